Background: an optimization exercise with open tools, aiming at a short achievable clock period and few clock cycles. Do not read the settings as production practice.
Only simulation tests tie the RTL to the original design; equivalence was not proved.
The runs stand in the order in which they began. Some may have run side by side, so a run need not build on the results above it, and the first need not be the original design.
Not every run is shown, and edits may drop behaviour that the tests do not exercise.

==> design.v <==
package rv_isa_pkg;
	localparam int XLEN       = 32;
	localparam int REG_ADDR_W = 5;
	localparam logic [6:0] OPC_LUI    = 7'b0110111;
	localparam logic [6:0] OPC_AUIPC  = 7'b0010111;
	localparam logic [6:0] OPC_JAL    = 7'b1101111;
	localparam logic [6:0] OPC_JALR   = 7'b1100111;
	localparam logic [6:0] OPC_BRANCH = 7'b1100011;
	localparam logic [6:0] OPC_LOAD   = 7'b0000011;
	localparam logic [6:0] OPC_STORE  = 7'b0100011;
	localparam logic [6:0] OPC_OP_IMM = 7'b0010011;
	localparam logic [6:0] OPC_OP     = 7'b0110011;
	typedef struct packed {
		logic [6:0] funct7;
		logic [4:0] rs2;
		logic [4:0] rs1;
		logic [2:0] funct3;
		logic [4:0] rd;
		logic [6:0] opcode;
	} r_fmt_t;
	typedef struct packed {
		logic [11:0] imm11_0;
		logic [4:0]  rs1;
		logic [2:0]  funct3;
		logic [4:0]  rd;
		logic [6:0]  opcode;
	} i_fmt_t;
	typedef struct packed {
		logic [6:0] imm11_5;
		logic [4:0] rs2;
		logic [4:0] rs1;
		logic [2:0] funct3;
		logic [4:0] imm4_0;
		logic [6:0] opcode;
	} s_fmt_t;
	typedef struct packed {
		logic       imm12;
		logic [5:0] imm10_5;
		logic [4:0] rs2;
		logic [4:0] rs1;
		logic [2:0] funct3;
		logic [3:0] imm4_1;
		logic       imm11;
		logic [6:0] opcode;
	} b_fmt_t;
	typedef struct packed {
		logic [19:0] imm31_12;
		logic [4:0]  rd;
		logic [6:0]  opcode;
	} u_fmt_t;
	typedef struct packed {
		logic       imm20;
		logic [9:0] imm10_1;
		logic       imm11;
		logic [7:0] imm19_12;
		logic [4:0] rd;
		logic [6:0] opcode;
	} j_fmt_t;
	typedef union packed {
		r_fmt_t r;
		i_fmt_t i;
		s_fmt_t s;
		b_fmt_t b;
		u_fmt_t u;
		j_fmt_t j;
	} instr_t;
	typedef enum logic [3:0] {
		ALU_ADD  = 4'd0,
		ALU_SUB  = 4'd1,
		ALU_SLL  = 4'd2,
		ALU_SLT  = 4'd3,
		ALU_SLTU = 4'd4,
		ALU_XOR  = 4'd5,
		ALU_SRL  = 4'd6,
		ALU_SRA  = 4'd7,
		ALU_OR   = 4'd8,
		ALU_AND  = 4'd9
	} alu_op_t;
endpackage
package cpu_ctrl_pkg;
	typedef enum logic [8:0] {
		S_INIT = 9'b000000001,
		S_IF   = 9'b000000010,  
		S_IW   = 9'b000000100,  
		S_ID   = 9'b000001000,
		S_EX   = 9'b000010000,
		S_LD   = 9'b000100000,
		S_ST   = 9'b001000000,
		S_RDW  = 9'b010000000,  
		S_WB   = 9'b100000000
	} state_t;
	typedef enum logic [2:0] {
		CLS_ALU    = 3'd0,
		CLS_LOAD   = 3'd1,
		CLS_STORE  = 3'd2,
		CLS_BRANCH = 3'd3,
		CLS_JUMP   = 3'd4,
		CLS_UPPER  = 3'd5
	} inst_class_t;
	localparam int EV_CYCLE      = 0;
	localparam int EV_FETCH      = 1;
	localparam int EV_LOAD       = 2;
	localparam int EV_STORE      = 3;
	localparam int EV_FETCH_WAIT = 4;
	localparam int EV_LOAD_WAIT  = 5;
	localparam int EV_STORE_WAIT = 6;
	localparam int EV_TAKEN      = 7;
	localparam int NUM_EVENTS    = 8;
endpackage
import rv_isa_pkg::*;
module alu
(
	input  logic [XLEN-1:0] a,
	input  logic [XLEN-1:0] b,
	input  rv_isa_pkg::alu_op_t         op,
	output logic [XLEN-1:0] result,
	output logic            zero
);
	logic [4:0] shamt;
	assign shamt = b[4:0];
	always_comb begin
		unique case (op)
			ALU_ADD:  result = a + b;
			ALU_SUB:  result = a - b;
			ALU_SLL:  result = a << shamt;
			ALU_SLT:  result = {{(XLEN-1){1'b0}}, $signed(a) < $signed(b)};
			ALU_SLTU: result = {{(XLEN-1){1'b0}}, a < b};
			ALU_XOR:  result = a ^ b;
			ALU_SRL:  result = a >> shamt;
			ALU_SRA:  result = $unsigned($signed(a) >>> shamt);  
			ALU_OR:   result = a | b;
			ALU_AND:  result = a & b;
			default:  result = '0;
		endcase
	end
	assign zero = (result == '0);
endmodule
import rv_isa_pkg::*;
module reg_file
(
	input  logic                  clk,
	input  logic                  wen,
	input  logic [REG_ADDR_W-1:0] waddr,
	input  logic [REG_ADDR_W-1:0] raddr1,
	input  logic [REG_ADDR_W-1:0] raddr2,
	input  logic [XLEN-1:0]       wdata,
	output logic [XLEN-1:0]       rdata1,
	output logic [XLEN-1:0]       rdata2
);
	logic [XLEN-1:0] regs [2**REG_ADDR_W];
	always_ff @(posedge clk) begin
		if (wen)
			regs[waddr] <= wdata;
	end
	assign rdata1 = (raddr1 == '0) ? '0 : regs[raddr1];
	assign rdata2 = (raddr2 == '0) ? '0 : regs[raddr2];
endmodule
module perf_counter #(
	parameter int CNT_W = 32
) (
	input  logic             clk,
	input  logic             rst,
	input  logic             event_hit,
	output logic [CNT_W-1:0] count
);
	always_ff @(posedge clk) begin
		if (rst)
			count <= '0;
		else if (event_hit)
			count <= count + CNT_W'(1);  
	end
endmodule
import cpu_ctrl_pkg::*;
module cpu_control
(
	input  logic                  clk,
	input  logic                  rst,
	output logic                  ctrl_inst_load,
	output logic                  ctrl_decode_latch,
	output logic                  ctrl_exec_latch,
	output logic                  ctrl_mem_latch,
	output logic                  ctrl_wb_en,
	input  cpu_ctrl_pkg::inst_class_t           ctrl_inst_class,
	input  logic                  ctrl_taken,
	input  logic                  ctrl_rd_nonzero_wen,
	output logic                  inst_req_valid,
	input  logic                  inst_req_ready,
	input  logic                  inst_valid,
	output logic                  inst_ready,
	output logic                  mem_read,
	output logic                  mem_write,
	input  logic                  mem_req_ready,
	input  logic                  read_data_valid,
	output logic                  read_data_ready,
	output logic                  retire_valid,
	output logic [NUM_EVENTS-1:0] events
);
	cpu_ctrl_pkg::state_t state;
	cpu_ctrl_pkg::state_t state_next;
	logic s_if, s_iw, s_id, s_ex, s_ld, s_st, s_rdw, s_wb;
	assign s_if  = (state == S_IF);
	assign s_iw  = (state == S_IW);
	assign s_id  = (state == S_ID);
	assign s_ex  = (state == S_EX);
	assign s_ld  = (state == S_LD);
	assign s_st  = (state == S_ST);
	assign s_rdw = (state == S_RDW);
	assign s_wb  = (state == S_WB);
	always_ff @(posedge clk) begin
		if (rst)
			state <= S_INIT;
		else
			state <= state_next;
	end
	always_comb begin
		state_next = state;  
		unique case (state)
			S_INIT: state_next = S_IF;
			S_IF:   if (inst_req_ready) state_next = S_IW;
			S_IW:   if (inst_valid) state_next = S_ID;
			S_ID:   state_next = S_EX;
			S_EX: begin
				unique case (ctrl_inst_class)
					CLS_LOAD:   state_next = S_LD;
					CLS_STORE:  state_next = S_ST;
					CLS_BRANCH: state_next = S_IF;  
					default:    state_next = S_WB;
				endcase
			end
			S_LD:   if (mem_req_ready) state_next = S_RDW;
			S_ST:   if (mem_req_ready) state_next = S_IF;
			S_RDW:  if (read_data_valid) state_next = S_WB;
			S_WB:   state_next = S_IF;
			default: state_next = S_INIT;
		endcase
	end
	assign inst_req_valid  = s_if;
	assign inst_ready      = s_iw;
	assign mem_read        = s_ld;
	assign mem_write       = s_st;
	assign read_data_ready = s_rdw;
	assign ctrl_inst_load    = s_iw & inst_valid;
	assign ctrl_decode_latch = s_id;
	assign ctrl_exec_latch   = s_ex;
	assign ctrl_mem_latch    = s_rdw & read_data_valid;
	assign ctrl_wb_en        = s_wb & ctrl_rd_nonzero_wen;
	assign retire_valid = s_wb
		| (s_ex & (ctrl_inst_class == CLS_BRANCH))
		| (s_st & mem_req_ready);
	always_comb begin
		events                = '0;
		events[EV_CYCLE]      = 1'b1;  
		events[EV_FETCH]      = s_if & inst_req_ready;
		events[EV_LOAD]       = s_ld & mem_req_ready;
		events[EV_STORE]      = s_st & mem_req_ready;
		events[EV_FETCH_WAIT] = s_if | s_iw;
		events[EV_LOAD_WAIT]  = s_ld | s_rdw;
		events[EV_STORE_WAIT] = s_st;
		events[EV_TAKEN]      = s_ex & ctrl_taken;
	end
endmodule
import rv_isa_pkg::*;
import cpu_ctrl_pkg::*;
module cpu_datapath
#(
	parameter logic [XLEN-1:0] RESET_PC = '0
) (
	input  logic                  clk,
	input  logic                  rst,
	input  logic                  ctrl_inst_load,
	input  logic                  ctrl_decode_latch,
	input  logic                  ctrl_exec_latch,
	input  logic                  ctrl_mem_latch,
	input  logic                  ctrl_wb_en,
	output cpu_ctrl_pkg::inst_class_t           ctrl_inst_class,
	output logic                  ctrl_taken,
	output logic                  ctrl_rd_nonzero_wen,
	input  logic [XLEN-1:0]       instruction,
	input  logic [XLEN-1:0]       read_data,
	output logic [XLEN-1:0]       pc,
	output logic [XLEN-1:0]       mem_address,
	output logic [XLEN-1:0]       write_data,
	output logic                  retire_wen,
	output logic [REG_ADDR_W-1:0] retire_rd,
	output logic [XLEN-1:0]       retire_data,
	output logic [XLEN-1:0]       retire_pc
);
	rv_isa_pkg::instr_t            ir;
	logic [XLEN-1:0]   inst_pc_q;   
	logic [XLEN-1:0]   pc_plus4_q;
	logic [XLEN-1:0]   op_a_q;
	logic [XLEN-1:0]   op_b_q;
	logic [XLEN-1:0]   target_q;
	logic [XLEN-1:0]   result_q;
	logic [XLEN-1:0]   mem_q;
	cpu_ctrl_pkg::inst_class_t       inst_class;
	rv_isa_pkg::alu_op_t           alu_op;
	logic [XLEN-1:0]   imm;
	logic [XLEN-1:0]   rdata1, rdata2;
	logic [XLEN-1:0]   alu_b, alu_result;
	logic              alu_zero;
	logic [XLEN-1:0]   target_sum;
	logic [XLEN-1:0]   wb_data;
	logic              is_jalr, is_op;
	assign is_jalr = (ir.r.opcode == OPC_JALR);
	assign is_op   = (ir.r.opcode == OPC_OP);
	always_comb begin
		unique case (ir.r.opcode)
			OPC_LOAD:          inst_class = CLS_LOAD;
			OPC_STORE:         inst_class = CLS_STORE;
			OPC_BRANCH:        inst_class = CLS_BRANCH;
			OPC_JAL, OPC_JALR: inst_class = CLS_JUMP;
			OPC_LUI, OPC_AUIPC: inst_class = CLS_UPPER;
			default:           inst_class = CLS_ALU;
		endcase
	end
	always_comb begin
		unique case (ir.r.opcode)
			OPC_STORE:
				imm = {{20{ir.s.imm11_5[6]}}, ir.s.imm11_5, ir.s.imm4_0};
			OPC_BRANCH:
				imm = {{19{ir.b.imm12}}, ir.b.imm12, ir.b.imm11, ir.b.imm10_5,
					ir.b.imm4_1, 1'b0};
			OPC_LUI, OPC_AUIPC:
				imm = {ir.u.imm31_12, 12'b0};
			OPC_JAL:
				imm = {{11{ir.j.imm20}}, ir.j.imm20, ir.j.imm19_12, ir.j.imm11,
					ir.j.imm10_1, 1'b0};
			default:
				imm = {{20{ir.i.imm11_0[11]}}, ir.i.imm11_0};
		endcase
	end
	always_comb begin
		alu_op = ALU_ADD;  
		if (inst_class == CLS_BRANCH) begin
			if (!ir.b.funct3[2])
				alu_op = ALU_SUB;
			else if (ir.b.funct3[1])
				alu_op = ALU_SLTU;
			else
				alu_op = ALU_SLT;
		end else if (inst_class == CLS_ALU) begin
			unique case (ir.r.funct3)
				3'b000: alu_op = (is_op && ir.r.funct7[5]) ? ALU_SUB : ALU_ADD;
				3'b001: alu_op = ALU_SLL;
				3'b010: alu_op = ALU_SLT;
				3'b011: alu_op = ALU_SLTU;
				3'b100: alu_op = ALU_XOR;
				3'b101: alu_op = ir.r.funct7[5] ? ALU_SRA : ALU_SRL;
				3'b110: alu_op = ALU_OR;
				default: alu_op = ALU_AND;
			endcase
		end
	end
	assign alu_b = (is_op || inst_class == CLS_BRANCH) ? op_b_q : imm;
	alu alu_inst (
		.a      (op_a_q),
		.b      (alu_b),
		.op     (alu_op),
		.result (alu_result),
		.zero   (alu_zero)
	);
	reg_file reg_file_inst (
		.clk    (clk),
		.wen    (ctrl_wb_en),
		.waddr  (ir.r.rd),
		.raddr1 (ir.r.rs1),
		.raddr2 (ir.r.rs2),
		.wdata  (wb_data),
		.rdata1 (rdata1),
		.rdata2 (rdata2)
	);
	assign target_sum = (is_jalr ? rdata1 : inst_pc_q) + imm;
	assign ctrl_inst_class     = inst_class;
	assign ctrl_taken          = (inst_class == CLS_JUMP)
		| ((inst_class == CLS_BRANCH) & (ir.b.funct3[2] ^ ir.b.funct3[0] ^ alu_zero));
	assign ctrl_rd_nonzero_wen = (inst_class != CLS_BRANCH) && (inst_class != CLS_STORE)
		&& (ir.r.rd != '0);
	always_ff @(posedge clk) begin
		if (ctrl_inst_load) begin
			ir         <= rv_isa_pkg::instr_t'(instruction);
			inst_pc_q  <= pc;
			pc_plus4_q <= pc + XLEN'(4);
		end
		if (ctrl_decode_latch) begin
			op_a_q   <= rdata1;
			op_b_q   <= rdata2;
			target_q <= {target_sum[XLEN-1:1], target_sum[0] & ~is_jalr};
		end
		if (ctrl_exec_latch) begin
			if (inst_class == CLS_UPPER)
				result_q <= (ir.r.opcode == OPC_LUI) ? imm : target_q;  
			else
				result_q <= alu_result;
		end
		if (ctrl_mem_latch)
			mem_q <= read_data;
	end
	always_ff @(posedge clk) begin
		if (rst)
			pc <= RESET_PC;
		else if (ctrl_exec_latch)
			pc <= ctrl_taken ? target_q : pc_plus4_q;
	end
	always_comb begin
		unique case (inst_class)
			CLS_JUMP: wb_data = pc_plus4_q;  
			CLS_LOAD: wb_data = mem_q;
			default:  wb_data = result_q;
		endcase
	end
	assign mem_address = result_q;
	assign write_data  = op_b_q;
	assign retire_wen  = ctrl_wb_en;
	assign retire_rd   = ir.r.rd;
	assign retire_data = wb_data;
	assign retire_pc   = inst_pc_q;
endmodule
import rv_isa_pkg::*;
import cpu_ctrl_pkg::*;
module riscv_multicycle_top
#(
	parameter int              CNT_W    = 32,
	parameter logic [XLEN-1:0] RESET_PC = '0
) (
	input  logic                                clk,
	input  logic                                rst,
	output logic [XLEN-1:0]                     pc,
	output logic                                inst_req_valid,
	input  logic                                inst_req_ready,
	input  logic [XLEN-1:0]                     instruction,
	input  logic                                inst_valid,
	output logic                                inst_ready,
	output logic [XLEN-1:0]                     mem_address,
	output logic                                mem_write,
	output logic [XLEN-1:0]                     write_data,
	output logic                                mem_read,
	input  logic                                mem_req_ready,
	input  logic [XLEN-1:0]                     read_data,
	input  logic                                read_data_valid,
	output logic                                read_data_ready,
	output logic                                retire_valid,
	output logic                                retire_wen,
	output logic [REG_ADDR_W-1:0]               retire_rd,
	output logic [XLEN-1:0]                     retire_data,
	output logic [XLEN-1:0]                     retire_pc,
	output logic [NUM_EVENTS-1:0][CNT_W-1:0]    perf_cnt
);
	logic [NUM_EVENTS-1:0] events;
	logic        ctrl_inst_load;
	logic        ctrl_decode_latch;
	logic        ctrl_exec_latch;
	logic        ctrl_mem_latch;
	logic        ctrl_wb_en;
	cpu_ctrl_pkg::inst_class_t ctrl_inst_class;
	logic        ctrl_taken;
	logic        ctrl_rd_nonzero_wen;
	cpu_control cpu_control_inst (
		.clk             (clk),
		.rst             (rst),
		.ctrl_inst_load      (ctrl_inst_load),
		.ctrl_decode_latch   (ctrl_decode_latch),
		.ctrl_exec_latch     (ctrl_exec_latch),
		.ctrl_mem_latch      (ctrl_mem_latch),
		.ctrl_wb_en          (ctrl_wb_en),
		.ctrl_inst_class     (ctrl_inst_class),
		.ctrl_taken          (ctrl_taken),
		.ctrl_rd_nonzero_wen (ctrl_rd_nonzero_wen),
		.inst_req_valid  (inst_req_valid),
		.inst_req_ready  (inst_req_ready),
		.inst_valid      (inst_valid),
		.inst_ready      (inst_ready),
		.mem_read        (mem_read),
		.mem_write       (mem_write),
		.mem_req_ready   (mem_req_ready),
		.read_data_valid (read_data_valid),
		.read_data_ready (read_data_ready),
		.retire_valid    (retire_valid),
		.events          (events)
	);
	cpu_datapath #(
		.RESET_PC (RESET_PC)
	) cpu_datapath_inst (
		.clk         (clk),
		.rst         (rst),
		.ctrl_inst_load      (ctrl_inst_load),
		.ctrl_decode_latch   (ctrl_decode_latch),
		.ctrl_exec_latch     (ctrl_exec_latch),
		.ctrl_mem_latch      (ctrl_mem_latch),
		.ctrl_wb_en          (ctrl_wb_en),
		.ctrl_inst_class     (ctrl_inst_class),
		.ctrl_taken          (ctrl_taken),
		.ctrl_rd_nonzero_wen (ctrl_rd_nonzero_wen),
		.instruction (instruction),
		.read_data   (read_data),
		.pc          (pc),
		.mem_address (mem_address),
		.write_data  (write_data),
		.retire_wen  (retire_wen),
		.retire_rd   (retire_rd),
		.retire_data (retire_data),
		.retire_pc   (retire_pc)
	);
	for (genvar i = 0; i < NUM_EVENTS; i++) begin : g_perf
		perf_counter #(
			.CNT_W (CNT_W)
		) perf_counter_inst (
			.clk       (clk),
			.rst       (rst),
			.event_hit (events[i]),
			.count     (perf_cnt[i])
		);
	end
endmodule
==> run.sh <==
#!/bin/bash
# synth_recipe.tcl (not shown) runs the flow's synth.tcl, then flattens the netlist and writes it again
# the make line also repeats each setting of config.mk as NAME=value (left out here)
make -C /OpenROAD-flow-scripts/flow DESIGN_CONFIG=/design/flow/config.mk WORK_HOME=/design/flow/orfs CLKGATE_MAP_FILE= SYNTH_SCRIPT=/design/flow/synth_recipe.tcl finish
==> config.mk <==
export PLATFORM = sky130hd
export DESIGN_NAME = riscv_multicycle_top
export DESIGN_NICKNAME = riscv_multicycle_top
export VERILOG_FILES = /design/flow/design.v
export SDC_FILE = /design/flow/constraint.sdc
export NUM_CORES = 4
export LEC_CHECK = 0
export CAP_MARGIN = 20
export CORE_MARGIN = 2
export CORE_UTILIZATION = 40
export SLEW_MARGIN = 20
==> constraint.sdc <==
create_clock -name core_clock -period 12.0 [get_ports {clk}]
set_input_delay 2.4000 -clock core_clock [delete_from_list [all_inputs] [get_ports {clk}]]
set_output_delay 2.4000 -clock core_clock [all_outputs]
set_load 0.01 [all_outputs]
==> summary.txt, run 1 <==
run status=finished clean; DRT antenna net count=0; Synth Flop Type=edfxtp_1; MaxCap Viol Count=0; final worst-path cycle share=80.93%; R2R setup slack=2.29 ns; worst hold path class=flop to flop; Crit. End Element=flop; Clock Sinks=1580; Max transition margin=20.95%; dpl cells=9089; vias=59600; layout net count=6783; clk slew on worst S/H paths=0.07 ns; hold_buf cts=0; Worst-Margin Slew=1.186 ns; clock period minus worst slack=9.712 ns; DR WL/cell=34.71 um; Synth area leaders=edfxtp_1, mux4_2, dfxtp_1; Unique masters post-synth=112; final WL=327300 um; Max clock buf depth=3; Port Buffers=497; cts bufs inserted=173; Final Util=47.27%; Max Clk Rate=103.0 MHz; final non-filler cell total=9429; most frequent cell after synthesis=edfxtp_1; post-synthesis register bit count=1580; async set-or-reset flop fraction in the synthesized netlist=0%; synthesized area=82330 um2; Reg2Reg Launch Point=cpu_datapath_inst.ir[5]; Pins Over Slew Limit=0; slowest CP cell=o31ai_1; Die Area=209500 um2; Area Growth Syn to Fin=17.45%; post-route cell area=96700 um2; crit-path cells=buf_4 -> nand3b_1 -> o31ai_1 -> nor2_1 -> nor2_1 -> inv_1 -> ha_1 -> nor4_1 -> o21ai_0 -> a22o_1 -> a2111o_1 -> a221oi_1 -> o211ai_1 -> nor3_1 -> nor4bb_1 -> nand4_1 -> nor4_1 -> nand3b_1 -> mux2i_1 -> or2_4 -> buf_4 -> mux2i_1 -> a211oi_1; average size of a mapped cell=13.52 um2; total grt overflow=0; post-synth top area cell=edfxtp_1; YS warnings=5; initial DRC count=7329; crit path max fanout=43; hpwl dp=226900 um; cts repair resizes=0; Final Hold Viols=0; Die Y-Extent=457.7 um; Critical Path RT=12.70 ns; Setup TNS=0 ns; htree depth=4; Placed Area=90940 um2; initial antenna violation count=18; GRT Overall Usage=30.62%; largest net degree at the start of global routing=154; CP delay by family, top=simple AND/OR/NAND/NOR gates; first-pass GRT wire length=454300 um; vias per inst=6.321; worst clock skew=0.06883 ns; CORE AREA=204600 um2; final RePlAce weighted congestion=0.9997; TritonRoute pass-1 iters=6; Clock Latency Late Sink=0.85 ns; drt drc=0; die width=457.7 um; RSZ-0062 raised after global routing=false; start point of the critical path=cpu_datapath_inst.ir[5]; Mapped Cells=6088; Top Ports=498; Fillers=17810; Critical Path AT=10.42 ns; Cell Rows=166; delay of the slowest cell on the worst path=1.17 ns; CP bufs+invs=3; top cell type's share of synthesized area=46.61%; Seq/Total Area, Yosys=53.96%; # Post-CTS Setup Buffers=0; Post-synth EDFFs=1278; vias in the first global route=57990; fraction of layout instances using a drive strength above 1=18.77%; Initial Utilization=40.24%; CTS tree=built; Post-synth top cells=edfxtp_1, mux4_2, nor2_1; critical hold path startpoint=cpu_datapath_inst.pc[0]; clk root buf=clkbuf_16; Final Setup Violations=0; startpoint types=flop; critical path class=flop to flop
cells in the final DEF, fill, tap and decap left out, drive strengths merged, types with 33 or more instances in the layout:
cell type,count
a211oi,96
a21o,35
a21oi,259
a22oi,46
and3,85
buf,185
clkbuf,223
clkdlybuf4s50,496
clkinv,86
dfxtp,302
edfxtp,1278
ha,131
inv,159
mux2,65
mux2i,201
mux4,648
nand2,426
nand3,158
nand4,75
nor2,594
nor2b,41
nor3,71
nor4,41
o211ai,53
o21ai,182
o22ai,33
or3,60
xnor2,103
xor2,154
worst register-to-register path, stage by stage, from the launching register on:
cell and delay (ns):
edfxtp_1 0.33, buf_4 0.50, nand3b_1 0.91, o31ai_1 1.17, nor2_1 0.17, nor2_1 0.25, inv_1 0.10, ha_1 0.46
nor4_1 0.69, o21ai_0 0.20, a22o_1 0.23, a2111o_1 0.42, a221oi_1 0.25, o211ai_1 0.14, nor3_1 0.39, nor4bb_1 0.41
nand4_1 0.21, nor4_1 0.66, nand3b_1 0.18, mux2i_1 0.31, or2_4 0.55, buf_4 0.58, mux2i_1 0.21, a211oi_1 0.28
sequential cells by signal (all words and copies together), names as in the netlist, named ones only:
register	cells
g_perf.perf_counter_inst.count	256
cpu_datapath_inst.mem_q	32
cpu_control_inst.state	9
cpu_datapath_inst.op_a_q	32
cpu_datapath_inst.pc	32
cpu_datapath_inst.reg_file_inst.regs	1024
cpu_datapath_inst.result_q	32
cpu_datapath_inst.target_q	32
cpu_datapath_inst.op_b_q	32
cpu_datapath_inst.pc_plus4_q	32
cpu_datapath_inst.inst_pc_q	30
cpu_datapath_inst.ir	32
area by class of cell:
| cell class | count | area (um2) | share of cell area, % |
|---|---|---|---|
| diodes | 11 | 27.53 | 0.02847 |
| clock buffers | 221 | 4622 | 4.780 |
| multi-input cells | 3985 | 36140 | 37.37 |
| clock inverters | 104 | 1064 | 1.100 |
| inverters | 157 | 600.6 | 0.6211 |
| well taps | 2688 | 3363 | 3.478 |
| repair buffers | 683 | 6447 | 6.667 |
| flip-flops and latches | 1580 | 44440 | 45.95 |
stage by stage:
step                      worst slack, ns  hold slack, ns
final                               2.288          0.4710
after floorplan                    0.1652          0.4561
after CTS                           2.498          0.4715
after global placement              2.471          0.4408
after detailed placement            2.550          0.4610
after global routing                2.025          0.4871
cell families (layout without fill, tap and decap cells):
kind of cell	count (synthesis)	in the layout	synth area share, %
DFF	1580	1580	53.96
buffers and inverters	554	1165	2.740
adders and majority gates	133	133	2.039
muxes	914	914	21.06
other	1	43	0.004555
xor gates and xnor gates	257	257	2.734
AOI/OAI and AO/OA	972	972	7.896
and+or+nand+nor	1677	1677	9.567
metal layers:
metal	wire length (um)	up-vias	global-route usage (%)	share of wire, %
met5	36	-	0	0.011
met2	152200	3226	48.41	47
met1	125800	30860	39.77	38
li1	-	24850	-	-
met4	22090	6	17.75	6.7
met3	27160	653	5.377	8.3
path summary, 6_finish.rpt:
check / cells past startpoint / end
worst max-delay path: 23 / cpu_datapath_inst.pc[1]
worst min-delay path: 0 / cpu_datapath_inst.pc_plus4_q[0]
worst max register to register: 23 / cpu_datapath_inst.pc[1]
worst min register to register: 0 / cpu_datapath_inst.pc_plus4_q[0]
Testbench counts, summed over its fixed seeds: cycles 142,922.
Power of run 1 is not shown: the default activity estimate is doubtful for this run.
==> run 2, diff against run 1 <==
==> design.v (replaced) <==
package rv_isa_pkg;
	localparam int XLEN       = 32;
	localparam int REG_ADDR_W = 5;
	localparam logic [6:0] OPC_LUI    = 7'b0110111;
	localparam logic [6:0] OPC_AUIPC  = 7'b0010111;
	localparam logic [6:0] OPC_JAL    = 7'b1101111;
	localparam logic [6:0] OPC_JALR   = 7'b1100111;
	localparam logic [6:0] OPC_BRANCH = 7'b1100011;
	localparam logic [6:0] OPC_LOAD   = 7'b0000011;
	localparam logic [6:0] OPC_STORE  = 7'b0100011;
	localparam logic [6:0] OPC_OP_IMM = 7'b0010011;
	localparam logic [6:0] OPC_OP     = 7'b0110011;
	typedef struct packed {
		logic [6:0] funct7;
		logic [4:0] rs2;
		logic [4:0] rs1;
		logic [2:0] funct3;
		logic [4:0] rd;
		logic [6:0] opcode;
	} r_fmt_t;
	typedef struct packed {
		logic [11:0] imm11_0;
		logic [4:0]  rs1;
		logic [2:0]  funct3;
		logic [4:0]  rd;
		logic [6:0]  opcode;
	} i_fmt_t;
	typedef struct packed {
		logic [6:0] imm11_5;
		logic [4:0] rs2;
		logic [4:0] rs1;
		logic [2:0] funct3;
		logic [4:0] imm4_0;
		logic [6:0] opcode;
	} s_fmt_t;
	typedef struct packed {
		logic       imm12;
		logic [5:0] imm10_5;
		logic [4:0] rs2;
		logic [4:0] rs1;
		logic [2:0] funct3;
		logic [3:0] imm4_1;
		logic       imm11;
		logic [6:0] opcode;
	} b_fmt_t;
	typedef struct packed {
		logic [19:0] imm31_12;
		logic [4:0]  rd;
		logic [6:0]  opcode;
	} u_fmt_t;
	typedef struct packed {
		logic       imm20;
		logic [9:0] imm10_1;
		logic       imm11;
		logic [7:0] imm19_12;
		logic [4:0] rd;
		logic [6:0] opcode;
	} j_fmt_t;
	typedef union packed {
		r_fmt_t r;
		i_fmt_t i;
		s_fmt_t s;
		b_fmt_t b;
		u_fmt_t u;
		j_fmt_t j;
	} instr_t;
	typedef enum logic [3:0] {
		ALU_ADD  = 4'd0,
		ALU_SUB  = 4'd1,
		ALU_SLL  = 4'd2,
		ALU_SLT  = 4'd3,
		ALU_SLTU = 4'd4,
		ALU_XOR  = 4'd5,
		ALU_SRL  = 4'd6,
		ALU_SRA  = 4'd7,
		ALU_OR   = 4'd8,
		ALU_AND  = 4'd9
	} alu_op_t;
endpackage
package cpu_ctrl_pkg;
	typedef enum logic [8:0] {
		S_INIT = 9'b000000001,
		S_IF   = 9'b000000010,  
		S_IW   = 9'b000000100,  
		S_ID   = 9'b000001000,
		S_EX   = 9'b000010000,
		S_LD   = 9'b000100000,
		S_ST   = 9'b001000000,
		S_RDW  = 9'b010000000,  
		S_WB   = 9'b100000000
	} state_t;
	typedef enum logic [2:0] {
		CLS_ALU    = 3'd0,
		CLS_LOAD   = 3'd1,
		CLS_STORE  = 3'd2,
		CLS_BRANCH = 3'd3,
		CLS_JUMP   = 3'd4,
		CLS_UPPER  = 3'd5
	} inst_class_t;
	localparam int EV_CYCLE      = 0;
	localparam int EV_FETCH      = 1;
	localparam int EV_LOAD       = 2;
	localparam int EV_STORE      = 3;
	localparam int EV_FETCH_WAIT = 4;
	localparam int EV_LOAD_WAIT  = 5;
	localparam int EV_STORE_WAIT = 6;
	localparam int EV_TAKEN      = 7;
	localparam int NUM_EVENTS    = 8;
endpackage
import rv_isa_pkg::*;
module alu
(
	input  logic [XLEN-1:0] a,
	input  logic [XLEN-1:0] b,
	input  logic [XLEN-1:0] imm,
	input  logic [XLEN-1:0] pc4,
	input  logic [XLEN-1:0] tgt,
	input  logic            sub,
	input  logic [2:0]      f3,
	input  logic            r_add,
	input  logic            r_slt,
	input  logic            r_sltu,
	input  logic            r_xor,
	input  logic            r_or,
	input  logic            r_and,
	input  logic            r_sll,
	input  logic            r_sr,
	input  logic            sra,
	input  logic            r_imm,
	input  logic            r_tgt,
	input  logic            r_link,
	output logic [XLEN-1:0] result,
	output logic [XLEN-1:0] sum,
	output logic            cond
);
	logic [4:0] shamt;
	logic       ltu, lt, eq;
	logic [XLEN-1:0] sll_r, sr_r;
	assign shamt = b[4:0];
	assign sum   = a + (sub ? ~b : b) + {{(XLEN-1){1'b0}}, sub};
	assign ltu   = a < b;
	assign lt    = (a[XLEN-1] ^ b[XLEN-1]) ? a[XLEN-1] : ltu;
	assign eq    = (a == b);
	assign sll_r = a << shamt;
	assign sr_r  = $unsigned($signed({sra & a[XLEN-1], a}) >>> shamt);
	always_comb begin
		unique case (f3)
			3'b000:  cond = eq;
			3'b001:  cond = ~eq;
			3'b100:  cond = lt;
			3'b101:  cond = ~lt;
			3'b110:  cond = ltu;
			3'b111:  cond = ~ltu;
			default: cond = 1'b0;
		endcase
	end
	assign result = ({XLEN{r_add}} & sum)
		| ({XLEN{r_slt}} & {{(XLEN-1){1'b0}}, lt})
		| ({XLEN{r_sltu}} & {{(XLEN-1){1'b0}}, ltu})
		| ({XLEN{r_xor}} & (a ^ b))
		| ({XLEN{r_or}} & (a | b))
		| ({XLEN{r_and}} & (a & b))
		| ({XLEN{r_sll}} & sll_r)
		| ({XLEN{r_sr}} & sr_r)
		| ({XLEN{r_imm}} & imm)
		| ({XLEN{r_tgt}} & tgt)
		| ({XLEN{r_link}} & pc4);
endmodule
import rv_isa_pkg::*;
module reg_file
(
	input  logic                  clk,
	input  logic                  wen,
	input  logic [REG_ADDR_W-1:0] waddr,
	input  logic [REG_ADDR_W-1:0] raddr1,
	input  logic [REG_ADDR_W-1:0] raddr2,
	input  logic [XLEN-1:0]       wdata,
	output logic [XLEN-1:0]       rdata1,
	output logic [XLEN-1:0]       rdata2
);
	logic [XLEN-1:0] regs [1:2**REG_ADDR_W-1];
	always_ff @(posedge clk) begin
		if (wen && waddr != '0)
			regs[waddr] <= wdata;
	end
	assign rdata1 = (raddr1 == '0) ? '0 : regs[raddr1];
	assign rdata2 = (raddr2 == '0) ? '0 : regs[raddr2];
endmodule
module perf_counter #(
	parameter int CNT_W = 32
) (
	input  logic             clk,
	input  logic             rst,
	input  logic             event_hit,
	output logic [CNT_W-1:0] count
);
	always_ff @(posedge clk) begin
		if (rst)
			count <= '0;
		else if (event_hit)
			count <= count + CNT_W'(1);  
	end
endmodule
import rv_isa_pkg::*;
module cpu_datapath
(
	input  logic                  clk,
	input  logic                  rst,
	output logic [XLEN-1:0]       pc,
	output logic                  inst_req_valid,
	input  logic                  inst_req_ready,
	input  logic [XLEN-1:0]       instruction,
	input  logic                  inst_valid,
	output logic                  inst_ready,
	output logic [XLEN-1:0]       mem_address,
	output logic                  mem_write,
	output logic [XLEN-1:0]       write_data,
	output logic                  mem_read,
	input  logic                  mem_req_ready,
	input  logic [XLEN-1:0]       read_data,
	input  logic                  read_data_valid,
	output logic                  read_data_ready,
	output logic                  retire_valid,
	output logic                  retire_wen,
	output logic [REG_ADDR_W-1:0] retire_rd,
	output logic [XLEN-1:0]       retire_data,
	output logic [XLEN-1:0]       retire_pc,
	output logic                  retire_taken
);
	logic [XLEN-1:0] pc_q;
	logic            req_q;       
	logic            pc_ok_q;     
	logic [2:0]      outst_q;     
	logic [2:0]      kill_q;      
	logic            rpend_q;     
	logic [XLEN-1:0] rpc_q;
	logic [XLEN-1:0] resp_pc_q;   
	logic [1:0]      ib_cnt_q;    
	logic [XLEN-1:0] ib0_ins_q, ib1_ins_q;
	logic [XLEN-1:0] ib0_pc_q, ib1_pc_q;
	logic            x_valid;
	logic [XLEN-1:0] x_pc, x_imm, x_pc4;
	logic [4:0]      x_rd, x_rs1, x_rs2;
	logic            x_wen, x_use1, x_use2;
	logic            x_load, x_store, x_branch, x_jal, x_jalr;
	logic [2:0]      x_f3;
	logic            x_bimm, x_sub;
	logic            x_r_add, x_r_slt, x_r_sltu, x_r_xor, x_r_or, x_r_and;
	logic            x_r_sll, x_r_sr, x_sra, x_r_imm, x_r_tgt, x_r_link;
	logic [XLEN-1:0] x_op_a, x_op_b;
	logic            x_fa_m, x_fa_w, x_fa_r, x_fb_m, x_fb_w, x_fb_r;
	logic            x_hz, x_rdone;
	logic            m_valid, m_wen, m_load, m_tk;
	logic [4:0]      m_rd;
	logic [XLEN-1:0] m_pc, m_result;
	logic            mem_read_q, mem_write_q;
	logic [XLEN-1:0] mem_addr_q, wdata_q;
	logic            w_valid, w_wen, w_load, w_have, w_tk;
	logic [4:0]      w_rd;
	logic [XLEN-1:0] w_pc, w_result;
	logic            r_valid, r_wen, r_tk;
	logic [4:0]      r_rd;
	logic [XLEN-1:0] r_data, r_pc;
	assign pc              = pc_q;
	assign inst_req_valid  = req_q & pc_ok_q;
	assign inst_ready      = 1'b1;
	assign read_data_ready = 1'b1;
	assign mem_read        = mem_read_q;
	assign mem_write       = mem_write_q;
	assign mem_address     = mem_addr_q;
	assign write_data      = wdata_q;
	assign retire_valid    = r_valid;
	assign retire_wen      = r_wen;
	assign retire_rd       = r_rd;
	assign retire_data     = r_data;
	assign retire_pc       = r_pc;
	assign retire_taken    = r_tk;
	logic bstall, xadv, x_hold;
	assign bstall = ((mem_read_q | mem_write_q) & ~mem_req_ready)
		| (w_valid & w_load & ~w_have & ~read_data_valid);
	assign x_hold = x_valid & x_hz;
	assign xadv   = ~bstall & ~x_hold;
	logic            acc, arr, arr_live, i_from_ib, i_valid, i_take;
	logic [XLEN-1:0] i_ins, i_pc;
	assign acc       = req_q & pc_ok_q & inst_req_ready;
	assign arr       = inst_valid;
	assign arr_live  = arr & (kill_q == 3'd0);
	assign i_from_ib = (ib_cnt_q != 2'd0);
	assign i_valid   = i_from_ib | arr_live;
	assign i_ins     = i_from_ib ? ib0_ins_q : instruction;
	assign i_pc      = i_from_ib ? ib0_pc_q : resp_pc_q;
	logic redirect;
	logic [XLEN-1:0] target;
	assign i_take = i_valid & xadv & ~redirect;
	logic [4:0] i_opc;
	logic [2:0] i_f3;
	logic [4:0] i_rd, i_rs1, i_rs2;
	logic i_lui, i_auipc, i_jal, i_jalr, i_branch, i_load, i_store, i_opimm, i_op;
	logic i_wen, i_use1, i_use2;
	logic [XLEN-1:0] i_imm;
	assign i_opc = i_ins[6:2];
	assign i_f3  = i_ins[14:12];
	assign i_rd  = i_ins[11:7];
	assign i_rs1 = i_ins[19:15];
	assign i_rs2 = i_ins[24:20];
	assign i_lui    = (i_opc == 5'b01101);
	assign i_auipc  = (i_opc == 5'b00101);
	assign i_jal    = (i_opc == 5'b11011);
	assign i_jalr   = (i_opc == 5'b11001);
	assign i_branch = (i_opc == 5'b11000);
	assign i_load   = (i_opc == 5'b00000);
	assign i_store  = (i_opc == 5'b01000);
	assign i_opimm  = (i_opc == 5'b00100);
	assign i_op     = (i_opc == 5'b01100);
	assign i_wen  = (i_lui | i_auipc | i_jal | i_jalr | i_load | i_opimm | i_op) & (i_rd != 5'd0);
	assign i_use1 = ~(i_lui | i_auipc | i_jal) & (i_rs1 != 5'd0);
	assign i_use2 = (i_op | i_branch | i_store) & (i_rs2 != 5'd0);
	always_comb begin
		if (i_store)
			i_imm = {{20{i_ins[31]}}, i_ins[31:25], i_ins[11:7]};
		else if (i_branch)
			i_imm = {{19{i_ins[31]}}, i_ins[31], i_ins[7], i_ins[30:25], i_ins[11:8], 1'b0};
		else if (i_lui | i_auipc)
			i_imm = {i_ins[31:12], 12'b0};
		else if (i_jal)
			i_imm = {{11{i_ins[31]}}, i_ins[31], i_ins[19:12], i_ins[20], i_ins[30:21], 1'b0};
		else
			i_imm = {{20{i_ins[31]}}, i_ins[31:20]};
	end
	logic i_alu;
	assign i_alu = i_op | i_opimm;
	logic [XLEN-1:0] rf_rdata1, rf_rdata2;
	logic            rf_wen;
	logic [XLEN-1:0] rf_wdata;
	reg_file reg_file_inst (
		.clk    (clk),
		.wen    (rf_wen),
		.waddr  (w_rd),
		.raddr1 (i_rs1),
		.raddr2 (i_rs2),
		.wdata  (rf_wdata),
		.rdata1 (rf_rdata1),
		.rdata2 (rf_rdata2)
	);
	logic [XLEN-1:0] fwd_a, fwd_b, alu_b, result, sum;
	logic            cond, x_tk;
	assign fwd_a = ({XLEN{x_fa_m}} & m_result) | ({XLEN{x_fa_w}} & w_result)
		| ({XLEN{x_fa_r}} & r_data) | ({XLEN{~(x_fa_m | x_fa_w | x_fa_r)}} & x_op_a);
	assign fwd_b = ({XLEN{x_fb_m}} & m_result) | ({XLEN{x_fb_w}} & w_result)
		| ({XLEN{x_fb_r}} & r_data) | ({XLEN{~(x_fb_m | x_fb_w | x_fb_r)}} & x_op_b);
	assign alu_b = x_bimm ? x_imm : fwd_b;
	logic [XLEN-1:0] tgt_pc;
	assign tgt_pc = x_pc + x_imm;
	alu alu_inst (
		.a      (fwd_a),
		.b      (alu_b),
		.imm    (x_imm),
		.pc4    (x_pc4),
		.tgt    (tgt_pc),
		.sub    (x_sub),
		.f3     (x_f3),
		.r_add  (x_r_add),
		.r_slt  (x_r_slt),
		.r_sltu (x_r_sltu),
		.r_xor  (x_r_xor),
		.r_or   (x_r_or),
		.r_and  (x_r_and),
		.r_sll  (x_r_sll),
		.r_sr   (x_r_sr),
		.sra    (x_sra),
		.r_imm  (x_r_imm),
		.r_tgt  (x_r_tgt),
		.r_link (x_r_link),
		.result (result),
		.sum    (sum),
		.cond   (cond)
	);
	assign x_tk     = x_jal | x_jalr | (x_branch & cond);
	assign redirect = x_valid & ~x_rdone & ~x_hz & x_tk;
	assign target   = x_jalr ? {sum[XLEN-1:1], 1'b0} : tgt_pc;
	logic mI_X1, mI_M1, mI_W1, mI_X2, mI_M2, mI_W2;
	logic mX_M1, mX_W1, mX_R1, mX_M2, mX_W2, mX_R2;
	assign mI_X1 = i_use1 & x_valid & x_wen & (i_rs1 == x_rd);
	assign mI_M1 = i_use1 & m_valid & m_wen & (i_rs1 == m_rd);
	assign mI_W1 = i_use1 & w_valid & w_wen & (i_rs1 == w_rd);
	assign mI_X2 = i_use2 & x_valid & x_wen & (i_rs2 == x_rd);
	assign mI_M2 = i_use2 & m_valid & m_wen & (i_rs2 == m_rd);
	assign mI_W2 = i_use2 & w_valid & w_wen & (i_rs2 == w_rd);
	assign mX_M1 = x_use1 & m_valid & m_wen & (x_rs1 == m_rd);
	assign mX_W1 = x_use1 & w_valid & w_wen & (x_rs1 == w_rd);
	assign mX_R1 = x_use1 & r_wen & (x_rs1 == r_rd);
	assign mX_M2 = x_use2 & m_valid & m_wen & (x_rs2 == m_rd);
	assign mX_W2 = x_use2 & w_valid & w_wen & (x_rs2 == w_rd);
	assign mX_R2 = x_use2 & r_wen & (x_rs2 == r_rd);
	logic c1_am, c1_aw, c1_ar, c1_bm, c1_bw, c1_br, c1_hz;
	assign c1_am = mI_X1;
	assign c1_aw = ~mI_X1 & mI_M1;
	assign c1_ar = ~mI_X1 & ~mI_M1 & mI_W1;
	assign c1_bm = mI_X2;
	assign c1_bw = ~mI_X2 & mI_M2;
	assign c1_br = ~mI_X2 & ~mI_M2 & mI_W2;
	assign c1_hz = (c1_am & x_load) | (c1_aw & m_load) | (c1_bm & x_load) | (c1_bw & m_load);
	logic c2_aw, c2_ar, c2_bw, c2_br, c2_hz;
	assign c2_aw = mX_M1;
	assign c2_ar = ~mX_M1 & (w_valid ? mX_W1 : mX_R1);
	assign c2_bw = mX_M2;
	assign c2_br = ~mX_M2 & (w_valid ? mX_W2 : mX_R2);
	assign c2_hz = (c2_aw | c2_bw) & m_load;
	logic c3_am, c3_aw, c3_ar, c3_bm, c3_bw, c3_br, c3_hz;
	assign c3_am = mX_M1;
	assign c3_aw = ~mX_M1 & mX_W1;
	assign c3_ar = ~mX_M1 & ~mX_W1 & mX_R1;
	assign c3_bm = mX_M2;
	assign c3_bw = ~mX_M2 & mX_W2;
	assign c3_br = ~mX_M2 & ~mX_W2 & mX_R2;
	assign c3_hz = ((c3_am | c3_bm) & m_load) | ((c3_aw | c3_bw) & w_load & ~w_have);
	logic [2:0] outst_n, kill_n;
	logic [1:0] ib_n;
	logic       pend, pend_n, req_n;
	logic [2:0] tokens_n;
	logic       pop, push;
	assign outst_n = outst_q + {2'b0, acc} - {2'b0, arr};
	assign pend    = req_q & pc_ok_q & ~acc;
	assign kill_n  = redirect ? (outst_n + {2'b0, pend})
		: (kill_q - {2'b0, arr & (kill_q != 3'd0)});
	assign pop     = i_take & i_from_ib;
	assign push    = arr_live & ~redirect & ~(i_take & ~i_from_ib);
	assign ib_n    = redirect ? 2'd0 : (ib_cnt_q - {1'b0, pop} + {1'b0, push});
	assign pend_n  = pend;
	assign tokens_n = outst_n + {2'b0, pend_n} - kill_n + {1'b0, ib_n};
	assign req_n   = pend_n | (tokens_n < 3'd2);
	logic [XLEN-1:0] pc_n;
	always_comb begin
		if (pend)
			pc_n = pc_q;
		else if (redirect)
			pc_n = target;
		else if (rpend_q)
			pc_n = rpc_q;
		else if (acc)
			pc_n = pc_q + XLEN'(4);
		else
			pc_n = pc_q;
	end
	always_ff @(posedge clk) begin
		if (rst) begin
			pc_q      <= '0;
			req_q     <= 1'b1;
			pc_ok_q   <= 1'b1;
			outst_q   <= '0;
			kill_q    <= '0;
			rpend_q   <= 1'b0;
			resp_pc_q <= '0;
			ib_cnt_q  <= '0;
		end else begin
			pc_q    <= pc_n;
			req_q   <= req_n;
			pc_ok_q <= (pc_n[XLEN-1:12] == '0);
			outst_q <= outst_n;
			kill_q  <= kill_n;
			if (pend & redirect) begin
				rpend_q <= 1'b1;
				rpc_q   <= target;
			end else if (~pend)
				rpend_q <= 1'b0;
			if (redirect)
				resp_pc_q <= target;
			else if (arr_live)
				resp_pc_q <= resp_pc_q + XLEN'(4);
			ib_cnt_q <= ib_n;
		end
	end
	always_ff @(posedge clk) begin
		if (pop) begin
			if (ib_cnt_q == 2'd2) begin
				ib0_ins_q <= ib1_ins_q;
				ib0_pc_q  <= ib1_pc_q;
				if (push) begin
					ib1_ins_q <= instruction;
					ib1_pc_q  <= resp_pc_q;
				end
			end else if (push) begin
				ib0_ins_q <= instruction;
				ib0_pc_q  <= resp_pc_q;
			end
		end else if (push) begin
			if (ib_cnt_q == 2'd0) begin
				ib0_ins_q <= instruction;
				ib0_pc_q  <= resp_pc_q;
			end else begin
				ib1_ins_q <= instruction;
				ib1_pc_q  <= resp_pc_q;
			end
		end
	end
	always_ff @(posedge clk) begin
		if (rst)
			x_valid <= 1'b0;
		else if (xadv)
			x_valid <= i_take;
	end
	always_ff @(posedge clk) begin
		if (xadv) begin
			x_pc     <= i_pc;
			x_pc4    <= i_pc + XLEN'(4);
			x_imm    <= i_imm;
			x_rd     <= i_rd;
			x_rs1    <= i_rs1;
			x_rs2    <= i_rs2;
			x_wen    <= i_wen;
			x_use1   <= i_use1;
			x_use2   <= i_use2;
			x_load   <= i_load;
			x_store  <= i_store;
			x_branch <= i_branch;
			x_jal    <= i_jal;
			x_jalr   <= i_jalr;
			x_f3     <= i_f3;
			x_bimm   <= ~(i_op | i_branch);
			x_sub    <= i_branch | (i_alu & (i_f3 == 3'b010 || i_f3 == 3'b011))
				| (i_op & (i_f3 == 3'b000) & i_ins[30]);
			x_r_add  <= (i_alu & (i_f3 == 3'b000)) | i_load | i_store;
			x_r_slt  <= i_alu & (i_f3 == 3'b010);
			x_r_sltu <= i_alu & (i_f3 == 3'b011);
			x_r_xor  <= i_alu & (i_f3 == 3'b100);
			x_r_or   <= i_alu & (i_f3 == 3'b110);
			x_r_and  <= i_alu & (i_f3 == 3'b111);
			x_r_sll  <= i_alu & (i_f3 == 3'b001);
			x_r_sr   <= i_alu & (i_f3 == 3'b101);
			x_sra    <= i_ins[30];
			x_r_imm  <= i_lui;
			x_r_tgt  <= i_auipc;
			x_r_link <= i_jal | i_jalr;
			x_op_a   <= rf_rdata1;
			x_op_b   <= rf_rdata2;
			x_rdone  <= 1'b0;
		end else begin
			x_op_a  <= fwd_a;
			x_op_b  <= fwd_b;
			x_rdone <= x_rdone | redirect;
		end
	end
	always_ff @(posedge clk) begin
		if (bstall) begin
			x_fa_m <= c3_am; x_fa_w <= c3_aw; x_fa_r <= c3_ar;
			x_fb_m <= c3_bm; x_fb_w <= c3_bw; x_fb_r <= c3_br;
			x_hz   <= c3_hz;
		end else if (x_hold) begin
			x_fa_m <= 1'b0;  x_fa_w <= c2_aw; x_fa_r <= c2_ar;
			x_fb_m <= 1'b0;  x_fb_w <= c2_bw; x_fb_r <= c2_br;
			x_hz   <= c2_hz;
		end else begin
			x_fa_m <= c1_am; x_fa_w <= c1_aw; x_fa_r <= c1_ar;
			x_fb_m <= c1_bm; x_fb_w <= c1_bw; x_fb_r <= c1_br;
			x_hz   <= c1_hz;
		end
	end
	always_ff @(posedge clk) begin
		if (rst) begin
			m_valid     <= 1'b0;
			mem_read_q  <= 1'b0;
			mem_write_q <= 1'b0;
		end else if (bstall) begin
			mem_read_q  <= mem_read_q & ~mem_req_ready;
			mem_write_q <= mem_write_q & ~mem_req_ready;
		end else begin
			m_valid     <= x_valid & ~x_hz;
			mem_read_q  <= x_valid & ~x_hz & x_load;
			mem_write_q <= x_valid & ~x_hz & x_store;
		end
	end
	always_ff @(posedge clk) begin
		if (~bstall) begin
			m_wen      <= x_wen;
			m_load     <= x_load;
			m_tk       <= x_tk;
			m_rd       <= x_rd;
			m_pc       <= x_pc;
			m_result   <= result;
			mem_addr_q <= sum;
			wdata_q    <= fwd_b;
		end
	end
	always_ff @(posedge clk) begin
		if (rst)
			w_valid <= 1'b0;
		else if (~bstall)
			w_valid <= m_valid;
	end
	always_ff @(posedge clk) begin
		if (~bstall) begin
			w_wen    <= m_wen;
			w_load   <= m_load;
			w_tk     <= m_tk;
			w_rd     <= m_rd;
			w_pc     <= m_pc;
			w_result <= m_result;
			w_have   <= 1'b0;
		end else if (w_valid & w_load & ~w_have & read_data_valid) begin
			w_result <= read_data;
			w_have   <= 1'b1;
		end
	end
	assign rf_wdata = (w_load & ~w_have) ? read_data : w_result;
	assign rf_wen   = w_valid & w_wen & ~bstall;
	always_ff @(posedge clk) begin
		if (rst) begin
			r_valid <= 1'b0;
			r_wen   <= 1'b0;
		end else begin
			r_valid <= w_valid & ~bstall;
			if (w_valid & ~bstall)
				r_wen <= w_wen;
		end
	end
	always_ff @(posedge clk) begin
		if (w_valid & ~bstall) begin
			r_rd   <= w_rd;
			r_data <= rf_wdata;
			r_pc   <= w_pc;
			r_tk   <= w_tk;
		end
	end
endmodule
import rv_isa_pkg::*;
import cpu_ctrl_pkg::*;
module riscv_multicycle_top
#(
	parameter int              CNT_W    = 32,
	parameter logic [XLEN-1:0] RESET_PC = '0
) (
	input  logic                                clk,
	input  logic                                rst,
	output logic [XLEN-1:0]                     pc,
	output logic                                inst_req_valid,
	input  logic                                inst_req_ready,
	input  logic [XLEN-1:0]                     instruction,
	input  logic                                inst_valid,
	output logic                                inst_ready,
	output logic [XLEN-1:0]                     mem_address,
	output logic                                mem_write,
	output logic [XLEN-1:0]                     write_data,
	output logic                                mem_read,
	input  logic                                mem_req_ready,
	input  logic [XLEN-1:0]                     read_data,
	input  logic                                read_data_valid,
	output logic                                read_data_ready,
	output logic                                retire_valid,
	output logic                                retire_wen,
	output logic [REG_ADDR_W-1:0]               retire_rd,
	output logic [XLEN-1:0]                     retire_data,
	output logic [XLEN-1:0]                     retire_pc,
	output logic [NUM_EVENTS-1:0][CNT_W-1:0]    perf_cnt
);
	logic [NUM_EVENTS-1:0] events;
	logic                  retire_taken;
	cpu_datapath cpu_datapath_inst (
		.clk             (clk),
		.rst             (rst),
		.pc              (pc),
		.inst_req_valid  (inst_req_valid),
		.inst_req_ready  (inst_req_ready),
		.instruction     (instruction),
		.inst_valid      (inst_valid),
		.inst_ready      (inst_ready),
		.mem_address     (mem_address),
		.mem_write       (mem_write),
		.write_data      (write_data),
		.mem_read        (mem_read),
		.mem_req_ready   (mem_req_ready),
		.read_data       (read_data),
		.read_data_valid (read_data_valid),
		.read_data_ready (read_data_ready),
		.retire_valid    (retire_valid),
		.retire_wen      (retire_wen),
		.retire_rd       (retire_rd),
		.retire_data     (retire_data),
		.retire_pc       (retire_pc),
		.retire_taken    (retire_taken)
	);
	always_comb begin
		events                = '0;
		events[EV_CYCLE]      = 1'b1;
		events[EV_FETCH]      = inst_req_valid & inst_req_ready;
		events[EV_LOAD]       = mem_read & mem_req_ready;
		events[EV_STORE]      = mem_write & mem_req_ready;
		events[EV_FETCH_WAIT] = inst_req_valid | inst_ready;
		events[EV_LOAD_WAIT]  = mem_read | read_data_ready;
		events[EV_STORE_WAIT] = mem_write;
		events[EV_TAKEN]      = retire_valid & retire_taken;
	end
	for (genvar i = 0; i < NUM_EVENTS; i++) begin : g_perf
		perf_counter #(
			.CNT_W (CNT_W)
		) perf_counter_inst (
			.clk       (clk),
			.rst       (rst),
			.event_hit (events[i]),
			.count     (perf_cnt[i])
		);
	end
endmodule
==> run 2 against run 1 <==
- global-route usage fell by 1.2 points
- clock skew grew 0.025 ns
- non-clock buffer count down 24
- design area grew 18%
- highest routed layer unchanged
- die area grew 20%
- largest cell class unchanged
- critical endpoint is now cpu_datapath_inst.req_q
- clock-buffer cell count is 60 higher
- maximum frequency is 17% higher
- wire length up 17%
- sequential share of layout area grew 2.3 points
- synthesized cell count up 66%
- first-iteration DRC count up 52%
- critical path depth grew 2
==> summary.txt, run 2 <==
run status=finished clean; Mapped Cells=10080; post-synth top area cell=edfxtp_1; total grt overflow=0; FF-to-FF End=cpu_datapath_inst.req_q; Max Clk Rate=120.1 MHz; Seq/Total Area, Yosys=55.79%; Critical Path RT=12.75 ns; Routed met3 length=37770 um; drt drc=0; Clock Sinks=1971; Cell Rows=182; DR WL met2=174200 um; die width=500.8 um; cts bufs inserted=209; cts repair resizes=0; Die Y-Extent=500.8 um; vias=82870; vias in the first global route=78100; DR WL/cell=27.92 um; most frequent cell after synthesis=nand2_1; CTS tree=built; Area Growth Syn to Fin=15.73%; wl on met1=143500 um; Synth area leaders=edfxtp_1, nand2_1, dfxtp_1; Critical Path AT=9.07 ns; Fillers=22390; Port Buffers=493; Final Setup Violations=0; Top Metal Used=met5; initial antenna violation count=48; crit path max fanout=42; RSZ-0062 raised after global routing=false; first-pass GRT wire length=544300 um; TritonRoute pass-1 iters=7; final WL=382500 um; MaxCap Viol Count=0; hold_buf cts=0; largest reg by FF count=cpu_datapath_inst.reg_file_inst.regs; Unique masters post-synth=85; # Post-CTS Setup Buffers=0; async set-or-reset flop fraction in the synthesized netlist=0%; R2R setup slack=3.68 ns; worst hold path class=flop to flop; Setup TNS=0 ns; Worst-Margin Slew=1.204 ns; Post-synth EDFFs=1560; Max clock buf depth=3; most common cell after layout, fill and taps aside=nand2_1; commonest non-fill, non-tap cells in the layout=nand2_1, edfxtp_1, nand3_1; Pins Over Slew Limit=0; YS warnings=5; fraction of layout instances using a drive strength above 1=6.786%; critical path class=flop to flop; final RePlAce weighted congestion=1.027; CORE AREA=245700 um2; initial DRC count=11140; average size of a mapped cell=9.796 um2; Final Hold Viols=0; Reg2Reg Launch Point=cpu_datapath_inst.x_fa_m; clk slew on worst S/H paths=0.06 ns; layout net count=10520; hold-critical path depth=0; critical hold path startpoint=cpu_datapath_inst.m_pc[19]; Top Ports=498; Post-synth top cells=nand2_1, edfxtp_1, nand3_1; Hold Crit Endpoint=cpu_datapath_inst.w_pc[19]; clock period minus worst slack=8.323 ns; largest net degree at the start of global routing=145; hpwl dp=243200 um; synthesized area=98710 um2; final worst-path cycle share=69.36%; vias per inst=6.048; worst clock skew=0.09358 ns; start point of the critical path=cpu_datapath_inst.x_fa_m; Clock Latency Late Sink=0.91 ns; htree depth=4; clk root buf=clkbuf_16; top cell type's share of synthesized area=47.46%; Initial Utilization=40.17%; r2r worst-path depth=25; GRT Overall Usage=29.46%; DRT antenna net count=0; Max transition margin=18.70%; Synth Flop Type=edfxtp_1; Largest register FFs=992; post-synthesis register bit count=1971; Crit. End Element=flop; startpoint types=flop; Die Area=250800 um2
[run 2: cell types whose count changed in the layout (fill, tap and decap cells not counted), moves of 113 or more]
cell	delta
nand2_1	+2218
nand3_1	+787
mux4_2	-647
a311oi_1	+385
edfxtp_1	+282
a21oi_1	+145
and3_1	+127
mux2i_1	-126
xor2_1	+120
dfxtp_1	+113
[run 2: how the worst max path moves through the flow]
stage | endpoint | slack, ns | depth (start not counted)
floorplan | cpu_datapath_inst.ib1_ins_q[10] | 2.07 | 18
global placement | cpu_datapath_inst.req_q | 2.86 | 18
detailed placement | cpu_datapath_inst.req_q | 2.80 | 18
CTS | cpu_datapath_inst.req_q | 3.76 | 18
global route | cpu_datapath_inst.req_q | 3.43 | 18
finish | cpu_datapath_inst.req_q | 3.68 | 25
[run 2: through the flow]
step	instances	hold slack, ns	worst slack [ns]	cell area, um2	utilization [%]
after floorplan	10080	0.4003	2.075	98710	-
after global placement	13270	0.4042	2.856	107100	43.59
after detailed placement	13270	0.4045	2.804	107100	43.59
after CTS	13670	0.3767	3.764	114100	46.45
after global routing	13680	0.4048	3.430	114200	46.47
final	13700	0.3883	3.677	114200	46.49
[run 2: logic make-up after synthesis]
| logic type | after synthesis | share of synthesized area, % |
|---|---|---|
| simple gates | 4806 | 20.96 |
| flops | 1971 | 55.79 |
| compound gates | 1586 | 11.15 |
| buf+inv | 853 | 3.273 |
| xor+xnor | 454 | 4.028 |
| mux | 222 | 2.432 |
| fa+ha+maj | 183 | 2.358 |
| other cells | 1 | 0.003799 |
[run 2: critical path, cell delays in order (launching register included)]
cell	delay, ns
dfxtp_1	0.30
buf_4	0.26
nor3_2	0.45
buf_4	0.44
a221o_1	0.51
ha_1	0.39
nand4b_1	0.36
or2_2	0.39
nor3_1	0.75
o31a_1	0.49
o2111a_1	0.41
o21a_2	0.19
buf_4	0.45
nor3_1	0.10
ha_1	0.32
inv_1	0.04
ha_1	0.18
xnor2_1	0.17
xnor2_1	0.14
nand2_1	0.11
fa_1	0.54
fa_1	0.45
xnor2_1	0.14
and3_1	0.17
o21ai_0	0.24
nand3_1	0.11
[run 2: area by class of cell]
cell class              instances  area [um2]  share of cell area, %
clock buffers                 281        5776                  5.056
flip-flops and latches       1971       55070                  48.21
diodes                         34       85.08                0.07448
repair buffers                659        6352                  5.561
clock inverters               116        1261                  1.104
inverters                     168       688.2                 0.6024
multi-input cells            7253       40970                  35.86
well taps                    3220        4029                  3.527
[run 2: routing by layer]
metal | up-vias | global-route usage [%]
met5 | - | 0
met4 | 14 | 18.56
met3 | 958 | 6.306
met2 | 4786 | 46.30
met1 | 40340 | 36.93
li1 | 36780 | -
Testbench counts for the RTL of run 2, summed over its fixed seeds: cycles 36,745.
Power of run 2 is not shown: the default activity estimate is doubtful for this run.
==> run 3, diff against run 2 <==
--- a/design.v
+++ b/design.v
@@ -233,4 +233,5 @@
 	logic [2:0]      outst_q;     
 	logic [2:0]      kill_q;      
+	logic [1:0]      live_q;      
 	logic            rpend_q;     
 	logic [XLEN-1:0] rpc_q;
@@ -416,7 +417,6 @@
 	assign c3_hz = ((c3_am | c3_bm) & m_load) | ((c3_aw | c3_bw) & w_load & ~w_have);
 	logic [2:0] outst_n, kill_n;
-	logic [1:0] ib_n;
-	logic       pend, pend_n, req_n;
-	logic [2:0] tokens_n;
+	logic [1:0] ib_n, live_n;
+	logic       pend, req_n;
 	logic       pop, push;
 	assign outst_n = outst_q + {2'b0, acc} - {2'b0, arr};
@@ -427,7 +427,6 @@
 	assign push    = arr_live & ~redirect & ~(i_take & ~i_from_ib);
 	assign ib_n    = redirect ? 2'd0 : (ib_cnt_q - {1'b0, pop} + {1'b0, push});
-	assign pend_n  = pend;
-	assign tokens_n = outst_n + {2'b0, pend_n} - kill_n + {1'b0, ib_n};
-	assign req_n   = pend_n | (tokens_n < 3'd2);
+	assign live_n  = redirect ? 2'd0 : (live_q + {1'b0, acc & ~rpend_q} - {1'b0, i_take});
+	assign req_n   = pend | ~live_n[1];
 	logic [XLEN-1:0] pc_n;
 	always_comb begin
@@ -450,4 +449,5 @@
 			outst_q   <= '0;
 			kill_q    <= '0;
+			live_q    <= '0;
 			rpend_q   <= 1'b0;
 			resp_pc_q <= '0;
@@ -459,4 +459,5 @@
 			outst_q <= outst_n;
 			kill_q  <= kill_n;
+			live_q  <= live_n;
 			if (pend & redirect) begin
 				rpend_q <= 1'b1;
--- a/config.mk
+++ b/config.mk
@@ -9,3 +9,4 @@
 export CORE_MARGIN = 2
 export CORE_UTILIZATION = 40
+export SETUP_SLACK_MARGIN = 5
 export SLEW_MARGIN = 20
==> run 3 against run 2 <==
- still clean on timing, DRC and antenna
- register-to-register slack better by 1.5 ns
- die area about the same
- clock skew is 0.0086 ns higher
- sequential share of layout area is essentially flat
- non-clock buffer count up 21
- utilization increased by 0.096 points
- critical path type unchanged
- highest routed layer unchanged
==> summary.txt, run 3 <==
Max Clk Rate=146.5 MHz; CP delay by family, top=compound AO/OA/AOI/OAI gates; Setup TNS=0 ns; Hold Crit Endpoint=cpu_datapath_inst.r_pc[9]; TritonRoute pass-1 iters=13; Clock Sinks=1973; average size of a mapped cell=9.861 um2; clock period minus worst slack=6.827 ns; slowest CP cell=a21boi_1; commonest non-fill, non-tap cells in the layout=nand2_1, edfxtp_1, nand3_1; Largest register FFs=992; final WL=379700 um; layout net count=10460; MaxCap Viol Count=0; vias=82850; # Post-CTS Setup Buffers=0; critical hold path startpoint=cpu_datapath_inst.w_pc[9]; RSZ-0062 raised after global routing=false; FF-to-FF End=cpu_datapath_inst.pc_ok_q; Synth Flop Type=edfxtp_1; most frequent cell after synthesis=nand2_1; cts bufs inserted=213; R2R setup slack=5.17 ns; Die Y-Extent=500.5 um; Clock Latency Late Sink=0.94 ns; busiest grt layer=met2; YS warnings=5; CTS tree=built; hold_buf cts=0; critical path class=flop to flop; delay of the slowest cell on the worst path=0.91 ns; total grt overflow=0; CORE AREA=245500 um2; initial DRC count=10970; crit-path cells=buf_4 -> nor3_2 -> buf_4 -> a21boi_1 -> inv_1 -> ha_1 -> a21oi_1 -> o211ai_1 -> a41oi_1 -> o211ai_1 -> o311a_1 -> a21oi_1 -> a221o_1 -> and2_1 -> o22ai_1 -> o2111ai_1 -> nor4b_2 -> a41o_1; M1 GR Usage=37.26%; M2 GR Usage=45.75%; final RePlAce weighted congestion=0.9887; startpoint types=flop; Crit. End Element=flop; Initial Utilization=40.17%; crit path max fanout=33; Max transition margin=16.66%; DR WL/cell=27.86 um; Post-synth top cells=nand2_1, edfxtp_1, nand3_1; Post-synth EDFFs=1560; Worst-Margin Slew=1.247 ns; worst clock skew=0.1021 ns; top cell type's share of synthesized area=47.50%; GRT Overall Usage=29.13%; Area Growth Syn to Fin=15.97%; Reg2Reg Launch Point=cpu_datapath_inst.x_fa_r; Final Setup Violations=0; Cell Rows=182; synthesized area=98610 um2; Final Hold Viols=0; fraction of layout instances using a drive strength above 1=7.314%; post-synth top area cell=edfxtp_1; htree depth=4; Critical Path RT=12.81 ns; largest net degree at the start of global routing=160; vias in the first global route=77180; Mapped Cells=10000; clk slew on worst S/H paths=0.06 ns; vias per inst=6.081; r2r worst-path depth=18; DRT antenna net count=0; clk root buf=clkbuf_16; die width=500.5 um; Port Buffers=493; first-pass GRT wire length=538900 um; Critical Path AT=7.64 ns; Synth area leaders=edfxtp_1, nand2_1, dfxtp_1; most common cell after layout, fill and taps aside=nand2_1; initial antenna violation count=33; largest reg by FF count=cpu_datapath_inst.reg_file_inst.regs; worst hold path class=flop to flop; CP bufs+invs=3; Seq/Total Area, Yosys=55.89%; Die Area=250500 um2; hpwl dp=245400 um; final worst-path cycle share=56.89%; GR Util met3=5.611%; async set-or-reset flop fraction in the synthesized netlist=0%; Top Ports=498; Unique masters post-synth=99; post-synthesis register bit count=1973; drt drc=0; Max clock buf depth=3; Fillers=22420; run status=finished clean; Pins Over Slew Limit=0; hold-critical path depth=0
run 3: repair_timing:
action	4_1_cts	5_1_grt
endpoints found under the setup margin	1	41
hold endpoints to repair	0	0
resized for setup	1	7
run 3: how the worst max path moves through the flow:
| stage | startpoint | endpoint | slack (ns) | depth (start not counted) |
|---|---|---|---|---|
| after CTS | mem_req_ready | cpu_datapath_inst.ib0_pc_q[6] | 5.01 | 12 |
| after detailed placement | mem_req_ready | cpu_datapath_inst.ib0_ins_q[27] | 4.12 | 12 |
| final | cpu_datapath_inst.x_fa_r | cpu_datapath_inst.pc_ok_q | 5.17 | 18 |
| after global placement | mem_req_ready | cpu_datapath_inst.ib0_ins_q[27] | 4.20 | 12 |
| after global routing | cpu_datapath_inst.x_fb_w | cpu_datapath_inst.pc_ok_q | 5.04 | 21 |
| after floorplan | cpu_datapath_inst.x_fb_m | cpu_datapath_inst.rpc_q[0] | 5.03 | 21 |
run 3: logic make-up after synthesis:
| group | share of synthesized area (%) |
|---|---|
| buffers and inverters | 3.341 |
| flip-flops | 55.89 |
| other | 0.003803 |
| XOR/XNOR | 3.952 |
| multiplexers | 2.376 |
| AND/OR/NAND/NOR | 20.87 |
| AO/OA/AOI/OAI | 11.25 |
| adder cells (fa/ha/maj) | 2.319 |
run 3: per-layer routing:
layer | share of wire (%) | up-vias
li1 | - | 36570
met4 | 6.9 | 10
met2 | 45 | 4864
met5 | 0.019 | -
met1 | 38 | 40410
met3 | 9.8 | 1001
run 3: through the flow:
step	util, %	std cells	cell area [um2]	hold WS, ns	setup slack [ns]
3_5_place_dp	43.61	13210	107000	0.4045	4.118
2_1_floorplan	-	10000	98640	0.4003	5.026
5_1_grt	46.58	13620	114300	0.3764	5.043
4_1_cts	46.55	13610	114300	0.3530	5.008
3_3_place_gp	43.60	13210	107000	0.4029	4.201
6_report	46.59	13630	114400	0.3541	5.173
run 3: layout make-up:
| type | instances | area [um2] | area share, % |
|---|---|---|---|
| Inverter | 170 | 709.4 | 0.6203 |
| Clock buffer | 299 | 6002 | 5.248 |
| Multi-Input combinational cell | 7168 | 40750 | 35.63 |
| Tap cell | 3220 | 4029 | 3.523 |
| Sequential cell | 1973 | 55110 | 48.19 |
| Timing Repair Buffer | 680 | 6497 | 5.681 |
| Antenna cell | 15 | 37.54 | 0.03282 |
| Clock inverter | 101 | 1224 | 1.070 |
Testbench counts for the RTL of run 3, summed over its fixed seeds: cycles 36,745.
Power of run 3 is not shown: the default activity estimate is doubtful for this run.
==> run 4, diff against run 3 <==
--- a/design.v
+++ b/design.v
@@ -111,11 +111,18 @@
 module alu
 (
-	input  logic [XLEN-1:0] a,
-	input  logic [XLEN-1:0] b,
+	input  logic [XLEN-1:0] op_a,
+	input  logic [XLEN-1:0] op_b,
+	input  logic [XLEN-1:0] m,
+	input  logic            sa_m,
+	input  logic            sb_m,
 	input  logic [XLEN-1:0] imm,
 	input  logic [XLEN-1:0] pc4,
-	input  logic [XLEN-1:0] tgt,
 	input  logic            sub,
-	input  logic [2:0]      f3,
+	input  logic            go_beq,
+	input  logic            go_bne,
+	input  logic            go_blt,
+	input  logic            go_bge,
+	input  logic            go_bltu,
+	input  logic            go_bgeu,
 	input  logic            r_add,
 	input  logic            r_slt,
@@ -127,32 +134,57 @@
 	input  logic            r_sr,
 	input  logic            sra,
-	input  logic            r_imm,
-	input  logic            r_tgt,
 	input  logic            r_link,
 	output logic [XLEN-1:0] result,
-	output logic [XLEN-1:0] sum,
+	output logic [XLEN-1:0] addr,
+	output logic [XLEN-1:0] b_val,
 	output logic            cond
 );
+	logic [XLEN-1:0] a, b;
+	assign a     = sa_m ? m : op_a;
+	assign b     = sb_m ? m : op_b;
+	assign b_val = b;
+	logic [XLEN-1:0] s_rr, s_mr, s_rm, s_mm, sum;
+	assign s_rr = sub ? (op_a - op_b) : (op_a + op_b);
+	assign s_mr = sub ? (m - op_b) : (m + op_b);
+	assign s_rm = sub ? (op_a - m) : (op_a + m);
+	assign s_mm = sub ? '0 : (m + m);
+	always_comb begin
+		unique case ({sa_m, sb_m})
+			2'b00:   sum = s_rr;
+			2'b10:   sum = s_mr;
+			2'b01:   sum = s_rm;
+			default: sum = s_mm;
+		endcase
+	end
+	logic [XLEN-1:0] ad_r, ad_m;
+	assign ad_r = op_a + imm;
+	assign ad_m = m + imm;
+	assign addr = sa_m ? ad_m : ad_r;
+	logic eq_rr, eq_mr, eq_rm, ltu_rr, ltu_mr, ltu_rm;
+	assign eq_rr  = (op_a == op_b);
+	assign eq_mr  = (m == op_b);
+	assign eq_rm  = (op_a == m);
+	assign ltu_rr = (op_a < op_b);
+	assign ltu_mr = (m < op_b);
+	assign ltu_rm = (op_a < m);
+	logic eq, ltu, lt, a31, b31;
+	always_comb begin
+		unique case ({sa_m, sb_m})
+			2'b00:   begin eq = eq_rr; ltu = ltu_rr; end
+			2'b10:   begin eq = eq_mr; ltu = ltu_mr; end
+			2'b01:   begin eq = eq_rm; ltu = ltu_rm; end
+			default: begin eq = 1'b1;  ltu = 1'b0;   end
+		endcase
+	end
+	assign a31 = a[XLEN-1];
+	assign b31 = b[XLEN-1];
+	assign lt  = (a31 ^ b31) ? a31 : ltu;
+	assign cond = (go_beq & eq) | (go_bne & ~eq) | (go_blt & lt) | (go_bge & ~lt)
+		| (go_bltu & ltu) | (go_bgeu & ~ltu);
 	logic [4:0] shamt;
-	logic       ltu, lt, eq;
 	logic [XLEN-1:0] sll_r, sr_r;
 	assign shamt = b[4:0];
-	assign sum   = a + (sub ? ~b : b) + {{(XLEN-1){1'b0}}, sub};
-	assign ltu   = a < b;
-	assign lt    = (a[XLEN-1] ^ b[XLEN-1]) ? a[XLEN-1] : ltu;
-	assign eq    = (a == b);
 	assign sll_r = a << shamt;
 	assign sr_r  = $unsigned($signed({sra & a[XLEN-1], a}) >>> shamt);
-	always_comb begin
-		unique case (f3)
-			3'b000:  cond = eq;
-			3'b001:  cond = ~eq;
-			3'b100:  cond = lt;
-			3'b101:  cond = ~lt;
-			3'b110:  cond = ltu;
-			3'b111:  cond = ~ltu;
-			default: cond = 1'b0;
-		endcase
-	end
 	assign result = ({XLEN{r_add}} & sum)
 		| ({XLEN{r_slt}} & {{(XLEN-1){1'b0}}, lt})
@@ -163,6 +195,4 @@
 		| ({XLEN{r_sll}} & sll_r)
 		| ({XLEN{r_sr}} & sr_r)
-		| ({XLEN{r_imm}} & imm)
-		| ({XLEN{r_tgt}} & tgt)
 		| ({XLEN{r_link}} & pc4);
 endmodule
@@ -237,18 +267,19 @@
 	logic [XLEN-1:0] rpc_q;
 	logic [XLEN-1:0] resp_pc_q;   
-	logic [1:0]      ib_cnt_q;    
-	logic [XLEN-1:0] ib0_ins_q, ib1_ins_q;
-	logic [XLEN-1:0] ib0_pc_q, ib1_pc_q;
+	logic            redir_q;     
+	logic [XLEN-1:0] redir_tgt_q;
+	logic [1:0]      ib_wp_q, ib_rp_q;
+	logic [XLEN-1:0] ib_ins_q [2];
+	logic [XLEN-1:0] ib_pc_q [2];
 	logic            x_valid;
 	logic [XLEN-1:0] x_pc, x_imm, x_pc4;
-	logic [4:0]      x_rd, x_rs1, x_rs2;
-	logic            x_wen, x_use1, x_use2;
-	logic            x_load, x_store, x_branch, x_jal, x_jalr;
-	logic [2:0]      x_f3;
-	logic            x_bimm, x_sub;
+	logic [4:0]      x_rd;
+	logic            x_wen, x_load, x_store, x_jal, x_jalr;
+	logic            x_beq, x_bne, x_blt, x_bge, x_bltu, x_bgeu;
+	logic            x_sub;
 	logic            x_r_add, x_r_slt, x_r_sltu, x_r_xor, x_r_or, x_r_and;
-	logic            x_r_sll, x_r_sr, x_sra, x_r_imm, x_r_tgt, x_r_link;
+	logic            x_r_sll, x_r_sr, x_sra, x_r_link;
 	logic [XLEN-1:0] x_op_a, x_op_b;
-	logic            x_fa_m, x_fa_w, x_fa_r, x_fb_m, x_fb_w, x_fb_r;
+	logic            x_sa_m, x_sa_w, x_sb_m, x_sb_w;
 	logic            x_hz, x_rdone;
 	logic            m_valid, m_wen, m_load, m_tk;
@@ -287,11 +318,11 @@
 	assign arr       = inst_valid;
 	assign arr_live  = arr & (kill_q == 3'd0);
-	assign i_from_ib = (ib_cnt_q != 2'd0);
+	assign i_from_ib = (ib_wp_q != ib_rp_q);
 	assign i_valid   = i_from_ib | arr_live;
-	assign i_ins     = i_from_ib ? ib0_ins_q : instruction;
-	assign i_pc      = i_from_ib ? ib0_pc_q : resp_pc_q;
+	assign i_ins     = i_from_ib ? ib_ins_q[ib_rp_q[0]] : instruction;
+	assign i_pc      = i_from_ib ? ib_pc_q[ib_rp_q[0]] : resp_pc_q;
 	logic redirect;
 	logic [XLEN-1:0] target;
-	assign i_take = i_valid & xadv & ~redirect;
+	assign i_take = i_valid & xadv;
 	logic [4:0] i_opc;
 	logic [2:0] i_f3;
@@ -337,5 +368,5 @@
 		.clk    (clk),
 		.wen    (rf_wen),
-		.waddr  (w_rd),
+		.waddr  (r_rd),
 		.raddr1 (i_rs1),
 		.raddr2 (i_rs2),
@@ -344,101 +375,111 @@
 		.rdata2 (rf_rdata2)
 	);
-	logic [XLEN-1:0] fwd_a, fwd_b, alu_b, result, sum;
-	logic            cond, x_tk;
-	assign fwd_a = ({XLEN{x_fa_m}} & m_result) | ({XLEN{x_fa_w}} & w_result)
-		| ({XLEN{x_fa_r}} & r_data) | ({XLEN{~(x_fa_m | x_fa_w | x_fa_r)}} & x_op_a);
-	assign fwd_b = ({XLEN{x_fb_m}} & m_result) | ({XLEN{x_fb_w}} & w_result)
-		| ({XLEN{x_fb_r}} & r_data) | ({XLEN{~(x_fb_m | x_fb_w | x_fb_r)}} & x_op_b);
-	assign alu_b = x_bimm ? x_imm : fwd_b;
-	logic [XLEN-1:0] tgt_pc;
+	logic [XLEN-1:0] fwd_b, result, addr, tgt_pc;
+	logic            cond, x_go;
 	assign tgt_pc = x_pc + x_imm;
+	assign x_go   = x_valid & ~x_rdone & ~x_hz;
 	alu alu_inst (
-		.a      (fwd_a),
-		.b      (alu_b),
-		.imm    (x_imm),
-		.pc4    (x_pc4),
-		.tgt    (tgt_pc),
-		.sub    (x_sub),
-		.f3     (x_f3),
-		.r_add  (x_r_add),
-		.r_slt  (x_r_slt),
-		.r_sltu (x_r_sltu),
-		.r_xor  (x_r_xor),
-		.r_or   (x_r_or),
-		.r_and  (x_r_and),
-		.r_sll  (x_r_sll),
-		.r_sr   (x_r_sr),
-		.sra    (x_sra),
-		.r_imm  (x_r_imm),
-		.r_tgt  (x_r_tgt),
-		.r_link (x_r_link),
-		.result (result),
-		.sum    (sum),
-		.cond   (cond)
+		.op_a    (x_op_a),
+		.op_b    (x_op_b),
+		.m       (m_result),
+		.sa_m    (x_sa_m),
+		.sb_m    (x_sb_m),
+		.imm     (x_imm),
+		.pc4     (x_pc4),
+		.sub     (x_sub),
+		.go_beq  (x_go & x_beq),
+		.go_bne  (x_go & x_bne),
+		.go_blt  (x_go & x_blt),
+		.go_bge  (x_go & x_bge),
+		.go_bltu (x_go & x_bltu),
+		.go_bgeu (x_go & x_bgeu),
+		.r_add   (x_r_add),
+		.r_slt   (x_r_slt),
+		.r_sltu  (x_r_sltu),
+		.r_xor   (x_r_xor),
+		.r_or    (x_r_or),
+		.r_and   (x_r_and),
+		.r_sll   (x_r_sll),
+		.r_sr    (x_r_sr),
+		.sra     (x_sra),
+		.r_link  (x_r_link),
+		.result  (result),
+		.addr    (addr),
+		.b_val   (fwd_b),
+		.cond    (cond)
 	);
-	assign x_tk     = x_jal | x_jalr | (x_branch & cond);
-	assign redirect = x_valid & ~x_rdone & ~x_hz & x_tk;
-	assign target   = x_jalr ? {sum[XLEN-1:1], 1'b0} : tgt_pc;
-	logic mI_X1, mI_M1, mI_W1, mI_X2, mI_M2, mI_W2;
-	logic mX_M1, mX_W1, mX_R1, mX_M2, mX_W2, mX_R2;
-	assign mI_X1 = i_use1 & x_valid & x_wen & (i_rs1 == x_rd);
-	assign mI_M1 = i_use1 & m_valid & m_wen & (i_rs1 == m_rd);
-	assign mI_W1 = i_use1 & w_valid & w_wen & (i_rs1 == w_rd);
-	assign mI_X2 = i_use2 & x_valid & x_wen & (i_rs2 == x_rd);
-	assign mI_M2 = i_use2 & m_valid & m_wen & (i_rs2 == m_rd);
-	assign mI_W2 = i_use2 & w_valid & w_wen & (i_rs2 == w_rd);
-	assign mX_M1 = x_use1 & m_valid & m_wen & (x_rs1 == m_rd);
-	assign mX_W1 = x_use1 & w_valid & w_wen & (x_rs1 == w_rd);
-	assign mX_R1 = x_use1 & r_wen & (x_rs1 == r_rd);
-	assign mX_M2 = x_use2 & m_valid & m_wen & (x_rs2 == m_rd);
-	assign mX_W2 = x_use2 & w_valid & w_wen & (x_rs2 == w_rd);
-	assign mX_R2 = x_use2 & r_wen & (x_rs2 == r_rd);
-	logic c1_am, c1_aw, c1_ar, c1_bm, c1_bw, c1_br, c1_hz;
-	assign c1_am = mI_X1;
-	assign c1_aw = ~mI_X1 & mI_M1;
-	assign c1_ar = ~mI_X1 & ~mI_M1 & mI_W1;
-	assign c1_bm = mI_X2;
-	assign c1_bw = ~mI_X2 & mI_M2;
-	assign c1_br = ~mI_X2 & ~mI_M2 & mI_W2;
-	assign c1_hz = (c1_am & x_load) | (c1_aw & m_load) | (c1_bm & x_load) | (c1_bw & m_load);
-	logic c2_aw, c2_ar, c2_bw, c2_br, c2_hz;
-	assign c2_aw = mX_M1;
-	assign c2_ar = ~mX_M1 & (w_valid ? mX_W1 : mX_R1);
-	assign c2_bw = mX_M2;
-	assign c2_br = ~mX_M2 & (w_valid ? mX_W2 : mX_R2);
-	assign c2_hz = (c2_aw | c2_bw) & m_load;
-	logic c3_am, c3_aw, c3_ar, c3_bm, c3_bw, c3_br, c3_hz;
-	assign c3_am = mX_M1;
-	assign c3_aw = ~mX_M1 & mX_W1;
-	assign c3_ar = ~mX_M1 & ~mX_W1 & mX_R1;
-	assign c3_bm = mX_M2;
-	assign c3_bw = ~mX_M2 & mX_W2;
-	assign c3_br = ~mX_M2 & ~mX_W2 & mX_R2;
-	assign c3_hz = ((c3_am | c3_bm) & m_load) | ((c3_aw | c3_bw) & w_load & ~w_have);
+	assign redirect = cond | (x_go & (x_jal | x_jalr));
+	assign target   = x_jalr ? {addr[XLEN-1:1], 1'b0} : tgt_pc;
+	logic [XLEN-1:0] w_wdata;
+	assign w_wdata = (w_load & ~w_have) ? read_data : w_result;
+	logic hX1, hM1, hW1, hR1, hX2, hM2, hW2, hR2;
+	assign hX1 = i_use1 & x_valid & x_wen & (i_rs1 == x_rd);
+	assign hM1 = i_use1 & m_valid & m_wen & (i_rs1 == m_rd);
+	assign hW1 = i_use1 & w_valid & w_wen & (i_rs1 == w_rd);
+	assign hR1 = i_use1 & r_valid & r_wen & (i_rs1 == r_rd);
+	assign hR2 = i_use2 & r_valid & r_wen & (i_rs2 == r_rd);
+	assign hX2 = i_use2 & x_valid & x_wen & (i_rs2 == x_rd);
+	assign hM2 = i_use2 & m_valid & m_wen & (i_rs2 == m_rd);
+	assign hW2 = i_use2 & w_valid & w_wen & (i_rs2 == w_rd);
+	logic [XLEN-1:0] a_other, b_other;
+	logic            a_rf, b_rf;
+	logic            na_m, na_w, nb_m, nb_w;
+	always_comb begin
+		if (bstall) begin
+			na_m = x_sa_m;
+			nb_m = x_sb_m;
+			na_w = x_sa_w & ~(w_have | read_data_valid);
+			nb_w = x_sb_w & ~(w_have | read_data_valid);
+			a_rf = 1'b0;
+			b_rf = 1'b0;
+			a_other = x_sa_w ? w_wdata : x_op_a;
+			b_other = x_sb_w ? w_wdata : x_op_b;
+		end else if (x_hold) begin
+			na_m = 1'b0;
+			nb_m = 1'b0;
+			na_w = x_sa_m & m_load;
+			nb_w = x_sb_m & m_load;
+			a_rf = 1'b0;
+			b_rf = 1'b0;
+			a_other = x_sa_m ? m_result : x_sa_w ? w_wdata : x_op_a;
+			b_other = x_sb_m ? m_result : x_sb_w ? w_wdata : x_op_b;
+		end else begin
+			na_m = hX1;
+			nb_m = hX2;
+			na_w = ~hX1 & hM1 & m_load;
+			nb_w = ~hX2 & hM2 & m_load;
+			a_rf = ~i_auipc & ~i_lui & ~hM1 & ~hW1 & ~hR1;
+			b_rf = (i_op | i_branch | i_store) & ~hM2 & ~hW2 & ~hR2;
+			a_other = hM1 ? m_result : hW1 ? w_wdata : hR1 ? r_data : i_auipc ? i_pc : '0;
+			b_other = hM2 ? m_result : hW2 ? w_wdata : hR2 ? r_data : i_imm;
+		end
+	end
 	logic [2:0] outst_n, kill_n;
-	logic [1:0] ib_n, live_n;
+	logic [1:0] live_n, ib_wp_n;
 	logic       pend, req_n;
-	logic       pop, push;
 	assign outst_n = outst_q + {2'b0, acc} - {2'b0, arr};
 	assign pend    = req_q & pc_ok_q & ~acc;
 	assign kill_n  = redirect ? (outst_n + {2'b0, pend})
 		: (kill_q - {2'b0, arr & (kill_q != 3'd0)});
-	assign pop     = i_take & i_from_ib;
-	assign push    = arr_live & ~redirect & ~(i_take & ~i_from_ib);
-	assign ib_n    = redirect ? 2'd0 : (ib_cnt_q - {1'b0, pop} + {1'b0, push});
 	assign live_n  = redirect ? 2'd0 : (live_q + {1'b0, acc & ~rpend_q} - {1'b0, i_take});
 	assign req_n   = pend | ~live_n[1];
-	logic [XLEN-1:0] pc_n;
+	assign ib_wp_n = ib_wp_q + {1'b0, arr_live};
+	logic [XLEN-1:0] rpc_val, pc_other;
+	logic            ok_other;
+	assign rpc_val = redir_q ? redir_tgt_q : rpc_q;
 	always_comb begin
-		if (pend)
-			pc_n = pc_q;
-		else if (redirect)
-			pc_n = target;
-		else if (rpend_q)
-			pc_n = rpc_q;
-		else if (acc)
-			pc_n = pc_q + XLEN'(4);
-		else
-			pc_n = pc_q;
+		if (pend) begin
+			pc_other = pc_q;
+			ok_other = pc_ok_q;
+		end else if (rpend_q) begin
+			pc_other = rpc_val;
+			ok_other = 1'b1;
+		end else if (acc) begin
+			pc_other = pc_q + XLEN'(4);
+			ok_other = pc_ok_q & ~(&pc_q[11:2]);
+		end else begin
+			pc_other = pc_q;
+			ok_other = pc_ok_q;
+		end
 	end
 	always_ff @(posedge clk) begin
@@ -452,45 +493,34 @@
 			rpend_q   <= 1'b0;
 			resp_pc_q <= '0;
-			ib_cnt_q  <= '0;
+			redir_q   <= 1'b0;
+			ib_wp_q   <= '0;
+			ib_rp_q   <= '0;
 		end else begin
-			pc_q    <= pc_n;
+			pc_q    <= (redirect & ~pend) ? target : pc_other;
+			pc_ok_q <= (redirect & ~pend) | ok_other;
 			req_q   <= req_n;
-			pc_ok_q <= (pc_n[XLEN-1:12] == '0);
 			outst_q <= outst_n;
 			kill_q  <= kill_n;
 			live_q  <= live_n;
-			if (pend & redirect) begin
+			redir_q <= redirect;
+			if (pend & redirect)
 				rpend_q <= 1'b1;
-				rpc_q   <= target;
-			end else if (~pend)
+			else if (~pend)
 				rpend_q <= 1'b0;
-			if (redirect)
-				resp_pc_q <= target;
+			if (redir_q)
+				resp_pc_q <= redir_tgt_q;
 			else if (arr_live)
 				resp_pc_q <= resp_pc_q + XLEN'(4);
-			ib_cnt_q <= ib_n;
+			ib_wp_q <= ib_wp_n;
+			ib_rp_q <= redirect ? ib_wp_n : (ib_rp_q + {1'b0, i_take});
 		end
 	end
 	always_ff @(posedge clk) begin
-		if (pop) begin
-			if (ib_cnt_q == 2'd2) begin
-				ib0_ins_q <= ib1_ins_q;
-				ib0_pc_q  <= ib1_pc_q;
-				if (push) begin
-					ib1_ins_q <= instruction;
-					ib1_pc_q  <= resp_pc_q;
-				end
-			end else if (push) begin
-				ib0_ins_q <= instruction;
-				ib0_pc_q  <= resp_pc_q;
-			end
-		end else if (push) begin
-			if (ib_cnt_q == 2'd0) begin
-				ib0_ins_q <= instruction;
-				ib0_pc_q  <= resp_pc_q;
-			end else begin
-				ib1_ins_q <= instruction;
-				ib1_pc_q  <= resp_pc_q;
-			end
+		redir_tgt_q <= target;
+		if (redir_q)
+			rpc_q <= redir_tgt_q;
+		if (arr_live) begin
+			ib_ins_q[ib_wp_q[0]] <= instruction;
+			ib_pc_q[ib_wp_q[0]]  <= resp_pc_q;
 		end
 	end
@@ -499,7 +529,15 @@
 			x_valid <= 1'b0;
 		else if (xadv)
-			x_valid <= i_take;
+			x_valid <= i_valid & ~redirect;
 	end
 	always_ff @(posedge clk) begin
+		x_op_a <= a_rf ? rf_rdata1 : a_other;
+		x_op_b <= b_rf ? rf_rdata2 : b_other;
+		x_sa_m <= na_m;
+		x_sa_w <= na_w;
+		x_sb_m <= nb_m;
+		x_sb_w <= nb_w;
+		x_hz   <= (na_m & (xadv ? x_load : m_load)) | na_w
+			| (nb_m & (xadv ? x_load : m_load)) | nb_w;
 		if (xadv) begin
 			x_pc     <= i_pc;
@@ -507,19 +545,17 @@
 			x_imm    <= i_imm;
 			x_rd     <= i_rd;
-			x_rs1    <= i_rs1;
-			x_rs2    <= i_rs2;
 			x_wen    <= i_wen;
-			x_use1   <= i_use1;
-			x_use2   <= i_use2;
 			x_load   <= i_load;
 			x_store  <= i_store;
-			x_branch <= i_branch;
 			x_jal    <= i_jal;
 			x_jalr   <= i_jalr;
-			x_f3     <= i_f3;
-			x_bimm   <= ~(i_op | i_branch);
-			x_sub    <= i_branch | (i_alu & (i_f3 == 3'b010 || i_f3 == 3'b011))
-				| (i_op & (i_f3 == 3'b000) & i_ins[30]);
-			x_r_add  <= (i_alu & (i_f3 == 3'b000)) | i_load | i_store;
+			x_beq    <= i_branch & (i_f3 == 3'b000);
+			x_bne    <= i_branch & (i_f3 == 3'b001);
+			x_blt    <= i_branch & (i_f3 == 3'b100);
+			x_bge    <= i_branch & (i_f3 == 3'b101);
+			x_bltu   <= i_branch & (i_f3 == 3'b110);
+			x_bgeu   <= i_branch & (i_f3 == 3'b111);
+			x_sub    <= i_op & (i_f3 == 3'b000) & i_ins[30];
+			x_r_add  <= (i_alu & (i_f3 == 3'b000)) | i_lui | i_auipc;
 			x_r_slt  <= i_alu & (i_f3 == 3'b010);
 			x_r_sltu <= i_alu & (i_f3 == 3'b011);
@@ -530,30 +566,8 @@
 			x_r_sr   <= i_alu & (i_f3 == 3'b101);
 			x_sra    <= i_ins[30];
-			x_r_imm  <= i_lui;
-			x_r_tgt  <= i_auipc;
 			x_r_link <= i_jal | i_jalr;
-			x_op_a   <= rf_rdata1;
-			x_op_b   <= rf_rdata2;
 			x_rdone  <= 1'b0;
-		end else begin
-			x_op_a  <= fwd_a;
-			x_op_b  <= fwd_b;
+		end else
 			x_rdone <= x_rdone | redirect;
-		end
-	end
-	always_ff @(posedge clk) begin
-		if (bstall) begin
-			x_fa_m <= c3_am; x_fa_w <= c3_aw; x_fa_r <= c3_ar;
-			x_fb_m <= c3_bm; x_fb_w <= c3_bw; x_fb_r <= c3_br;
-			x_hz   <= c3_hz;
-		end else if (x_hold) begin
-			x_fa_m <= 1'b0;  x_fa_w <= c2_aw; x_fa_r <= c2_ar;
-			x_fb_m <= 1'b0;  x_fb_w <= c2_bw; x_fb_r <= c2_br;
-			x_hz   <= c2_hz;
-		end else begin
-			x_fa_m <= c1_am; x_fa_w <= c1_aw; x_fa_r <= c1_ar;
-			x_fb_m <= c1_bm; x_fb_w <= c1_bw; x_fb_r <= c1_br;
-			x_hz   <= c1_hz;
-		end
 	end
 	always_ff @(posedge clk) begin
@@ -575,9 +589,9 @@
 			m_wen      <= x_wen;
 			m_load     <= x_load;
-			m_tk       <= x_tk;
+			m_tk       <= x_rdone | redirect;
 			m_rd       <= x_rd;
 			m_pc       <= x_pc;
 			m_result   <= result;
-			mem_addr_q <= sum;
+			mem_addr_q <= addr;
 			wdata_q    <= fwd_b;
 		end
@@ -603,6 +617,6 @@
 		end
 	end
-	assign rf_wdata = (w_load & ~w_have) ? read_data : w_result;
-	assign rf_wen   = w_valid & w_wen & ~bstall;
+	assign rf_wdata = r_data;
+	assign rf_wen   = r_valid & r_wen;
 	always_ff @(posedge clk) begin
 		if (rst) begin
@@ -618,5 +632,5 @@
 		if (w_valid & ~bstall) begin
 			r_rd   <= w_rd;
-			r_data <= rf_wdata;
+			r_data <= w_wdata;
 			r_pc   <= w_pc;
 			r_tk   <= w_tk;
==> flow/run.sh (new file) <==
#!/bin/bash
set -uo pipefail
bash standard.sh SETUP_SLACK_MARGIN=9 finish > flow_make.log 2>&1
status=$?
tail -20 flow_make.log
exit $status
==> standard.sh (new file) <==
#!/bin/bash
# synth_recipe.tcl (not shown) runs the flow's synth.tcl, then flattens the netlist and writes it again
# the make line also repeats each setting of config.mk as NAME=value (left out here)
make -C /OpenROAD-flow-scripts/flow DESIGN_CONFIG=/design/flow/config.mk WORK_HOME=/design/flow/orfs CLKGATE_MAP_FILE= SYNTH_SCRIPT=/design/flow/synth_recipe.tcl "${@:-finish}"
--- a/config.mk
+++ b/config.mk
@@ -9,4 +9,3 @@
 export CORE_MARGIN = 2
 export CORE_UTILIZATION = 40
-export SETUP_SLACK_MARGIN = 5
 export SLEW_MARGIN = 20
removed: run.sh
==> run 4 against run 3 <==
- clock-buffer cell count decreased by 19
- utilization increased by 9.3 points
- cell count is 11% higher
- global-route usage is 7.2 points higher
- wire length increased by 39%
- register-to-register slack improved by 2.4 ns
- highest routed layer unchanged
- worst setup slack gained 2.4 ns
- via count increased by 17%
- clock skew up 0.040 ns
==> summary.txt, run 4 <==
commonest non-fill, non-tap cells in the layout=edfxtp_1, buf_4, nand2_1; Synth area leaders=edfxtp_1, mux4_2, dfxtp_1; Max transition margin=26.25%; startpoint types=primary input; YS warnings=5; worst hold path class=flop to flop; vias=97020; R2R setup slack=7.59 ns; DR WL/cell=34.99 um; Crit. End Element=flop; Critical Path RT=12.77 ns; synthesized area=108400 um2; Pins Over Slew Limit=0; RSZ-0062 raised after global routing=true; average size of a mapped cell=11.23 um2; Clock Sinks=1993; MaxCap Viol Count=0; largest reg by FF count=cpu_datapath_inst.reg_file_inst.regs; htree depth=4; Synth Flop Type=edfxtp_1; DRT antenna net count=0; clock period minus worst slack=4.438 ns; Max Clk Rate=225.3 MHz; hpwl dp=303000 um; hold_buf cts=0; Critical Path AT=5.21 ns; CORE AREA=270000 um2; Top Ports=498; DR WL met2=221700 um; Final Hold Viols=0; Unique masters post-synth=101; cts bufs inserted=217; CTS tree=built; most common cell after layout, fill and taps aside=edfxtp_1; Cell Rows=191; Initial Utilization=40.13%; Fillers=21750; Seq/Total Area, Yosys=50.81%; Setup TNS=0 ns; GRT Overall Usage=36.36%; vias per inst=6.434; layout net count=11720; Post-synth top cells=edfxtp_1, nand2_1, nor2_1; Max clock buf depth=4; wl on met1=182400 um; crit path max fanout=13; Die Y-Extent=524.5 um; total grt overflow=0; clk slew on worst S/H paths=0.06 ns; die width=524.5 um; Top Metal Used=met5; Port Buffers=493; Mapped Cells=9647; top cell type's share of synthesized area=41.98%; TritonRoute pass-1 iters=13; Post-synth EDFFs=1515; drt drc=0; final WL=527600 um; Clock Latency Late Sink=0.98 ns; first-pass GRT wire length=710700 um; largest net degree at the start of global routing=97; Die Area=275100 um2; run status=finished clean; fraction of layout instances using a drive strength above 1=38.98%; Routed met3 length=71890 um; clk root buf=clkbuf_16; async set-or-reset flop fraction in the synthesized netlist=0%; Largest register FFs=992; vias in the first global route=91640; critical path class=primary input to flop; final worst-path cycle share=36.98%; initial DRC count=14010; Final Setup Violations=0; initial antenna violation count=34; post-synth top area cell=edfxtp_1; worst clock skew=0.1425 ns; Worst-Margin Slew=1.106 ns; Area Growth Syn to Fin=39.23%; post-synthesis register bit count=1993; final RePlAce weighted congestion=1.002; most frequent cell after synthesis=edfxtp_1
## run 4: worst paths after layout
check	start	endpoint	cells past startpoint
hold reg to reg	cpu_datapath_inst.w_pc[9]	cpu_datapath_inst.r_pc[9]	0
setup reg to reg	cpu_datapath_inst.m_result[23]	cpu_datapath_inst.pc_q[27]	17
hold / removal	cpu_datapath_inst.w_pc[9]	cpu_datapath_inst.r_pc[9]	0
setup / recovery	instruction[20]	cpu_datapath_inst.x_op_b[10]	11
## run 4: routing by layer
metal  global-route usage, %  vias up
li1                        -    39910
met1                   43.78    48090
met2                   53.43     7067
met3                   12.73     1919
met4                   27.18       32
met5                   1.905        -
## run 4: stage by stage
step | hold WS [ns] | setup slack (ns) | area (um2) | cells | utilization [%]
floorplan | 0.4003 | 6.297 | 110800 | 9648 | -
finish | 0.4053 | 7.562 | 150900 | 15080 | 55.87
detailed placement | 0.4045 | 4.620 | 119100 | 13320 | 44.12
global placement | 0.4056 | 4.685 | 119100 | 13320 | 44.10
global route | 0.4020 | 7.496 | 150800 | 15070 | 55.86
CTS | 0.3931 | 7.676 | 144300 | 14730 | 53.42
## run 4: timing repair
| action | in CTS | in global routing |
|---|---|---|
| cloned | 156 | 32 |
| setup buffers | 848 | 294 |
| pin swaps | 364 | 400 |
| setup endpoints to repair | 2066 | 1172 |
| gates resized for setup | 4143 | 802 |
## run 4: cell families (layout without fill, tap and decap cells)
kind of cell | Yosys count | count (layout) | share of synthesized area [%]
and+or+nand+nor | 2900 | 2917 | 12.05
AOI/OAI and AO/OA | 2197 | 2199 | 13.28
DFF | 1993 | 1993 | 50.81
buffers and inverters | 967 | 2784 | 3.578
muxes | 786 | 786 | 12.52
xor gates and xnor gates | 456 | 456 | 3.693
adders and majority gates | 347 | 347 | 4.069
other | 1 | 26 | 0.003461
## run 4: layout make-up
class / count / area (um2) / share of cell area (%)
timing repair buffer: 2039 / 23670 / 15.69
tap: 3570 / 4467 / 2.961
clock inverter: 120 / 1279 / 0.8476
antenna: 24 / 60.06 / 0.03981
inverter: 341 / 1420 / 0.9413
sequential: 1993 / 55870 / 37.03
multi-input combinational: 6707 / 58110 / 38.51
clock buffer: 280 / 5911 / 3.918
timing repair inverter: 4 / 87.58 / 0.05805
## run 4: worst max-delay path, cell delays in order
cell      delay [ns]
buf_6           0.11
nor3_4          0.06
buf_4           0.15
nor2_4          0.20
buf_12          0.23
buf_16          0.20
mux4_2          0.53
a211oi_1        0.31
a211oi_1        0.14
a31oi_1         0.76
o21ai_2         0.11
Testbench counts for the RTL of run 4, summed over its fixed seeds: cycles 36,745.
Power of run 4 is not shown: the default activity estimate is doubtful for this run.
==> run 5, diff against run 4 <==
--- a/design.v
+++ b/design.v
@@ -135,4 +135,7 @@
 	input  logic            sra,
 	input  logic            r_link,
+	input  logic            r_imm,
+	input  logic            r_tgt,
+	input  logic [XLEN-1:0] tgt,
 	output logic [XLEN-1:0] result,
 	output logic [XLEN-1:0] addr,
@@ -195,5 +198,7 @@
 		| ({XLEN{r_sll}} & sll_r)
 		| ({XLEN{r_sr}} & sr_r)
-		| ({XLEN{r_link}} & pc4);
+		| ({XLEN{r_link}} & pc4)
+		| ({XLEN{r_imm}} & imm)
+		| ({XLEN{r_tgt}} & tgt);
 endmodule
 import rv_isa_pkg::*;
@@ -203,17 +208,23 @@
 	input  logic                  wen,
 	input  logic [REG_ADDR_W-1:0] waddr,
-	input  logic [REG_ADDR_W-1:0] raddr1,
-	input  logic [REG_ADDR_W-1:0] raddr2,
 	input  logic [XLEN-1:0]       wdata,
+	input  logic [31:0]           sel1,
+	input  logic [31:0]           sel2,
 	output logic [XLEN-1:0]       rdata1,
 	output logic [XLEN-1:0]       rdata2
 );
-	logic [XLEN-1:0] regs [1:2**REG_ADDR_W-1];
+	logic [XLEN-1:0] regs [1:31];
 	always_ff @(posedge clk) begin
 		if (wen && waddr != '0)
 			regs[waddr] <= wdata;
 	end
-	assign rdata1 = (raddr1 == '0) ? '0 : regs[raddr1];
-	assign rdata2 = (raddr2 == '0) ? '0 : regs[raddr2];
+	always_comb begin
+		rdata1 = '0;
+		rdata2 = '0;
+		for (int k = 1; k < 32; k++) begin
+			rdata1 = rdata1 | ({XLEN{sel1[k]}} & regs[k]);
+			rdata2 = rdata2 | ({XLEN{sel2[k]}} & regs[k]);
+		end
+	end
 endmodule
 module perf_counter #(
@@ -268,8 +279,14 @@
 	logic [XLEN-1:0] resp_pc_q;   
 	logic            redir_q;     
+	logic            rload_q;     
 	logic [XLEN-1:0] redir_tgt_q;
-	logic [1:0]      ib_wp_q, ib_rp_q;
-	logic [XLEN-1:0] ib_ins_q [2];
-	logic [XLEN-1:0] ib_pc_q [2];
+	logic            skip_q;      
+	logic            alt_act_q;   
+	logic            alt_bad_q;   
+	logic [XLEN-1:0] alt_seq_q, alt_tgt_q;
+	logic [1:0]      ib_cnt_q;
+	logic            ib_ne_q;     
+	logic [XLEN-1:0] ib0_ins_q, ib1_ins_q, ib0_pc_q, ib1_pc_q;
+	logic [31:0]     ib0_sel1_q, ib0_sel2_q;
 	logic            x_valid;
 	logic [XLEN-1:0] x_pc, x_imm, x_pc4;
@@ -279,8 +296,8 @@
 	logic            x_sub;
 	logic            x_r_add, x_r_slt, x_r_sltu, x_r_xor, x_r_or, x_r_and;
-	logic            x_r_sll, x_r_sr, x_sra, x_r_link;
+	logic            x_r_sll, x_r_sr, x_sra, x_r_link, x_r_imm, x_r_tgt;
 	logic [XLEN-1:0] x_op_a, x_op_b;
 	logic            x_sa_m, x_sa_w, x_sb_m, x_sb_w;
-	logic            x_hz, x_rdone;
+	logic            x_hz, x_rdone, x_tkd, x_alt;
 	logic            m_valid, m_wen, m_load, m_tk;
 	logic [4:0]      m_rd;
@@ -294,4 +311,6 @@
 	logic [4:0]      r_rd;
 	logic [XLEN-1:0] r_data, r_pc;
+	logic [4:0]      r_rd_o;      
+	logic [XLEN-1:0] r_data_o;
 	assign pc              = pc_q;
 	assign inst_req_valid  = req_q & pc_ok_q;
@@ -304,6 +323,6 @@
 	assign retire_valid    = r_valid;
 	assign retire_wen      = r_wen;
-	assign retire_rd       = r_rd;
-	assign retire_data     = r_data;
+	assign retire_rd       = r_rd_o;
+	assign retire_data     = r_data_o;
 	assign retire_pc       = r_pc;
 	assign retire_taken    = r_tk;
@@ -317,9 +336,9 @@
 	assign acc       = req_q & pc_ok_q & inst_req_ready;
 	assign arr       = inst_valid;
-	assign arr_live  = arr & (kill_q == 3'd0);
-	assign i_from_ib = (ib_wp_q != ib_rp_q);
+	assign arr_live  = arr & ((kill_q == 3'd0) | skip_q);
+	assign i_from_ib = ib_ne_q;
 	assign i_valid   = i_from_ib | arr_live;
-	assign i_ins     = i_from_ib ? ib_ins_q[ib_rp_q[0]] : instruction;
-	assign i_pc      = i_from_ib ? ib_pc_q[ib_rp_q[0]] : resp_pc_q;
+	assign i_ins     = i_from_ib ? ib0_ins_q : instruction;
+	assign i_pc      = i_from_ib ? ib0_pc_q : resp_pc_q;
 	logic redirect;
 	logic [XLEN-1:0] target;
@@ -336,16 +355,16 @@
 	assign i_rs1 = i_ins[19:15];
 	assign i_rs2 = i_ins[24:20];
-	assign i_lui    = (i_opc == 5'b01101);
-	assign i_auipc  = (i_opc == 5'b00101);
-	assign i_jal    = (i_opc == 5'b11011);
-	assign i_jalr   = (i_opc == 5'b11001);
-	assign i_branch = (i_opc == 5'b11000);
-	assign i_load   = (i_opc == 5'b00000);
-	assign i_store  = (i_opc == 5'b01000);
-	assign i_opimm  = (i_opc == 5'b00100);
-	assign i_op     = (i_opc == 5'b01100);
+	assign i_lui    = i_ins[5] & i_ins[4] & i_ins[2];
+	assign i_auipc  = ~i_ins[5] & i_ins[4] & i_ins[2];
+	assign i_jal    = i_ins[6] & i_ins[3];
+	assign i_jalr   = i_ins[6] & ~i_ins[3] & i_ins[2];
+	assign i_branch = i_ins[6] & ~i_ins[2];
+	assign i_load   = ~i_ins[6] & ~i_ins[5] & ~i_ins[4];
+	assign i_store  = ~i_ins[6] & i_ins[5] & ~i_ins[4];
+	assign i_opimm  = ~i_ins[5] & i_ins[4] & ~i_ins[2];
+	assign i_op     = i_ins[5] & i_ins[4] & ~i_ins[2];
 	assign i_wen  = (i_lui | i_auipc | i_jal | i_jalr | i_load | i_opimm | i_op) & (i_rd != 5'd0);
-	assign i_use1 = ~(i_lui | i_auipc | i_jal) & (i_rs1 != 5'd0);
-	assign i_use2 = (i_op | i_branch | i_store) & (i_rs2 != 5'd0);
+	assign i_use1 = ~(i_ins[4] & i_ins[2]) & ~i_jal & (i_rs1 != 5'd0);
+	assign i_use2 = i_ins[5] & ~i_ins[2] & (i_rs2 != 5'd0);
 	always_comb begin
 		if (i_store)
@@ -365,10 +384,23 @@
 	logic            rf_wen;
 	logic [XLEN-1:0] rf_wdata;
+	logic [31:0]     sel1, sel2, bus_sel1, bus_sel2, ib1_sel1, ib1_sel2;
+	always_comb begin
+		for (int k = 0; k < 32; k++) begin
+			bus_sel1[k] = (instruction[19:15] == 5'(k));
+			bus_sel2[k] = (instruction[24:20] == 5'(k));
+			ib1_sel1[k] = (ib1_ins_q[19:15] == 5'(k));
+			ib1_sel2[k] = (ib1_ins_q[24:20] == 5'(k));
+		end
+	end
+	assign sel1 = i_from_ib ? ib0_sel1_q : bus_sel1;
+	assign sel2 = i_from_ib ? ib0_sel2_q : bus_sel2;
+	logic [XLEN-1:0] w_wdata;
+	assign w_wdata = (w_load & ~w_have) ? read_data : w_result;
 	reg_file reg_file_inst (
 		.clk    (clk),
 		.wen    (rf_wen),
 		.waddr  (r_rd),
-		.raddr1 (i_rs1),
-		.raddr2 (i_rs2),
+		.sel1   (sel1),
+		.sel2   (sel2),
 		.wdata  (rf_wdata),
 		.rdata1 (rf_rdata1),
@@ -404,4 +436,7 @@
 		.sra     (x_sra),
 		.r_link  (x_r_link),
+		.r_imm   (x_r_imm),
+		.r_tgt   (x_r_tgt),
+		.tgt     (tgt_pc),
 		.result  (result),
 		.addr    (addr),
@@ -409,8 +444,61 @@
 		.cond    (cond)
 	);
-	assign redirect = cond | (x_go & (x_jal | x_jalr));
+	logic alt_t, alt_n;
+	assign redirect = (cond & (~x_alt | alt_bad_q)) | (x_go & (x_jal | x_jalr));
+	assign alt_t    = cond & x_alt & ~alt_bad_q;
+	assign alt_n    = x_go & x_alt & ~cond;
 	assign target   = x_jalr ? {addr[XLEN-1:1], 1'b0} : tgt_pc;
-	logic [XLEN-1:0] w_wdata;
-	assign w_wdata = (w_load & ~w_have) ? read_data : w_result;
+	logic            jal_go, fredir;
+	logic [XLEN-1:0] jal_tgt, ftarget;
+	logic [12:0]      jal_lo;
+	logic             jal_near, jal_page;
+	logic [11:0] jo_b;
+	logic [11:0] kg [5];
+	logic [11:0] kp [5];
+	assign jo_b  = {i_ins[20], i_ins[30:21], 1'b0};
+	assign kg[0] = i_pc[11:0] & jo_b;
+	assign kp[0] = i_pc[11:0] ^ jo_b;
+	for (genvar l = 0; l < 4; l++) begin : g_ks
+		for (genvar i = 0; i < 12; i++) begin : g_bit
+			if (i >= (1 << l)) begin : g_op
+				assign kg[l+1][i] = kg[l][i] | (kp[l][i] & kg[l][i - (1 << l)]);
+				assign kp[l+1][i] = kp[l][i] & kp[l][i - (1 << l)];
+			end else begin : g_pass
+				assign kg[l+1][i] = kg[l][i];
+				assign kp[l+1][i] = kp[l][i];
+			end
+		end
+	end
+	assign jal_lo = {kg[4][11], kp[0] ^ {kg[4][10:0], 1'b0}};
+	assign jal_near = (~i_ins[31] & (i_ins[19:12] == 8'h00))
+		| (i_ins[31] & (i_ins[19:12] == 8'hff));
+	assign jal_page = i_ins[31] == jal_lo[12];
+	assign jal_tgt  = {i_pc[XLEN-1:12], jal_lo[11:0]};
+	assign jal_go   = i_take & i_jal & jal_near & ~alt_act_q;
+	logic [11:0] bo_b;
+	logic [11:0] bg [5];
+	logic [11:0] bp [5];
+	logic [12:0] br_lo;
+	assign bo_b  = {i_ins[7], i_ins[30:25], i_ins[11:8], 1'b0};
+	assign bg[0] = i_pc[11:0] & bo_b;
+	assign bp[0] = i_pc[11:0] ^ bo_b;
+	for (genvar l = 0; l < 4; l++) begin : g_bks
+		for (genvar i = 0; i < 12; i++) begin : g_bbit
+			if (i >= (1 << l)) begin : g_op
+				assign bg[l+1][i] = bg[l][i] | (bp[l][i] & bg[l][i - (1 << l)]);
+				assign bp[l+1][i] = bp[l][i] & bp[l][i - (1 << l)];
+			end else begin : g_pass
+				assign bg[l+1][i] = bg[l][i];
+				assign bp[l+1][i] = bp[l][i];
+			end
+		end
+	end
+	assign br_lo = {bg[4][11], bp[0] ^ {bg[4][10:0], 1'b0}};
+	logic i_hz, alt_go;
+	assign i_hz   = (hX1 & x_load) | (~hX1 & hM1 & m_load) | (hX2 & x_load) | (~hX2 & hM2 & m_load);
+	assign alt_go = ~i_from_ib & arr_live & xadv & i_branch & i_ins[31] & ~i_hz & acc
+		& (outst_q == 3'd1) & (kill_q == 3'd0) & ~skip_q & ~rpend_q & ~alt_act_q;
+	assign fredir  = redirect | jal_go | alt_n;
+	assign ftarget = redirect ? target : alt_n ? alt_seq_q : jal_tgt;
 	logic hX1, hM1, hW1, hR1, hX2, hM2, hW2, hR2;
 	assign hX1 = i_use1 & x_valid & x_wen & (i_rs1 == x_rd);
@@ -418,4 +506,12 @@
 	assign hW1 = i_use1 & w_valid & w_wen & (i_rs1 == w_rd);
 	assign hR1 = i_use1 & r_valid & r_wen & (i_rs1 == r_rd);
+	logic vM1, vW1, vR1, vM2, vW2, vR2, b_isreg;
+	assign vM1 = m_valid & m_wen & (i_rs1 == m_rd);
+	assign vW1 = w_valid & w_wen & (i_rs1 == w_rd);
+	assign vR1 = r_valid & r_wen & (i_rs1 == r_rd);
+	assign vM2 = m_valid & m_wen & (i_rs2 == m_rd);
+	assign vW2 = w_valid & w_wen & (i_rs2 == w_rd);
+	assign vR2 = r_valid & r_wen & (i_rs2 == r_rd);
+	assign b_isreg = i_ins[5] & ~i_ins[2];
 	assign hR2 = i_use2 & r_valid & r_wen & (i_rs2 == r_rd);
 	assign hX2 = i_use2 & x_valid & x_wen & (i_rs2 == x_rd);
@@ -449,20 +545,40 @@
 			na_w = ~hX1 & hM1 & m_load;
 			nb_w = ~hX2 & hM2 & m_load;
-			a_rf = ~i_auipc & ~i_lui & ~hM1 & ~hW1 & ~hR1;
-			b_rf = (i_op | i_branch | i_store) & ~hM2 & ~hW2 & ~hR2;
-			a_other = hM1 ? m_result : hW1 ? w_wdata : hR1 ? r_data : i_auipc ? i_pc : '0;
-			b_other = hM2 ? m_result : hW2 ? w_wdata : hR2 ? r_data : i_imm;
+			a_rf = ~vM1 & ~vW1 & ~vR1;
+			b_rf = b_isreg & ~vM2 & ~vW2 & ~vR2;
+			a_other = vM1 ? m_result : vW1 ? w_wdata : r_data;
+			b_other = ~b_isreg ? i_imm : vM2 ? m_result : vW2 ? w_wdata : r_data;
 		end
 	end
 	logic [2:0] outst_n, kill_n;
-	logic [1:0] live_n, ib_wp_n;
+	logic [1:0] live_n, ib_cnt_n;
+	logic       ib_pop, ib_push;
 	logic       pend, req_n;
 	assign outst_n = outst_q + {2'b0, acc} - {2'b0, arr};
 	assign pend    = req_q & pc_ok_q & ~acc;
-	assign kill_n  = redirect ? (outst_n + {2'b0, pend})
-		: (kill_q - {2'b0, arr & (kill_q != 3'd0)});
-	assign live_n  = redirect ? 2'd0 : (live_q + {1'b0, acc & ~rpend_q} - {1'b0, i_take});
+	always_comb begin
+		if (redirect | jal_go)
+			kill_n = outst_n + {2'b0, pend};
+		else if (alt_t)
+			kill_n = outst_n - {2'b0, acc};
+		else if (alt_n)
+			kill_n = 3'd1;
+		else
+			kill_n = kill_q - {2'b0, arr & ~skip_q & (kill_q != 3'd0)};
+	end
+	always_comb begin
+		if (redirect | jal_go)
+			live_n = 2'd0;
+		else if (alt_t)
+			live_n = 2'd1;
+		else if (alt_n)
+			live_n = (arr_live & i_take) ? 2'd0 : 2'd1;
+		else
+			live_n = live_q + {1'b0, acc & ~rpend_q} - {1'b0, i_take};
+	end
 	assign req_n   = pend | ~live_n[1];
-	assign ib_wp_n = ib_wp_q + {1'b0, arr_live};
+	assign ib_pop   = i_take & i_from_ib;
+	assign ib_push  = arr_live & ~(i_take & ~i_from_ib);
+	assign ib_cnt_n = (redirect | jal_go | alt_t) ? 2'd0 : (ib_cnt_q - {1'b0, ib_pop} + {1'b0, ib_push});
 	logic [XLEN-1:0] rpc_val, pc_other;
 	logic            ok_other;
@@ -494,33 +610,58 @@
 			resp_pc_q <= '0;
 			redir_q   <= 1'b0;
-			ib_wp_q   <= '0;
-			ib_rp_q   <= '0;
+			rload_q   <= 1'b0;
+			skip_q    <= 1'b0;
+			alt_act_q <= 1'b0;
+			ib_cnt_q  <= '0;
+			ib_ne_q   <= 1'b0;
 		end else begin
-			pc_q    <= (redirect & ~pend) ? target : pc_other;
-			pc_ok_q <= (redirect & ~pend) | ok_other;
+			pc_q    <= (fredir & ~pend) ? ftarget : alt_go ? {i_pc[XLEN-1:12], br_lo[11:0]} : pc_other;
+			pc_ok_q <= (fredir & ~pend) | alt_go | ok_other;
 			req_q   <= req_n;
 			outst_q <= outst_n;
 			kill_q  <= kill_n;
 			live_q  <= live_n;
-			redir_q <= redirect;
-			if (pend & redirect)
+			redir_q <= fredir;
+			rload_q <= redirect | jal_go;
+			alt_act_q <= alt_go;
+			if (alt_n)
+				skip_q <= ~arr_live;
+			else if (arr)
+				skip_q <= 1'b0;
+			if (pend & fredir)
 				rpend_q <= 1'b1;
 			else if (~pend)
 				rpend_q <= 1'b0;
-			if (redir_q)
+			if (rload_q)
 				resp_pc_q <= redir_tgt_q;
+			else if (alt_t)
+				resp_pc_q <= alt_tgt_q;
 			else if (arr_live)
 				resp_pc_q <= resp_pc_q + XLEN'(4);
-			ib_wp_q <= ib_wp_n;
-			ib_rp_q <= redirect ? ib_wp_n : (ib_rp_q + {1'b0, i_take});
+			ib_cnt_q <= ib_cnt_n;
+			ib_ne_q  <= (ib_cnt_n != 2'd0);
 		end
 	end
 	always_ff @(posedge clk) begin
-		redir_tgt_q <= target;
+		redir_tgt_q <= ftarget;
+		alt_seq_q   <= pc_other;
+		alt_tgt_q   <= {i_pc[XLEN-1:12], br_lo[11:0]};
+		alt_bad_q   <= ~br_lo[12];
 		if (redir_q)
 			rpc_q <= redir_tgt_q;
-		if (arr_live) begin
-			ib_ins_q[ib_wp_q[0]] <= instruction;
-			ib_pc_q[ib_wp_q[0]]  <= resp_pc_q;
+		if (ib_pop ? (ib_cnt_q == 2'd2) : 1'b0) begin
+			ib0_ins_q  <= ib1_ins_q;
+			ib0_pc_q   <= ib1_pc_q;
+			ib0_sel1_q <= ib1_sel1;
+			ib0_sel2_q <= ib1_sel2;
+		end else if (ib_push & (ib_pop | (ib_cnt_q == 2'd0))) begin
+			ib0_ins_q  <= instruction;
+			ib0_pc_q   <= resp_pc_q;
+			ib0_sel1_q <= bus_sel1;
+			ib0_sel2_q <= bus_sel2;
+		end
+		if (ib_push & (ib_pop ? (ib_cnt_q == 2'd2) : (ib_cnt_q == 2'd1))) begin
+			ib1_ins_q <= instruction;
+			ib1_pc_q  <= resp_pc_q;
 		end
 	end
@@ -529,5 +670,5 @@
 			x_valid <= 1'b0;
 		else if (xadv)
-			x_valid <= i_valid & ~redirect;
+			x_valid <= i_valid & ~redirect & ~alt_t;
 	end
 	always_ff @(posedge clk) begin
@@ -557,5 +698,7 @@
 			x_bgeu   <= i_branch & (i_f3 == 3'b111);
 			x_sub    <= i_op & (i_f3 == 3'b000) & i_ins[30];
-			x_r_add  <= (i_alu & (i_f3 == 3'b000)) | i_lui | i_auipc;
+			x_r_add  <= i_alu & (i_f3 == 3'b000);
+			x_r_imm  <= i_lui;
+			x_r_tgt  <= i_auipc;
 			x_r_slt  <= i_alu & (i_f3 == 3'b010);
 			x_r_sltu <= i_alu & (i_f3 == 3'b011);
@@ -567,7 +710,11 @@
 			x_sra    <= i_ins[30];
 			x_r_link <= i_jal | i_jalr;
-			x_rdone  <= 1'b0;
-		end else
-			x_rdone <= x_rdone | redirect;
+			x_rdone  <= i_jal & jal_near & jal_page & ~alt_act_q;
+			x_tkd    <= i_jal & jal_near & jal_page & ~alt_act_q;
+			x_alt    <= alt_go;
+		end else begin
+			x_rdone <= x_rdone | redirect | alt_t | alt_n;
+			x_tkd   <= x_tkd | redirect | alt_t;
+		end
 	end
 	always_ff @(posedge clk) begin
@@ -589,5 +736,5 @@
 			m_wen      <= x_wen;
 			m_load     <= x_load;
-			m_tk       <= x_rdone | redirect;
+			m_tk       <= x_tkd | redirect | alt_t;
 			m_rd       <= x_rd;
 			m_pc       <= x_pc;
@@ -622,18 +769,20 @@
 		if (rst) begin
 			r_valid <= 1'b0;
-			r_wen   <= 1'b0;
 		end else begin
 			r_valid <= w_valid & ~bstall;
-			if (w_valid & ~bstall)
-				r_wen <= w_wen;
 		end
 	end
 	always_ff @(posedge clk) begin
-		if (w_valid & ~bstall) begin
+		r_wen  <= w_wen;
+		r_rd_o   <= w_rd;
+		r_data_o <= w_wdata;
+	end
+	always_ff @(posedge clk) begin
+		if (w_valid & w_wen & ~bstall) begin
 			r_rd   <= w_rd;
 			r_data <= w_wdata;
-			r_pc   <= w_pc;
-			r_tk   <= w_tk;
 		end
+		r_pc   <= w_pc;
+		r_tk   <= w_tk;
 	end
 endmodule
==> flow/run.sh (replaced) <==
#!/bin/bash
set -uo pipefail
bash standard.sh SETUP_SLACK_MARGIN=9 "BUFFER_PORTS_ARGS=-buffer_cell sky130_fd_sc_hd__buf_4" finish > flow_make.log 2>&1
status=$?
tail -20 flow_make.log
exit $status
==> run 5 against run 4 <==
- largest cell class is now flip-flops and latches
- via count increased by 17%
- wire length grew 18%
- worst setup slack improved by 0.16 ns
- highest routed layer unchanged
- design area increased by 6.1%
- still clean
- maximum frequency increased by 3.7%
==> summary.txt, run 5 <==
Post-synth top cells=edfxtp_1, nand2_1, nor2_1; run status=finished clean; startpoint types=flop; hpwl dp=343200 um; Critical Path AT=5.14 ns; DP Worst Slack=4.735 ns; async set-or-reset flop fraction in the synthesized netlist=0%; Final Hold Viols=0; MaxCap Viol Count=0; Max transition margin=7.618%; initial antenna violation count=45; hold-critical path depth=0; Hold Slack=0.3364 ns; crit-path cells=buf_8 -> buf_6 -> mux2i_4 -> inv_4 -> ha_4 -> nand3_4 -> or4_4 -> o41a_1 -> o211ai_4 -> a211oi_4 -> o31a_2 -> o2111ai_4 -> o31ai_4 -> xor2_2 -> nand2_2 -> a221oi_2; slowest CP cell=dfxtp_4; Max clock buf depth=4; clock period minus worst slack=4.280 ns; Top Ports=498; layout net count=12760; commonest non-fill, non-tap cells in the layout=edfxtp_1, buf_4, nand2_1; Die Y-Extent=531.8 um; GRT Overall Usage=40.01%; cts bufs inserted=235; first-pass GRT wire length=808900 um; die width=531.8 um; CTS tree=built; Clock Sinks=2163; Area Growth Syn to Fin=43.66%; Final Setup Violations=0; Crit. End Element=flop; vias per inst=6.947; Initial Utilization=40.26%; fraction of layout instances using a drive strength above 1=38.63%; largest net degree at the start of global routing=90; vias in the first global route=104100; top cell type's share of synthesized area=41.69%; Synth area leaders=edfxtp_1, dfxtp_1, ha_1; CORE AREA=276700 um2; RSZ-0062 raised after global routing=true; worst hold path class=flop to flop; largest reg by FF count=cpu_datapath_inst.reg_file_inst.regs; crit path max fanout=7; Post-synth EDFFs=1547; worst setup margin=7.720 ns; r2r worst-path depth=16; clk slew on worst S/H paths=0.07 ns; Unique masters post-synth=137; synthesized area=111400 um2; drt drc=0; adder-cell area share of the yosys netlist=4.184%; Worst-Margin Slew=1.383 ns; DR WL/cell=38.25 um; Seq/Total Area, Yosys=52.76%; Setup TNS=0 ns; critical path class=flop to flop; delay of the slowest cell on the worst path=0.50 ns; multiplexer share of the synthesized area=3.590%; final non-filler cell total=16280; most common cell after layout, fill and taps aside=edfxtp_1; Clock Latency Late Sink=1.03 ns; htree depth=4; Fillers=21590; Port Buffers=493; DRT antenna net count=0; Synth Flop Type=edfxtp_1; clk root buf=clkbuf_16; Pins Over Slew Limit=0; dpl cells=14220; post-synthesis register bit count=2163; worst clock skew=0.1168 ns; XOR/XNOR share of the synthesized area=3.742%; final WL=622600 um; average size of a mapped cell=10.68 um2; Critical Path RT=12.86 ns; final RePlAce weighted congestion=0.9985; Die Area=282800 um2; final worst-path cycle share=35.67%; most frequent cell after synthesis=edfxtp_1; Largest register FFs=992; complex-gate fraction of the synthesized area=19.99%; total grt overflow=0; simple-gate share of the synthesized area=11.79%; Cell Rows=193; TritonRoute pass-1 iters=14; largest family of logic cells by synthesized area=compound AO/OA/AOI/OAI gates; vias=113100; YS warnings=9; post-synth top area cell=edfxtp_1; initial DRC count=19290; hold_buf cts=0; Mapped Cells=10430; Max Clk Rate=233.6 MHz
run 5: changes by cell type after synthesis, sizes merged, moves of 138 or more:
cell	previous run	this run
mux4	448	1
a22oi	79	401
a221oi	31	302
a22o	12	269
nand2	1054	885
o21ai	440	602
nand4	92	240
dfxtp	478	616
run 5: worst max-delay path, delay by kind of cell (launching register included):
kind | cells | cell delay, ns
flops | 1 | 0.50
buf+inv | 3 | 0.39
simple gates | 3 | 0.65
compound gates | 7 | 1.77
fa+ha+maj | 1 | 0.29
xor+xnor | 1 | 0.29
mux | 1 | 0.28
run 5: cell families after synthesis:
group	after synthesis
AO/OA/AOI/OAI	3193
buffers and inverters	1070
flip-flops	2163
XOR/XNOR	476
adder cells (fa/ha/maj)	366
other	1
AND/OR/NAND/NOR	2788
multiplexers	371
run 5: repair_timing:
action | CTS | global route
endpoints found under the setup margin | 1534 | 1760
cloned | 140 | 47
pin swaps | 603 | 515
setup buffers | 963 | 401
gates resized for setup | 3117 | 942
run 5: per-stage QoR:
stage	instance area, um2	util [%]
after floorplan	111500	-
after global placement	120100	43.38
after detailed placement	120100	43.38
after CTS	151100	54.59
after global routing	160000	57.80
final	160100	57.84
run 5: area by class of cell:
type | count | area (um2) | area share [%]
antenna | 45 | 112.6 | 0.07035
clock buffer | 312 | 6631 | 4.143
clock inverter | 130 | 1456 | 0.9099
inverter | 392 | 1635 | 1.022
multi-input combinational | 7215 | 59170 | 36.97
sequential | 2163 | 59580 | 37.22
tap | 3705 | 4636 | 2.896
timing repair buffer | 2305 | 26730 | 16.70
timing repair inverter | 8 | 112.6 | 0.07035
run 5: layer usage:
| metal | part of all wire, % | global-route usage, % | routed length [um] |
|---|---|---|---|
| met1 | 32 | 46.15 | 200500 |
| met2 | 41 | 58.96 | 255300 |
| met3 | 15 | 13.95 | 91690 |
| met4 | 12 | 34.88 | 74430 |
| met5 | 0.11 | 0.4723 | 705 |
run 5: worst paths after layout:
path / start / to / slack (ns)
setup / recovery: cpu_datapath_inst.x_sa_m / cpu_datapath_inst.pc_q[31] / 7.72
hold / removal: cpu_datapath_inst.w_pc[16] / cpu_datapath_inst.r_pc[16] / 0.34
setup reg to reg: cpu_datapath_inst.x_sa_m / cpu_datapath_inst.pc_q[31] / 7.72
hold reg to reg: cpu_datapath_inst.w_pc[16] / cpu_datapath_inst.r_pc[16] / 0.34
Testbench counts for the RTL of run 5, summed over its fixed seeds: cycles 35,095.
Power of run 5 is not shown: the default activity estimate is doubtful for this run.

[re-timing with driven ports]
In the flow no input, the clock included, has a driving cell. The finished layouts below were timed again as built, in two steps. Step 1 (the two cells are an assumption about what drives the block):
set clk [get_ports {clk}]
set_driving_cell -lib_cell sky130_fd_sc_hd__clkbuf_16 $clk
set_driving_cell -lib_cell sky130_fd_sc_hd__buf_2 [delete_from_list [all_inputs] $clk]
Step 2 also shifts input and output timing later by t, the mid clock arrival at the registers, as if the neighbouring blocks saw the same clock. a / b / c = no drivers / after step 1 / after step 2; a / b = the first two.
run | shift t [ns] | setup slack, ns | clock arrival spread, ns
run 1 | 0.901 | 2.288 / 2.288 / 2.288 | 0.069 / 0.069
run 2 | 0.962 | 3.677 / 3.677 / 2.913 | 0.102 / 0.103
run 3 | 0.976 | 5.173 / 5.173 / 4.454 | 0.106 / 0.106
run 4 | 1.014 | 7.562 / 7.553 / 6.539 | 0.149 / 0.150
run 5 | 1.067 | 7.720 / 7.668 / 6.601 | 0.129 / 0.128
After both steps every run listed still meets setup and hold. The setup slack of run 5, which loses most, moves by -0.052 ns with the drivers and by -1.119 ns with both steps.
